From an optimization exercise on the open Yosys and OpenROAD flow, aimed at a short achievable clock period and few clock cycles per item; shortcuts taken in it are not production practice.
At most, simulation tests tie the RTL to the original design; equivalence was not proved.
Order is by start time. A run may have started before the one above it ended, and the first run may already hold edits.
The series may have gaps, and a smaller design here may also do less where the tests do not look.
The RTL of run 1 was laid out without a check of its function.
No activity file was given, so power comes from the tool's default toggle rates.

File: flow/constraint.sdc
create_clock -name core_clock -period 6.0 [get_ports {clk}]
set_input_delay 1.2000 -clock core_clock [delete_from_list [all_inputs] [get_ports {clk}]]
set_output_delay 1.2000 -clock core_clock [all_outputs]
set_load 0.01 [all_outputs]
File: flow/run.sh
#!/bin/bash
# synth_recipe.tcl (not shown) runs the flow's synth.tcl, then flattens the netlist and writes it again
# the make line also repeats each setting of config.mk as NAME=value (left out here)
make -C /OpenROAD-flow-scripts/flow DESIGN_CONFIG=/design/flow/config.mk WORK_HOME=/design/flow/orfs CLKGATE_MAP_FILE= SYNTH_SCRIPT=/design/flow/synth_recipe.tcl finish
File: flow/design.v
package fetch_pkg;
	typedef logic [15:0] word_t;	 
	typedef logic [15:0] addr_t;	 
	typedef logic [2:0]  flags_t;	 
	typedef logic [2:0]  cond_t;	 
	typedef enum logic [1:0] {
		BK_B,	 
		BK_BR,	 
		BK_PCS,	 
		BK_HLT	 
	} branch_kind_t;
	localparam int FLAG_Z = 0;	 
	localparam int FLAG_V = 1;	 
	localparam int FLAG_N = 2;	 
	localparam cond_t COND_NE = 3'd0;	 
	localparam cond_t COND_EQ = 3'd1;	 
	localparam cond_t COND_GT = 3'd2;	 
	localparam cond_t COND_LT = 3'd3;	 
	localparam cond_t COND_GE = 3'd4;	 
	localparam cond_t COND_LE = 3'd5;	 
	localparam cond_t COND_OV = 3'd6;	 
	localparam cond_t COND_AL = 3'd7;	 
	localparam logic [3:0] OP_B   = 4'hC;
	localparam logic [3:0] OP_BR  = 4'hD;
	localparam logic [3:0] OP_PCS = 4'hE;
	localparam logic [3:0] OP_HLT = 4'hF;
	localparam int OPC_HI  = 15;	 
	localparam int OPC_LO  = 12;
	localparam int COND_HI = 11;	 
	localparam int COND_LO = 9;
	localparam int OFF_HI  = 8;	 
	localparam int OFF_LO  = 0;
endpackage
module pc_control #(
	parameter logic [7:0] IDX = 8'd0
) (
	input  fetch_pkg::word_t w,	 
	input  logic [7:0]       tv,	 
	input  logic [7:0]       rt_idx,	 
	output logic [7:0]       nidx,	 
	output logic [1:0]       ncls	 
);
	logic       taken;
	logic [9:0] rel;	 
	assign taken = tv[w[fetch_pkg::COND_HI:fetch_pkg::COND_LO]];
	assign rel   = {2'b00, IDX} + 10'd1 + {w[8], w[8:0]};
	always_comb begin
		if (w[15:12] == fetch_pkg::OP_B && taken) begin
			nidx = rel[7:0];
			ncls = rel[9:8];
		end else if (w[15:12] == fetch_pkg::OP_BR && taken) begin
			nidx = rt_idx;
			ncls = 2'b10;
		end else begin
			nidx = IDX + 8'd1;
			ncls = (IDX == 8'hFF) ? 2'b01 : 2'b00;
		end
	end
endmodule
module fetch_unit #(
	parameter int OUT_CREDITS = 2
) (
	input  logic              clk,
	input  logic              arst_n,
	input  logic              start,
	input  fetch_pkg::flags_t flags,
	input  fetch_pkg::addr_t  reg_target,
	input  logic              out_credit,
	input  logic [4095:0]     words,
	input  logic [2047:0]     nidx,
	input  logic [511:0]      ncls,
	input  logic [255:0]      hlt,
	output logic [7:0]        tv,	 
	output logic [7:0]        rt_idx,
	output logic              out_valid,
	output fetch_pkg::addr_t  out_pc,
	output fetch_pkg::word_t  out_instr
);
	localparam int CW = $clog2(OUT_CREDITS + 1);
	logic             start_r;
	fetch_pkg::addr_t rt;
	logic             fz, fv, fn;
	always_ff @(posedge clk or negedge arst_n) begin
		if (!arst_n)
			start_r <= 1'b0;
		else
			start_r <= start;
	end
	assign fz = flags[fetch_pkg::FLAG_Z];
	assign fv = flags[fetch_pkg::FLAG_V];
	assign fn = flags[fetch_pkg::FLAG_N];
	always_ff @(posedge clk) begin
		rt <= reg_target;
		tv <= {1'b1, fv, fz | fn, fz | (~fz & ~fn), fn, ~fz & ~fn, fz, ~fz};
	end
	assign rt_idx = rt[8:1];
	logic [255:0] cur;
	logic [7:0]   a_idx;
	logic [1:0]   a_cin;	 
	logic [6:0]   a_uprev;	 
	logic         a_bprev;
	logic [6:0]   a_up;	 
	logic         a_b0;
	logic         a_run;	 
	logic [7:0]   n_idx;
	logic [1:0]   n_cls;
	logic         n_hlt;
	logic         adv;	 
	mem_arbiter #(.N(256), .W(8)) u_rd_idx (.sel(cur), .data(nidx), .q(n_idx));
	mem_arbiter #(.N(256), .W(2)) u_rd_cls (.sel(cur), .data(ncls), .q(n_cls));
	mem_arbiter #(.N(256), .W(1)) u_rd_hlt (.sel(cur), .data(hlt), .q(n_hlt));
	always_comb begin
		a_b0 = a_bprev;
		case (a_cin)
			2'b01:   a_up = a_uprev + 7'd1;
			2'b11:   a_up = a_uprev - 7'd1;
			2'b10: begin
				a_up = rt[15:9];
				a_b0 = rt[0];
			end
			default: a_up = a_uprev;
		endcase
	end
	always_ff @(posedge clk) begin
		if (start_r) begin
			cur     <= 256'd1;
			a_idx   <= 8'd0;
			a_cin   <= 2'b00;
			a_uprev <= 7'd0;
			a_bprev <= 1'b0;
		end else if (adv) begin
			for (int j = 0; j < 256; j++)
				cur[j] <= (n_idx == 8'(j));
			a_idx   <= n_idx;
			a_cin   <= n_cls;
			a_uprev <= a_up;
			a_bprev <= a_b0;
		end
	end
	always_ff @(posedge clk or negedge arst_n) begin
		if (!arst_n)
			a_run <= 1'b0;
		else if (start_r)
			a_run <= 1'b1;
		else if (adv && n_hlt)
			a_run <= 1'b0;	 
	end
	logic [15:0]  lo_sel;
	logic [15:0]  hi_sel;
	logic [255:0] grp;
	logic [15:0]  word;
	always_comb
		for (int j = 0; j < 16; j++) begin
			lo_sel[j] = (a_idx[3:0] == 4'(j));
			hi_sel[j] = (a_idx[7:4] == 4'(j));
		end
	for (genvar g = 0; g < 16; g++) begin : g_grp
		mem_arbiter #(.N(16), .W(16)) u_rd (
			.sel(lo_sel), .data(words[256*g +: 256]), .q(grp[16*g +: 16])
		);
	end
	mem_arbiter #(.N(16), .W(16)) u_rd_grp (.sel(hi_sel), .data(grp), .q(word));
	logic [CW-1:0] cnt;	 
	logic [CW-1:0] cnt_next;
	logic          o_valid;	 
	logic          o_valid_next;
	assign adv = ~o_valid | out_valid;
	always_ff @(posedge clk) begin
		if (adv) begin
			out_pc    <= {a_up, a_idx, a_b0};
			out_instr <= word;
		end
	end
	assign o_valid_next = adv ? (a_run & ~start_r) : 1'b1;
	assign cnt_next     = cnt + CW'(out_valid) - CW'(out_credit);
	always_ff @(posedge clk or negedge arst_n) begin
		if (!arst_n) begin
			o_valid   <= 1'b0;
			out_valid <= 1'b0;
			cnt       <= '0;
		end else begin
			o_valid   <= o_valid_next;
			out_valid <= o_valid_next && (cnt_next < CW'(OUT_CREDITS));
			cnt       <= cnt_next;
		end
	end
endmodule
module program_loader (
	input  logic             clk,
	input  logic             arst_n,
	input  logic             ld_valid,
	input  fetch_pkg::addr_t ld_addr,
	input  fetch_pkg::word_t ld_data,
	output logic             ld_credit,
	output logic             we,	 
	output logic [7:0]       widx,	 
	output fetch_pkg::word_t wdata
);
	always_ff @(posedge clk or negedge arst_n) begin
		if (!arst_n)
			we <= 1'b0;	 
		else
			we <= ld_valid;
	end
	always_ff @(posedge clk) begin
		widx  <= ld_addr[8:1];
		wdata <= ld_data;
	end
	assign ld_credit = we;
endmodule
module mem_arbiter #(
	parameter int N = 256,
	parameter int W = 8
) (
	input  logic [N-1:0]   sel,	 
	input  logic [N*W-1:0] data,
	output logic [W-1:0]   q
);
	always_comb begin
		q = '0;
		for (int i = 0; i < N; i++)
			q = q | (data[W*i +: W] & {W{sel[i]}});
	end
endmodule
module imem (
	input  logic             clk,
	input  logic             we,
	input  logic [7:0]       widx,
	input  fetch_pkg::word_t wdata,
	input  logic [7:0]       tv,
	input  logic [7:0]       rt_idx,
	output logic [4095:0]    words,	 
	output logic [2047:0]    nidx,	 
	output logic [511:0]     ncls,	 
	output logic [255:0]     hlt
);
	for (genvar i = 0; i < 256; i++) begin : g_ent
		logic [7:0] ni;
		logic [1:0] nc;
		always_ff @(posedge clk) begin
			if (we && widx == 8'(i))
				words[16*i +: 16] <= wdata;
		end
		pc_control #(.IDX(8'(i))) u_pc (
			.w(words[16*i +: 16]), .tv(tv), .rt_idx(rt_idx),
			.nidx(ni), .ncls(nc)
		);
		always_ff @(posedge clk) begin
			nidx[8*i +: 8] <= ni;
			ncls[2*i +: 2] <= nc;
		end
		assign hlt[i] = (words[16*i+12 +: 4] == fetch_pkg::OP_HLT);
	end
endmodule
module fetch_top #(
	parameter int MEM_WORDS    = 256,
	parameter int LOAD_CREDITS = 4,
	parameter int OUT_CREDITS  = 2
) (
	input  logic              clk,
	input  logic              arst_n,
	input  logic              ld_valid,
	input  fetch_pkg::addr_t  ld_addr,
	input  fetch_pkg::word_t  ld_data,
	input  logic              start,
	input  fetch_pkg::flags_t flags,
	input  fetch_pkg::addr_t  reg_target,
	input  logic              out_credit,
	output logic              ld_credit,
	output logic              out_valid,
	output fetch_pkg::addr_t  out_pc,
	output fetch_pkg::word_t  out_instr
);
	logic             we;
	logic [7:0]       widx;
	fetch_pkg::word_t wdata;
	logic [7:0]       tv;
	logic [7:0]       rt_idx;
	logic [4095:0]    words;
	logic [2047:0]    nidx;
	logic [511:0]     ncls;
	logic [255:0]     hlt;
	program_loader u_loader (
		.clk(clk), .arst_n(arst_n),
		.ld_valid(ld_valid), .ld_addr(ld_addr), .ld_data(ld_data),
		.ld_credit(ld_credit), .we(we), .widx(widx), .wdata(wdata)
	);
	imem u_imem (
		.clk(clk), .we(we), .widx(widx), .wdata(wdata),
		.tv(tv), .rt_idx(rt_idx),
		.words(words), .nidx(nidx), .ncls(ncls), .hlt(hlt)
	);
	fetch_unit #(.OUT_CREDITS(OUT_CREDITS)) u_fetch (
		.clk(clk), .arst_n(arst_n), .start(start),
		.flags(flags), .reg_target(reg_target), .out_credit(out_credit),
		.words(words), .nidx(nidx), .ncls(ncls), .hlt(hlt),
		.tv(tv), .rt_idx(rt_idx),
		.out_valid(out_valid), .out_pc(out_pc), .out_instr(out_instr)
	);
endmodule
File: flow/config.mk
export PLATFORM = sky130hd
export DESIGN_NAME = fetch_top
export DESIGN_NICKNAME = fetch_top
export VERILOG_FILES = /design/flow/design.v
export SDC_FILE = /design/flow/constraint.sdc
export NUM_CORES = 4
export LEC_CHECK = 0
export ABC_CLOCK_PERIOD_IN_PS = 2500
export CAP_MARGIN = 20
export CORE_MARGIN = 2
export CORE_UTILIZATION = 45
export SETUP_SLACK_MARGIN = 3.3
export SLEW_MARGIN = 20
export SYNTH_MEMORY_MAX_BITS = 8192
==> results of run 1 <==
cells by family after synthesis:
group	count (synthesis)	share of synthesized area
mux	1561	0.0617
buf+inv	2505	0.0315
fa+ha+maj	263	0.0108
xor+xnor	1460	0.0419
simple gates	6604	0.0994
compound gates	6527	0.159
flops	7016	0.596
power groups by stage:
stage	clock (W)	combinational [W]	sequential (W)
CTS	0.0494	0.0228	0.0522
floorplan	0	0.00770	0.0528
global placement	0	0.0206	0.0533
detailed placement	0	0.0207	0.0533
cell usage after synthesis, types with 23 or more instances:
cell          n
clkbuf_1   1615
a21oi_1     914
dfxtp_1    2881
o21a_1       63
and3_1      260
and2_1       53
a21o_1       33
o211ai_1    233
o31a_1       23
o21ai_0     805
edfxtp_1   4128
a31oi_1     341
a211o_1     375
xor2_1      813
nor4_1      221
mux2i_1    1304
inv_1       607
nand3b_1     41
buf_1       121
nor2b_1     100
a41oi_1      26
or3_1       285
buf_2       153
nor3_1      456
nor3b_1      95
nand2b_1    220
xnor2_1     647
nor2_1     2854
o31ai_1      33
a221oi_1   1350
mux4_2      256
o2111ai_1    26
a22o_1     1582
ha_1        262
nand3_1     430
nand2_1    1227
nand4_1     271
a22oi_1     626
routing by layer:
layer,GRT overflow,track usage
met5,23,0.646
met4,1219,0.796
met3,134,0.793
met2,2346,0.934
met1,123,0.871
metrics by stage:
step                      hold WS [ns]  setup WS, ns
after CTS                        0.230          1.98
after detailed placement         0.454         0.548
after floorplan                  0.406          3.39
after global placement           0.455         0.488
worst min path at each step:
stage / start / endpoint / slack, ns / cells past startpoint
2_1_floorplan: u_fetch.a_idx[4] / u_fetch.out_pc[5] / 0.41 / 0
3_3_place_gp: u_fetch.a_bprev / u_fetch.a_bprev / 0.45 / 2
3_5_place_dp: u_fetch.a_bprev / u_fetch.a_bprev / 0.45 / 2
4_1_cts: arst_n / u_fetch.o_valid / 0.23 / 1
what timing repair did:
action / 4_1_cts
pin swaps: 556
setup buffers: 486
gates resized for setup: 2593
setup endpoints to repair: 6495
cloned: 57
==> flow_metrics.py, run 1 <==
metrics = {
    "place": {
        "gp_congestion": 1.49,
        "placed_cells": 35000,
        "numPortBuffers": 81,
        "place_area_um2": 330000,
        "dpl.hpwl_um": 2140000,
    },
    "clock_tree": {
        "cts-buffers-inserted": 748,
        "clockBufferDepth": 4,
        "ctsHoldBuffers": 0,
        "cts_sinks": 7016,
        "h-tree-depth": 6,
        "root_buffer": "clkbuf_16",
    },
    "global_route": {
        "grt_pass1_wl_um": 3880000,
        "grt_pass1_vias": 316000,
        "grt.total_usage": 0.855,
        "grt.overflow.total": 3845,
        "grt_max_degree": 109,
    },
    "yosys": {
        "syn-num-nets": 26300,
        "synth_enable_flop_cells": 4128,
        "yosysWarnings": 263,
        "ys_ff_latch": 7016,
        "yosysTopAreaCell": "edfxtp_1",
        "synth.top_cell.area_share": 0.406,
        "synth_cells": 25900,
        "synth.top_cells.by_area": "edfxtp_1 (41%), dfxtp_1 (19%), a22o_1 (4.5%), mux2i_1 (4.3%), a221oi_1 (3.9%)",
        "yosysSeqAreaShare": 0.596,
        "synth.distinct_cells": 70,
        "synth_area_um2": 305000,
        "synth_area_per_cell_um2": 11.8,
        "async_flop_share": 0.000998,
        "synth_ff_type": "edfxtp_1",
    },
    "floorplan": {
        "pin_count": 90,
        "die_w_um": 828,
        "start_util": 0.452,
        "die_y_um": 828,
        "row_count": 302,
    },
    "outcome": {
        "stop_error": "[ERROR GRT-0116] Global routing finished with congestion. Check the congestion regions in the DRC Viewer.",
        "failed_stage": "global routing",
        "outcome": "did not finish",
    },
}
==> run 2: changes to the inputs <==
==> flow/design.v (replaced) <==
package fetch_pkg;
	typedef logic [15:0] word_t;	 
	typedef logic [15:0] addr_t;	 
	typedef logic [2:0]  flags_t;	 
	typedef logic [2:0]  cond_t;	 
	typedef enum logic [1:0] {
		BK_B,	 
		BK_BR,	 
		BK_PCS,	 
		BK_HLT	 
	} branch_kind_t;
	localparam int FLAG_Z = 0;	 
	localparam int FLAG_V = 1;	 
	localparam int FLAG_N = 2;	 
	localparam cond_t COND_NE = 3'd0;	 
	localparam cond_t COND_EQ = 3'd1;	 
	localparam cond_t COND_GT = 3'd2;	 
	localparam cond_t COND_LT = 3'd3;	 
	localparam cond_t COND_GE = 3'd4;	 
	localparam cond_t COND_LE = 3'd5;	 
	localparam cond_t COND_OV = 3'd6;	 
	localparam cond_t COND_AL = 3'd7;	 
	localparam logic [3:0] OP_B   = 4'hC;
	localparam logic [3:0] OP_BR  = 4'hD;
	localparam logic [3:0] OP_PCS = 4'hE;
	localparam logic [3:0] OP_HLT = 4'hF;
	localparam int OPC_HI  = 15;	 
	localparam int OPC_LO  = 12;
	localparam int COND_HI = 11;	 
	localparam int COND_LO = 9;
	localparam int OFF_HI  = 8;	 
	localparam int OFF_LO  = 0;
endpackage
module pc_control (
	input  fetch_pkg::cond_t        cond,
	input  fetch_pkg::flags_t       flags,
	input  logic [8:0]              offset,
	input  fetch_pkg::addr_t        target,
	input  fetch_pkg::branch_kind_t branch_kind,
	input  fetch_pkg::addr_t        pc,
	output fetch_pkg::addr_t        next_pc
);
	logic  taken;	 
	fetch_pkg::addr_t pc_inc;	 
	fetch_pkg::addr_t off_shft;	 
	fetch_pkg::addr_t pc_b;	 
	always_comb begin
		case (cond)
			fetch_pkg::COND_NE: taken = ~flags[fetch_pkg::FLAG_Z];
			fetch_pkg::COND_EQ: taken = flags[fetch_pkg::FLAG_Z];
			fetch_pkg::COND_GT: taken = ~flags[fetch_pkg::FLAG_Z] & ~flags[fetch_pkg::FLAG_N];
			fetch_pkg::COND_LT: taken = flags[fetch_pkg::FLAG_N];
			fetch_pkg::COND_GE: taken = flags[fetch_pkg::FLAG_Z] | (~flags[fetch_pkg::FLAG_Z] & ~flags[fetch_pkg::FLAG_N]);
			fetch_pkg::COND_LE: taken = flags[fetch_pkg::FLAG_Z] | flags[fetch_pkg::FLAG_N];
			fetch_pkg::COND_OV: taken = flags[fetch_pkg::FLAG_V];
			fetch_pkg::COND_AL: taken = 1'b1;
			default: taken = 1'b0;
		endcase
	end
	assign pc_inc   = pc + 16'd2;
	assign off_shft = {{6{offset[8]}}, offset, 1'b0};
	assign pc_b     = pc_inc + off_shft;	 
	always_comb begin
		case (branch_kind)
			fetch_pkg::BK_B:    next_pc = taken ? pc_b : pc_inc;	 
			fetch_pkg::BK_BR:   next_pc = taken ? target : pc_inc;	 
			fetch_pkg::BK_PCS:  next_pc = pc_inc;	 
			fetch_pkg::BK_HLT:  next_pc = pc;	 
			default: next_pc = pc_inc;
		endcase
	end
endmodule
module fetch_unit #(
	parameter int OUT_CREDITS = 2
) (
	input  logic              clk,
	input  logic              arst_n,
	input  logic              start,
	input  fetch_pkg::flags_t flags,
	input  fetch_pkg::addr_t  reg_target,
	input  logic              out_credit,
	input  logic [4095:0]     words,
	input  logic [2047:0]     nidx,
	input  logic [255:0]      hlt,
	output logic [7:0]        tv,	 
	output logic [7:0]        rt_idx,
	output logic              out_valid,
	output fetch_pkg::addr_t  out_pc,
	output fetch_pkg::word_t  out_instr
);
	localparam int CW = $clog2(OUT_CREDITS + 1);
	logic              start_r;
	fetch_pkg::addr_t  rt;
	fetch_pkg::flags_t fl;
	logic              fz, fv, fn;
	always_ff @(posedge clk or negedge arst_n) begin
		if (!arst_n)
			start_r <= 1'b0;
		else
			start_r <= start;
	end
	assign fz = flags[fetch_pkg::FLAG_Z];
	assign fv = flags[fetch_pkg::FLAG_V];
	assign fn = flags[fetch_pkg::FLAG_N];
	always_ff @(posedge clk) begin
		rt <= reg_target;
		fl <= flags;
		tv <= {1'b1, fv, fz | fn, fz | (~fz & ~fn), fn, ~fz & ~fn, fz, ~fz};
	end
	assign rt_idx = rt[8:1];
	logic [255:0]     cur;
	logic             a_first;	 
	logic             a_run;	 
	logic [7:0]       n_idx;
	logic             n_hlt;
	fetch_pkg::word_t word;
	logic             adv;	 
	mem_arbiter #(.N(256), .W(8))  u_rd_idx (.sel(cur), .data(nidx),  .q(n_idx));
	mem_arbiter #(.N(256), .W(1))  u_rd_hlt (.sel(cur), .data(hlt),   .q(n_hlt));
	mem_arbiter #(.N(256), .W(16)) u_rd_wrd (.sel(cur), .data(words), .q(word));
	always_ff @(posedge clk) begin
		if (start_r)
			cur <= 256'd1;
		else if (adv)
			for (int j = 0; j < 256; j++)
				cur[j] <= (n_idx == 8'(j));
	end
	always_ff @(posedge clk or negedge arst_n) begin
		if (!arst_n) begin
			a_run   <= 1'b0;
			a_first <= 1'b0;
		end else if (start_r) begin
			a_run   <= 1'b1;
			a_first <= 1'b1;
		end else if (adv) begin
			a_first <= 1'b0;
			if (n_hlt)
				a_run <= 1'b0;	 
		end
	end
	fetch_pkg::branch_kind_t kind;
	fetch_pkg::addr_t        next_pc;
	logic [CW-1:0]           cnt;	 
	logic [CW-1:0]           cnt_next;
	logic                    o_valid;	 
	logic                    o_valid_next;
	always_comb begin
		case (out_instr[fetch_pkg::OPC_HI:fetch_pkg::OPC_LO])
			fetch_pkg::OP_B:    kind = fetch_pkg::BK_B;
			fetch_pkg::OP_BR:   kind = fetch_pkg::BK_BR;
			fetch_pkg::OP_HLT:  kind = fetch_pkg::BK_HLT;
			default: kind = fetch_pkg::BK_PCS;
		endcase
	end
	pc_control u_pc_control (
		.cond        (out_instr[fetch_pkg::COND_HI:fetch_pkg::COND_LO]),
		.flags       (fl),
		.offset      (out_instr[fetch_pkg::OFF_HI:fetch_pkg::OFF_LO]),
		.target      (rt),
		.branch_kind (kind),
		.pc          (out_pc),
		.next_pc     (next_pc)
	);
	assign adv = ~o_valid | out_valid;
	always_ff @(posedge clk) begin
		if (adv) begin
			out_pc    <= a_first ? 16'd0 : next_pc;
			out_instr <= word;
		end
	end
	assign o_valid_next = adv ? (a_run & ~start_r) : 1'b1;
	assign cnt_next     = cnt + CW'(out_valid) - CW'(out_credit);
	always_ff @(posedge clk or negedge arst_n) begin
		if (!arst_n) begin
			o_valid   <= 1'b0;
			out_valid <= 1'b0;
			cnt       <= '0;
		end else begin
			o_valid   <= o_valid_next;
			out_valid <= o_valid_next && (cnt_next < CW'(OUT_CREDITS));
			cnt       <= cnt_next;
		end
	end
endmodule
module program_loader (
	input  logic             clk,
	input  logic             arst_n,
	input  logic             ld_valid,
	input  fetch_pkg::addr_t ld_addr,
	input  fetch_pkg::word_t ld_data,
	output logic             ld_credit,
	output logic             we,	 
	output logic [7:0]       widx,	 
	output fetch_pkg::word_t wdata
);
	always_ff @(posedge clk or negedge arst_n) begin
		if (!arst_n)
			we <= 1'b0;	 
		else
			we <= ld_valid;
	end
	always_ff @(posedge clk) begin
		widx  <= ld_addr[8:1];
		wdata <= ld_data;
	end
	assign ld_credit = we;
endmodule
module mem_arbiter #(
	parameter int N = 256,
	parameter int W = 8
) (
	input  logic [N-1:0]   sel,	 
	input  logic [N*W-1:0] data,
	output logic [W-1:0]   q
);
	always_comb begin
		q = '0;
		for (int i = 0; i < N; i++)
			q = q | (data[W*i +: W] & {W{sel[i]}});
	end
endmodule
module imem (
	input  logic             clk,
	input  logic             we,
	input  logic [7:0]       widx,
	input  fetch_pkg::word_t wdata,
	input  logic [7:0]       tv,	 
	input  logic [7:0]       rt_idx,	 
	output logic [4095:0]    words,	 
	output logic [2047:0]    nidx,	 
	output logic [255:0]     hlt
);
	for (genvar i = 0; i < 256; i++) begin : g_ent
		fetch_pkg::word_t w;
		logic             taken;
		logic [7:0]       ni;
		always_ff @(posedge clk) begin
			if (we && widx == 8'(i))
				words[16*i +: 16] <= wdata;
		end
		assign w     = words[16*i +: 16];
		assign taken = tv[w[fetch_pkg::COND_HI:fetch_pkg::COND_LO]];
		always_comb begin
			if (w[fetch_pkg::OPC_HI:fetch_pkg::OPC_LO] == fetch_pkg::OP_B && taken)
				ni = 8'(i + 1) + w[7:0];
			else if (w[fetch_pkg::OPC_HI:fetch_pkg::OPC_LO] == fetch_pkg::OP_BR && taken)
				ni = rt_idx;
			else
				ni = 8'(i + 1);
		end
		always_ff @(posedge clk)
			nidx[8*i +: 8] <= ni;
		assign hlt[i] = (w[fetch_pkg::OPC_HI:fetch_pkg::OPC_LO] == fetch_pkg::OP_HLT);
	end
endmodule
module fetch_top #(
	parameter int MEM_WORDS    = 256,
	parameter int LOAD_CREDITS = 4,
	parameter int OUT_CREDITS  = 2
) (
	input  logic              clk,
	input  logic              arst_n,
	input  logic              ld_valid,
	input  fetch_pkg::addr_t  ld_addr,
	input  fetch_pkg::word_t  ld_data,
	input  logic              start,
	input  fetch_pkg::flags_t flags,
	input  fetch_pkg::addr_t  reg_target,
	input  logic              out_credit,
	output logic              ld_credit,
	output logic              out_valid,
	output fetch_pkg::addr_t  out_pc,
	output fetch_pkg::word_t  out_instr
);
	logic             we;
	logic [7:0]       widx;
	fetch_pkg::word_t wdata;
	logic [7:0]       tv;
	logic [7:0]       rt_idx;
	logic [4095:0]    words;
	logic [2047:0]    nidx;
	logic [255:0]     hlt;
	program_loader u_loader (
		.clk(clk), .arst_n(arst_n),
		.ld_valid(ld_valid), .ld_addr(ld_addr), .ld_data(ld_data),
		.ld_credit(ld_credit), .we(we), .widx(widx), .wdata(wdata)
	);
	imem u_imem (
		.clk(clk), .we(we), .widx(widx), .wdata(wdata),
		.tv(tv), .rt_idx(rt_idx),
		.words(words), .nidx(nidx), .hlt(hlt)
	);
	fetch_unit #(.OUT_CREDITS(OUT_CREDITS)) u_fetch (
		.clk(clk), .arst_n(arst_n), .start(start),
		.flags(flags), .reg_target(reg_target), .out_credit(out_credit),
		.words(words), .nidx(nidx), .hlt(hlt),
		.tv(tv), .rt_idx(rt_idx),
		.out_valid(out_valid), .out_pc(out_pc), .out_instr(out_instr)
	);
endmodule
==> flow/config.mk (replaced) <==
export PLATFORM = sky130hd
export DESIGN_NAME = fetch_top
export DESIGN_NICKNAME = fetch_top
export VERILOG_FILES = /design/flow/design.v
export SDC_FILE = /design/flow/constraint.sdc
export NUM_CORES = 4
export LEC_CHECK = 0
export ABC_CLOCK_PERIOD_IN_PS = 4000
export CAP_MARGIN = 20
export CORE_MARGIN = 2
export CORE_UTILIZATION = 40
export SETUP_SLACK_MARGIN = 1.5
export SLEW_MARGIN = 20
export SYNTH_MEMORY_MAX_BITS = 8192
==> run 2 against run 1 <==
Compared with the run above: the flow again stops in global routing; synthesized area decreased by 7.3%; synthesized cell count down 9.8%.
==> flow_metrics.py, run 2 <==
metrics = {
    "global_route": {
        "grt_pass1_wl_um": 4440000,
        "grt_max_degree": 185,
        "grt.total_usage": 0.959,
        "grt_pass1_vias": 323000,
        "grt.overflow.total": 68600,
    },
    "yosys": {
        "yosysSeqAreaShare": 0.605,
        "syn-num-nets": 23700,
        "async_flop_share": 0.00123,
        "yosysTopAreaCell": "edfxtp_1",
        "synth_enable_flop_cells": 4128,
        "ys_ff_latch": 6487,
        "synth_ff_type": "edfxtp_1",
        "synth_area_um2": 283000,
        "synth_commonest_cells": "edfxtp_1 (4128), dfxtp_1 (2351), nand2_1 (1861), nor2_1 (1421), clkbuf_1 (1395)",
        "synth_cells": 23400,
        "yosysWarnings": 7,
        "synth.top_cell.area_share": 0.438,
        "yosysMostFrequentCell": "edfxtp_1",
        "synth.top_cells.by_area": "edfxtp_1 (44%), dfxtp_1 (17%), mux2i_1 (4.6%), a22o_1 (3.9%), a221oi_1 (3.6%)",
        "synth.distinct_cells": 71,
        "synth_area_per_cell_um2": 12.1,
    },
    "floorplan": {
        "die_w_um": 845,
        "start_util": 0.402,
        "die_y_um": 845,
        "row_count": 308,
        "pin_count": 90,
    },
    "clock_tree": {
        "clockBufferDepth": 4,
        "cts_sinks": 6487,
        "ctsHoldBuffers": 0,
        "h-tree-depth": 6,
        "cts-buffers-inserted": 682,
        "root_buffer": "clkbuf_16",
    },
    "place": {
        "numPortBuffers": 81,
        "gp_congestion": 2.21,
        "dpl.hpwl_um": 2110000,
        "placed_cells": 32600,
    },
    "outcome": {
        "outcome": "did not finish",
        "failed_stage": "global routing",
        "stop_error": "[ERROR GRT-0116] Global routing finished with congestion. Check the congestion regions in the DRC Viewer.",
    },
}
run 2: routing by layer:
layer	GRT overflow	global-route usage
met4	8304	0.858
met5	639	0.722
met3	6857	0.844
met2	39800	1.15
met1	13000	0.933
run 2: power groups by stage:
stage	logic [W]	registers, W	clock network (W)
2_1_floorplan	0.00281	0.0492	0
3_3_place_gp	0.00673	0.0496	0
4_1_cts	0.00687	0.0486	0.0438
3_5_place_dp	0.00683	0.0496	0
run 2: worst max path at each step:
stage	cells after the start	endpoint	slack (ns)	start
floorplan	0	u_imem.words[0]	1.77	u_loader.wdata[0]
global placement	10	u_fetch.cur[224]	0.38	u_fetch.cur[72]
detailed placement	9	u_fetch.cur[0]	0.59	u_imem.nidx[1832]
CTS	11	u_fetch.cur[0]	1.45	u_fetch.cur[22]
run 2: cell families after synthesis:
family                   Yosys count  share of synthesized area
flip-flops                      6487                      0.605
AND/OR/NAND/NOR                 5906                     0.0994
AO/OA/AOI/OAI                   5670                      0.147
buffers and inverters           2222                     0.0304
multiplexers                    1563                     0.0666
XOR/XNOR                        1265                     0.0392
adder cells (fa/ha/maj)          270                     0.0120
run 2: metrics by stage:
step | area [um2] | hold slack [ns] | setup slack [ns] | total power [W]
floorplan | 283000 | 0.450 | 1.77 | 0.0520
global placement | 304000 | 0.463 | 0.378 | 0.0563
detailed placement | 304000 | 0.471 | 0.586 | 0.0564
CTS | 328000 | 0.350 | 1.45 | 0.0993
run 2: timing repair:
item                                    in CTS
setup buffers                                0
resized for setup                           49
gates cloned                                 0
endpoints found under the setup margin     244
hold endpoints to repair                     0
pin swaps                                    1
Testbench counts for the RTL of run 2, summed over its fixed seeds: cycles 6,892, items 3,744.
==> run 3: changes to the inputs <==
--- a/flow/design.v
+++ b/flow/design.v
@@ -89,47 +89,42 @@
 	output fetch_pkg::word_t  out_instr
 );
 	localparam int CW = $clog2(OUT_CREDITS + 1);
-	logic              start_r;
 	fetch_pkg::addr_t  rt;
 	fetch_pkg::flags_t fl;
 	logic              fz, fv, fn;
-	always_ff @(posedge clk or negedge arst_n) begin
-		if (!arst_n)
-			start_r <= 1'b0;
-		else
-			start_r <= start;
-	end
 	assign fz = flags[fetch_pkg::FLAG_Z];
 	assign fv = flags[fetch_pkg::FLAG_V];
 	assign fn = flags[fetch_pkg::FLAG_N];
+	assign tv     = {1'b1, fv, fz | fn, fz | (~fz & ~fn), fn, ~fz & ~fn, fz, ~fz};
+	assign rt_idx = reg_target[8:1];
 	always_ff @(posedge clk) begin
 		rt <= reg_target;
 		fl <= flags;
-		tv <= {1'b1, fv, fz | fn, fz | (~fz & ~fn), fn, ~fz & ~fn, fz, ~fz};
-	end
-	assign rt_idx = rt[8:1];
+	end
 	logic [255:0]     cur;
+	logic [2047:0]    lnk;	 
 	logic             a_first;	 
 	logic             a_run;	 
+	logic [7:0]       n_sel;
 	logic [7:0]       n_idx;
 	logic             n_hlt;
 	fetch_pkg::word_t word;
 	logic             adv;	 
-	mem_arbiter #(.N(256), .W(8))  u_rd_idx (.sel(cur), .data(nidx),  .q(n_idx));
+	for (genvar i = 0; i < 256; i++) begin : g_lnk
+		assign lnk[8*i +: 8] = adv ? nidx[8*i +: 8] : 8'(i);
+	end
+	mem_arbiter #(.N(256), .W(8))  u_rd_idx (.sel(cur), .data(lnk),   .q(n_sel));
 	mem_arbiter #(.N(256), .W(1))  u_rd_hlt (.sel(cur), .data(hlt),   .q(n_hlt));
 	mem_arbiter #(.N(256), .W(16)) u_rd_wrd (.sel(cur), .data(words), .q(word));
-	always_ff @(posedge clk) begin
-		if (start_r)
-			cur <= 256'd1;
-		else if (adv)
-			for (int j = 0; j < 256; j++)
-				cur[j] <= (n_idx == 8'(j));
-	end
+	assign n_idx = start ? 8'd0 : n_sel;
+	always_ff @(posedge clk)
+		for (int j = 0; j < 256; j++)
+			cur[j] <= (n_idx == 8'(j));
 	always_ff @(posedge clk or negedge arst_n) begin
 		if (!arst_n) begin
 			a_run   <= 1'b0;
 			a_first <= 1'b0;
-		end else if (start_r) begin
+		end else if (start) begin
 			a_run   <= 1'b1;
 			a_first <= 1'b1;
 		end else if (adv) begin
@@ -168,7 +163,7 @@
 			out_instr <= word;
 		end
 	end
-	assign o_valid_next = adv ? (a_run & ~start_r) : 1'b1;
+	assign o_valid_next = adv ? a_run : 1'b1;
 	assign cnt_next     = cnt + CW'(out_valid) - CW'(out_credit);
 	always_ff @(posedge clk or negedge arst_n) begin
 		if (!arst_n) begin
@@ -183,8 +178,6 @@
 	end
 endmodule
 module program_loader (
-	input  logic             clk,
-	input  logic             arst_n,
 	input  logic             ld_valid,
 	input  fetch_pkg::addr_t ld_addr,
 	input  fetch_pkg::word_t ld_data,
@@ -193,17 +186,10 @@
 	output logic [7:0]       widx,	 
 	output fetch_pkg::word_t wdata
 );
-	always_ff @(posedge clk or negedge arst_n) begin
-		if (!arst_n)
-			we <= 1'b0;	 
-		else
-			we <= ld_valid;
-	end
-	always_ff @(posedge clk) begin
-		widx  <= ld_addr[8:1];
-		wdata <= ld_data;
-	end
-	assign ld_credit = we;
+	assign we        = ld_valid;
+	assign widx      = ld_addr[8:1];
+	assign wdata     = ld_data;
+	assign ld_credit = ld_valid;
 endmodule
 module mem_arbiter #(
 	parameter int N = 256,
@@ -281,7 +267,6 @@
 	logic [2047:0]    nidx;
 	logic [255:0]     hlt;
 	program_loader u_loader (
-		.clk(clk), .arst_n(arst_n),
 		.ld_valid(ld_valid), .ld_addr(ld_addr), .ld_data(ld_data),
 		.ld_credit(ld_credit), .we(we), .widx(widx), .wdata(wdata)
 	);
==> flow/config.mk (replaced) <==
export PLATFORM = sky130hd
export DESIGN_NAME = fetch_top
export DESIGN_NICKNAME = fetch_top
export VERILOG_FILES = /design/flow/design.v
export SDC_FILE = /design/flow/constraint.sdc
export NUM_CORES = 4
export LEC_CHECK = 0
export ABC_CLOCK_PERIOD_IN_PS = 2800
export CAP_MARGIN = 20
export CORE_MARGIN = 2
export CORE_UTILIZATION = 30
export SETUP_SLACK_MARGIN = 2.8
export SLEW_MARGIN = 20
export SYNTH_MEMORY_MAX_BITS = 8192
==> run 3 against run 2 <==
Compared with the run above: the flow again stops in global routing; synthesized cell count is 3.2% higher; synthesized area is 0.28% lower.
==> flow_metrics.py, run 3 <==
metrics = {
    "outcome": {
        "outcome": "did not finish",
        "failed_stage": "global routing",
        "stop_error": "[ERROR GRT-0116] Global routing finished with congestion. Check the congestion regions in the DRC Viewer.",
    },
    "floorplan": {
        "die_w_um": 974,
        "row_count": 356,
        "die_y_um": 974,
        "pin_count": 90,
        "start_util": 0.301,
    },
    "yosys": {
        "synth_enable_flop_cells": 4128,
        "synth_ff_type": "edfxtp_1",
        "synth.top_cell.area_share": 0.439,
        "yosysSeqAreaShare": 0.605,
        "synth_commonest_cells": "edfxtp_1 (4128), dfxtp_1 (2323), o21ai_0 (1983), nand2_1 (1770), nor2_1 (1462)",
        "synth_area_um2": 282000,
        "synth.top_cells.by_area": "edfxtp_1 (44%), dfxtp_1 (16%), o21ai_0 (3.5%), mux2i_1 (2.8%), a221oi_1 (2.5%)",
        "yosysWarnings": 6,
        "async_flop_share": 0.000929,
        "syn-num-nets": 24400,
        "synth.distinct_cells": 71,
        "yosysTopAreaCell": "edfxtp_1",
        "ys_ff_latch": 6457,
        "synth_cells": 24100,
        "synth_area_per_cell_um2": 11.7,
        "yosysMostFrequentCell": "edfxtp_1",
    },
    "clock_tree": {
        "ctsHoldBuffers": 0,
        "cts-buffers-inserted": 783,
        "clockBufferDepth": 5,
        "root_buffer": "clkbuf_16",
        "h-tree-depth": 6,
        "cts_sinks": 6457,
    },
    "global_route": {
        "grt.total_usage": 0.844,
        "grt_pass1_wl_um": 5220000,
        "grt.overflow.total": 36700,
        "grt_pass1_vias": 342000,
        "grt_max_degree": 138,
    },
    "place": {
        "dpl.hpwl_um": 2710000,
        "numPortBuffers": 81,
        "placed_cells": 37800,
        "gp_congestion": 1.71,
        "place_area_um2": 320000,
    },
}
run 3: power groups by stage:
stage	clock network [W]	registers [W]	logic, W
after global placement	0	0.0492	0.0123
after detailed placement	0	0.0492	0.0124
after CTS	0.0493	0.0481	0.0164
after floorplan	0	0.0487	0.00426
run 3: how the worst min path moves through the flow:
stage	slack, ns	cells past startpoint	end
detailed placement	0.47	1	u_fetch.cnt[0]
CTS	0.27	1	u_fetch.out_valid
global placement	0.46	1	u_fetch.a_run
floorplan	0.44	1	u_fetch.a_run
run 3: per-stage QoR:
| stage | hold slack [ns] | util | setup WS, ns | total power (W) |
|---|---|---|---|---|
| 4_1_cts | 0.270 | 0.379 | 1.23 | 0.114 |
| 3_5_place_dp | 0.474 | 0.340 | 0.490 | 0.0615 |
| 3_3_place_gp | 0.464 | 0.339 | -0.552 | 0.0615 |
| 2_1_floorplan | 0.441 | - | 2.78 | 0.0530 |
run 3: what timing repair did:
item / in CTS
gates resized for setup: 1423
cloned: 52
endpoints found under the setup margin: 863
setup buffers: 282
pin swaps: 265
run 3: kinds of logic after synthesis:
group | count (synthesis) | share of synthesized area
fa+ha+maj | 270 | 0.0120
compound gates | 6743 | 0.165
flops | 6457 | 0.605
mux | 1054 | 0.0385
simple gates | 6190 | 0.111
xor+xnor | 1277 | 0.0397
buf+inv | 2131 | 0.0290
run 3: routing by layer:
layer	GRT usage	overflow
met1	0.859	3383
met2	0.975	23800
met3	0.743	2183
met4	0.756	7145
met5	0.562	247
Testbench counts for the RTL of run 3, summed over its fixed seeds: cycles 6,764, items 3,744.
==> run 4: changes to the inputs <==
--- a/flow/design.v
+++ b/flow/design.v
@@ -102,24 +102,22 @@
 		fl <= flags;
 	end
 	logic [255:0]     cur;
-	logic [2047:0]    lnk;	 
 	logic             a_first;	 
 	logic             a_run;	 
-	logic [7:0]       n_sel;
 	logic [7:0]       n_idx;
 	logic             n_hlt;
 	fetch_pkg::word_t word;
 	logic             adv;	 
-	for (genvar i = 0; i < 256; i++) begin : g_lnk
-		assign lnk[8*i +: 8] = adv ? nidx[8*i +: 8] : 8'(i);
-	end
-	mem_arbiter #(.N(256), .W(8))  u_rd_idx (.sel(cur), .data(lnk),   .q(n_sel));
+	mem_arbiter #(.N(256), .W(8))  u_rd_idx (.sel(cur), .data(nidx),  .q(n_idx));
 	mem_arbiter #(.N(256), .W(1))  u_rd_hlt (.sel(cur), .data(hlt),   .q(n_hlt));
 	mem_arbiter #(.N(256), .W(16)) u_rd_wrd (.sel(cur), .data(words), .q(word));
-	assign n_idx = start ? 8'd0 : n_sel;
-	always_ff @(posedge clk)
-		for (int j = 0; j < 256; j++)
-			cur[j] <= (n_idx == 8'(j));
+	always_ff @(posedge clk) begin
+		if (start)
+			cur <= 256'd1;
+		else if (adv)
+			for (int j = 0; j < 256; j++)
+				cur[j] <= (n_idx == 8'(j));
+	end
 	always_ff @(posedge clk or negedge arst_n) begin
 		if (!arst_n) begin
 			a_run   <= 1'b0;
--- a/flow/config.mk
+++ b/flow/config.mk
@@ -8,7 +8,8 @@
 export ABC_CLOCK_PERIOD_IN_PS = 2800
 export CAP_MARGIN = 20
 export CORE_MARGIN = 2
-export CORE_UTILIZATION = 30
-export SETUP_SLACK_MARGIN = 2.8
+export CORE_UTILIZATION = 36
+export PLACE_DENSITY = 0.42
+export SETUP_SLACK_MARGIN = 2.5
 export SLEW_MARGIN = 20
 export SYNTH_MEMORY_MAX_BITS = 8192
==> run 4 against run 3 <==
Compared with the run above: the run again fails in global routing; synthesized area is 0.26% lower; synthesized cell count down 2.9%.
==> flow_metrics.py, run 4 <==
metrics = {
    "yosys": {
        "synth_commonest_cells": "edfxtp_1 (4128), dfxtp_1 (2323), nand2_1 (1754), nor2_1 (1475), a22o_1 (1426)",
        "synth.top_cells.by_area": "edfxtp_1 (44%), dfxtp_1 (17%), a22o_1 (4.4%), a221oi_1 (3.6%), mux2i_1 (2.8%)",
        "synth.top_cell.area_share": 0.441,
        "synth_enable_flop_cells": 4128,
        "async_flop_share": 0.000929,
        "ys_ff_latch": 6457,
        "yosysSeqAreaShare": 0.606,
        "synth_area_um2": 281000,
        "yosysTopAreaCell": "edfxtp_1",
        "synth_ff_type": "edfxtp_1",
        "syn-num-nets": 23800,
        "synth_area_per_cell_um2": 12.0,
        "synth.distinct_cells": 78,
        "yosysMostFrequentCell": "edfxtp_1",
        "yosysWarnings": 6,
        "synth_cells": 23400,
    },
    "global_route": {
        "grt.total_usage": 0.969,
        "grt_pass1_vias": 335000,
        "grt_max_degree": 128,
        "grt_pass1_wl_um": 4960000,
        "grt.overflow.total": 53300,
    },
    "clock_tree": {
        "root_buffer": "clkbuf_16",
        "h-tree-depth": 6,
        "cts-buffers-inserted": 741,
        "clockBufferDepth": 4,
        "cts_sinks": 6457,
    },
    "place": {
        "numPortBuffers": 81,
        "dpl.hpwl_um": 2720000,
        "placed_cells": 34400,
        "gp_congestion": 1.66,
        "post-place-ws_ns": 0.424,
        "place_area_um2": 311000,
    },
    "floorplan": {
        "start_util": 0.361,
        "die_w_um": 888,
        "row_count": 324,
        "pin_count": 90,
        "die_y_um": 888,
    },
    "outcome": {
        "outcome": "did not finish",
        "failed_stage": "global routing",
        "stop_error": "[ERROR GRT-0116] Global routing finished with congestion. Check the congestion regions in the DRC Viewer.",
    },
}
[run 4: cell count changes after synthesis, sizes merged, moves of 25 or more]
cell	previous run	this run
and3	199	224
a22oi	879	672
a22o	808	1426
clkbuf	1430	1303
buf	200	424
o21ai	1999	961
nand4	660	486
nor3	136	111
a221oi	811	1181
nor4	437	145
[run 4: metrics by stage]
step / total power, W / hold slack, ns
floorplan: 0.0514 / 0.442
global placement: 0.0573 / 0.453
detailed placement: 0.0573 / 0.472
CTS: 0.104 / 0.210
[run 4: per-layer routing]
| metal | GRT overflow | GRT usage |
|---|---|---|
| met1 | 4424 | 0.933 |
| met2 | 37000 | 1.15 |
| met3 | 3060 | 0.849 |
| met4 | 8538 | 0.913 |
| met5 | 238 | 0.712 |
[run 4: cells by family after synthesis]
group / share of synthesized area
XOR/XNOR: 0.0398
buffers and inverters: 0.0319
flip-flops: 0.606
multiplexers: 0.0385
AO/OA/AOI/OAI: 0.172
adder cells (fa/ha/maj): 0.0120
AND/OR/NAND/NOR: 0.0994
[run 4: power by group through the flow]
stage | logic (W) | registers (W) | clock network, W
global placement | 0.00820 | 0.0491 | 0
floorplan | 0.00270 | 0.0487 | 0
detailed placement | 0.00823 | 0.0491 | 0
CTS | 0.00907 | 0.0480 | 0.0472
[run 4: timing repair]
action | CTS
setup buffers | 371
hold buffers | 0
gates cloned | 17
pin swaps | 353
setup endpoints to repair | 455
resized for setup | 1374
[run 4: worst max path at each step]
| stage | start | to | depth (start not counted) |
|---|---|---|---|
| 3_3_place_gp | u_fetch.cur[225] | u_fetch.cur[98] | 11 |
| 2_1_floorplan | flags[2] | u_imem.nidx[2016] | 8 |
| 3_5_place_dp | u_fetch.cur[84] | u_fetch.cur[215] | 10 |
| 4_1_cts | u_fetch.cur[210] | u_fetch.cur[129] | 15 |
Testbench counts for the RTL of run 4, summed over its fixed seeds: cycles 6,764, items 3,744.
==> run 5: changes to the inputs <==
--- a/flow/design.v
+++ b/flow/design.v
@@ -80,10 +80,7 @@
 	input  fetch_pkg::addr_t  reg_target,
 	input  logic              out_credit,
 	input  logic [4095:0]     words,
-	input  logic [2047:0]     nidx,
-	input  logic [255:0]      hlt,
-	output logic [7:0]        tv,	 
-	output logic [7:0]        rt_idx,
+	input  logic [2047:0]     rels,
 	output logic              out_valid,
 	output fetch_pkg::addr_t  out_pc,
 	output fetch_pkg::word_t  out_instr
@@ -91,48 +88,70 @@
 	localparam int CW = $clog2(OUT_CREDITS + 1);
 	fetch_pkg::addr_t  rt;
 	fetch_pkg::flags_t fl;
-	logic              fz, fv, fn;
-	assign fz = flags[fetch_pkg::FLAG_Z];
-	assign fv = flags[fetch_pkg::FLAG_V];
-	assign fn = flags[fetch_pkg::FLAG_N];
-	assign tv     = {1'b1, fv, fz | fn, fz | (~fz & ~fn), fn, ~fz & ~fn, fz, ~fz};
-	assign rt_idx = reg_target[8:1];
+	logic [7:0]        tv;	 
 	always_ff @(posedge clk) begin
 		rt <= reg_target;
 		fl <= flags;
 	end
-	logic [255:0]     cur;
-	logic             a_first;	 
-	logic             a_run;	 
-	logic [7:0]       n_idx;
-	logic             n_hlt;
-	fetch_pkg::word_t word;
+	assign tv = {1'b1, fl[fetch_pkg::FLAG_V],
+		fl[fetch_pkg::FLAG_Z] | fl[fetch_pkg::FLAG_N],
+		fl[fetch_pkg::FLAG_Z] | (~fl[fetch_pkg::FLAG_Z] & ~fl[fetch_pkg::FLAG_N]),
+		fl[fetch_pkg::FLAG_N],
+		~fl[fetch_pkg::FLAG_Z] & ~fl[fetch_pkg::FLAG_N],
+		fl[fetch_pkg::FLAG_Z], ~fl[fetch_pkg::FLAG_Z]};
+	logic [7:0]       f_idx;
+	logic             running;	 
 	logic             adv;	 
-	mem_arbiter #(.N(256), .W(8))  u_rd_idx (.sel(cur), .data(nidx),  .q(n_idx));
-	mem_arbiter #(.N(256), .W(1))  u_rd_hlt (.sel(cur), .data(hlt),   .q(n_hlt));
-	mem_arbiter #(.N(256), .W(16)) u_rd_wrd (.sel(cur), .data(words), .q(word));
+	logic [16*24-1:0] grp;
+	logic [16*24-1:0] g_q;
+	logic [3:0]       g_hi;	 
+	for (genvar g = 0; g < 16; g++) begin : g_grp
+		logic [16*24-1:0] d;
+		for (genvar j = 0; j < 16; j++) begin : g_e
+			assign d[24*j +: 24] = {rels[8*(16*g+j) +: 8], words[16*(16*g+j) +: 16]};
+		end
+		assign grp[24*g +: 24] = d[24*f_idx[3:0] +: 24];
+	end
+	always_ff @(posedge clk) begin
+		if (adv) begin
+			g_q  <= grp;
+			g_hi <= f_idx[7:4];
+		end
+	end
+	fetch_pkg::word_t w_word;
+	logic [7:0]       w_rel;
+	logic             w_valid;
+	logic             w_taken;
+	logic             w_b, w_br, w_hlt;
+	logic             redirect;
+	assign {w_rel, w_word} = g_q[24*g_hi +: 24];
+	assign w_taken  = tv[w_word[fetch_pkg::COND_HI:fetch_pkg::COND_LO]];
+	assign w_b      = (w_word[fetch_pkg::OPC_HI:fetch_pkg::OPC_LO] == fetch_pkg::OP_B) & w_taken;
+	assign w_br     = (w_word[fetch_pkg::OPC_HI:fetch_pkg::OPC_LO] == fetch_pkg::OP_BR) & w_taken;
+	assign w_hlt    = w_valid & (w_word[fetch_pkg::OPC_HI:fetch_pkg::OPC_LO] == fetch_pkg::OP_HLT);
+	assign redirect = w_valid & (w_b | w_br);
 	always_ff @(posedge clk) begin
 		if (start)
-			cur <= 256'd1;
+			f_idx <= 8'd0;
 		else if (adv)
-			for (int j = 0; j < 256; j++)
-				cur[j] <= (n_idx == 8'(j));
+			f_idx <= redirect ? (w_b ? w_rel : rt[8:1]) : f_idx + 8'd1;
 	end
 	always_ff @(posedge clk or negedge arst_n) begin
 		if (!arst_n) begin
-			a_run   <= 1'b0;
-			a_first <= 1'b0;
+			running <= 1'b0;
+			w_valid <= 1'b0;
 		end else if (start) begin
-			a_run   <= 1'b1;
-			a_first <= 1'b1;
+			running <= 1'b1;
+			w_valid <= 1'b0;
 		end else if (adv) begin
-			a_first <= 1'b0;
-			if (n_hlt)
-				a_run <= 1'b0;	 
+			w_valid <= running & ~redirect & ~w_hlt;
+			if (w_hlt)
+				running <= 1'b0;	 
 		end
 	end
 	fetch_pkg::branch_kind_t kind;
 	fetch_pkg::addr_t        next_pc;
+	logic                    o_first;	 
 	logic [CW-1:0]           cnt;	 
 	logic [CW-1:0]           cnt_next;
 	logic                    o_valid;	 
@@ -156,12 +175,20 @@
 	);
 	assign adv = ~o_valid | out_valid;
 	always_ff @(posedge clk) begin
-		if (adv) begin
-			out_pc    <= a_first ? 16'd0 : next_pc;
-			out_instr <= word;
-		end
-	end
-	assign o_valid_next = adv ? a_run : 1'b1;
+		if (adv && w_valid) begin
+			out_pc    <= o_first ? 16'd0 : next_pc;
+			out_instr <= w_word;
+		end
+	end
+	always_ff @(posedge clk or negedge arst_n) begin
+		if (!arst_n)
+			o_first <= 1'b0;
+		else if (start)
+			o_first <= 1'b1;
+		else if (adv && w_valid)
+			o_first <= 1'b0;
+	end
+	assign o_valid_next = adv ? w_valid : 1'b1;
 	assign cnt_next     = cnt + CW'(out_valid) - CW'(out_credit);
 	always_ff @(posedge clk or negedge arst_n) begin
 		if (!arst_n) begin
@@ -208,33 +235,18 @@
 	input  logic             we,
 	input  logic [7:0]       widx,
 	input  fetch_pkg::word_t wdata,
-	input  logic [7:0]       tv,	 
-	input  logic [7:0]       rt_idx,	 
 	output logic [4095:0]    words,	 
-	output logic [2047:0]    nidx,	 
-	output logic [255:0]     hlt
-);
+	output logic [2047:0]    rels	 
+);
+	logic [7:0] wrel;
+	assign wrel = widx + 8'd1 + wdata[7:0];
 	for (genvar i = 0; i < 256; i++) begin : g_ent
-		fetch_pkg::word_t w;
-		logic             taken;
-		logic [7:0]       ni;
 		always_ff @(posedge clk) begin
-			if (we && widx == 8'(i))
+			if (we && widx == 8'(i)) begin
 				words[16*i +: 16] <= wdata;
-		end
-		assign w     = words[16*i +: 16];
-		assign taken = tv[w[fetch_pkg::COND_HI:fetch_pkg::COND_LO]];
-		always_comb begin
-			if (w[fetch_pkg::OPC_HI:fetch_pkg::OPC_LO] == fetch_pkg::OP_B && taken)
-				ni = 8'(i + 1) + w[7:0];
-			else if (w[fetch_pkg::OPC_HI:fetch_pkg::OPC_LO] == fetch_pkg::OP_BR && taken)
-				ni = rt_idx;
-			else
-				ni = 8'(i + 1);
-		end
-		always_ff @(posedge clk)
-			nidx[8*i +: 8] <= ni;
-		assign hlt[i] = (w[fetch_pkg::OPC_HI:fetch_pkg::OPC_LO] == fetch_pkg::OP_HLT);
+				rels[8*i +: 8]    <= wrel;
+			end
+		end
 	end
 endmodule
 module fetch_top #(
@@ -259,25 +271,19 @@
 	logic             we;
 	logic [7:0]       widx;
 	fetch_pkg::word_t wdata;
-	logic [7:0]       tv;
-	logic [7:0]       rt_idx;
 	logic [4095:0]    words;
-	logic [2047:0]    nidx;
-	logic [255:0]     hlt;
+	logic [2047:0]    rels;
 	program_loader u_loader (
 		.ld_valid(ld_valid), .ld_addr(ld_addr), .ld_data(ld_data),
 		.ld_credit(ld_credit), .we(we), .widx(widx), .wdata(wdata)
 	);
 	imem u_imem (
-		.clk(clk), .we(we), .widx(widx), .wdata(wdata),
-		.tv(tv), .rt_idx(rt_idx),
-		.words(words), .nidx(nidx), .hlt(hlt)
+		.clk(clk), .we(we), .widx(widx), .wdata(wdata), .words(words), .rels(rels)
 	);
 	fetch_unit #(.OUT_CREDITS(OUT_CREDITS)) u_fetch (
 		.clk(clk), .arst_n(arst_n), .start(start),
 		.flags(flags), .reg_target(reg_target), .out_credit(out_credit),
-		.words(words), .nidx(nidx), .hlt(hlt),
-		.tv(tv), .rt_idx(rt_idx),
+		.words(words), .rels(rels),
 		.out_valid(out_valid), .out_pc(out_pc), .out_instr(out_instr)
 	);
 endmodule
--- a/flow/config.mk
+++ b/flow/config.mk
@@ -8,8 +8,9 @@
 export ABC_CLOCK_PERIOD_IN_PS = 2800
 export CAP_MARGIN = 20
 export CORE_MARGIN = 2
-export CORE_UTILIZATION = 36
-export PLACE_DENSITY = 0.42
-export SETUP_SLACK_MARGIN = 2.5
+export CORE_UTILIZATION = 45
+export CTS_CLUSTER_DIAMETER = 100
+export CTS_CLUSTER_SIZE = 30
+export SETUP_SLACK_MARGIN = 3.0
 export SLEW_MARGIN = 20
 export SYNTH_MEMORY_MAX_BITS = 8192
==> run 5 against run 4 <==
Compared with the run above: the run now finishes clean; synthesized cell count down 58%; synthesized area down 11%.
==> flow_metrics.py, run 5 <==
metrics = {
    "route": {
        "vias_per_cell": 6.31,
        "drt_iter0_drc": 16600,
        "antenna_left": 0,
        "wirelength_um": 659000,
        "wl_per_cell_um": 37.0,
        "detailroute.via_count": 112000,
        "drtPass1Iterations": 6,
        "drc": 0,
    },
    "yosys": {
        "synth_commonest_cells": "edfxtp_1 (6564), mux4_2 (2035), clkbuf_1 (389), nor2_1 (285), buf_1 (94)",
        "synth_area_per_cell_um2": 25.5,
        "synth_enable_flop_cells": 6564,
        "yosysSeqAreaShare": 0.794,
        "yosysMostFrequentCell": "edfxtp_1",
        "synth.top_cell.area_share": 0.791,
        "synth_compound_area_frac": 0.00271,
        "synth.distinct_cells": 68,
        "synth_ff_type": "edfxtp_1",
        "syn-num-nets": 9872,
        "synth_comb_area_leader": "multiplexers",
        "synth_fa_ha_area_frac": 0.00157,
        "async_flop_share": 0.00106,
        "yosysWarnings": 3,
        "synth_xor_area_frac": 0.000949,
        "synth_cells": 9786,
        "synthMuxAreaShare": 0.185,
        "synth.top_cells.by_area": "edfxtp_1 (79%), mux4_2 (18%), clkbuf_1 (0.59%), nor2_1 (0.43%), dfxtp_1 (0.22%)",
        "synth_area_um2": 249000,
        "synth-simple-area-share": 0.00797,
        "ys_ff_latch": 6598,
        "yosysTopAreaCell": "edfxtp_1",
    },
    "cells_and_area": {
        "layout.cells.most_common": "edfxtp_1",
        "area_delta_synth_final_pct": 10.5,
        "nets": 10500,
        "largest_reg_flops": 4096,
        "final_cells": 17800,
        "top_register": "u_imem.words",
        "seq_area_um2": 198000,
        "layout_common_cells": "edfxtp_1 (6564), mux4_2 (2036), buf_4 (476), nor2_4 (255), clkbuf_16 (251)",
        "drive_above_1_share": 0.338,
        "multiInputGateArea_um2": 52800,
        "fill_cells": 42300,
        "reg_top3": "u_imem.words: 4096 flops, u_imem.rels: 2048 flops, u_fetch.g_q: 384 flops",
    },
    "setup_path": {
        "cp.required_ns": 6.93,
        "crit_path_end_kind": "register",
        "arrival_ns": 4.22,
        "critPathKind": "reg -> reg",
        "crit_fanout": 15,
        "start_kind": "register",
        "r2r_slack_ns": 2.70,
    },
    "floorplan": {
        "core_region_area_um2": 552000,
        "pin_count": 90,
        "row_count": 273,
        "dieArea_um2": 560000,
        "die_w_um": 748,
        "die_y_um": 748,
        "start_util": 0.451,
    },
    "global_route": {
        "grt_pass1_vias": 110000,
        "grt_max_degree": 193,
        "grt.total_usage": 0.231,
        "grt.overflow.total": 0,
        "grt_pass1_wl_um": 900000,
        "antenna_found_initial": 90,
    },
    "clock_tree": {
        "h-tree-depth": 4,
        "cts_sinks": 6598,
        "clockBufferDepth": 4,
        "cts_tree": "done",
        "clkLatencyLatePin_ns": 1.05,
        "cts-buffers-inserted": 244,
        "root_buffer": "clkbuf_16",
        "path_clk_slew_ns": 0.11,
        "ctsHoldBuffers": 0,
    },
    "outcome": {
        "outcome": "no timing/DRC/antenna violations",
    },
    "sta": {
        "slew_viol_final": 0,
        "period_needed_ns": 3.30,
        "clock_skew_ns": 0.0672,
        "slew_headroom": 0.119,
        "fmax_mhz": 303,
        "setup_slack_ns": 2.70,
        "setup_viol": 0,
        "hold_viol": 0,
        "worst_pin_slew_ns": 1.32,
        "rsz0062_at_grt": "yes",
        "period_share": 0.549,
    },
    "flow_run": {
        "drv_cap": 0,
    },
    "power_and_ir_drop": {
        "p_total_w": 0.101,
        "cellPowerDensity_nw_per_um2": 367,
        "vdd_drop_max_mv": 0.409,
        "leakagePower_nw": 80.9,
    },
    "place": {
        "post-place-ws_ns": 0.737,
        "numPortBuffers": 81,
        "gp_congestion": 0.852,
        "dpl.hpwl_um": 363000,
        "placed_cells": 17000,
    },
    "worst_hold_path": {
        "hold_class": "in -> async",
    },
}
-- run 5: changes by cell type after synthesis, moves of 943 or more --
cell / change
dfxtp_1: -2296
mux4_2: +2035
edfxtp_1: +2436
o21ai_0: -943
a22o_1: -1426
nand2_1: -1702
a221oi_1: -1149
nor2_1: -1190
-- run 5: worst paths after layout --
kind,startpoint,endpoint,cells past startpoint
max,u_fetch.g_hi[0],u_fetch.f_idx[2],10
min,arst_n,u_fetch.o_first,1
max reg2reg,u_fetch.g_hi[0],u_fetch.f_idx[2],10
min reg2reg,u_fetch.cnt[0],u_fetch.cnt[0],1
max in group asynchronous,arst_n,u_fetch.out_valid,1
min in group core_clock,u_fetch.cnt[0],u_fetch.cnt[0],1
-- run 5: power by group --
part,switching [W],internal (W),total [W],leakage (nW)
sequential,0.00159,0.0538,0.0554,59.8
combinational,0.0140,0.0109,0.0248,18.0
clock,0.0133,0.00762,0.0209,3.20
total,0.0288,0.0723,0.101,80.9
-- run 5: cell type report --
class | count | area share
Multi-Input combinational cell | 2771 | 0.192
Sequential cell | 6598 | 0.718
Clock inverter | 17 | 0.000900
Tap cell | 7287 | 0.0331
Antenna cell | 34 | 0.000309
Timing Repair Buffer | 784 | 0.0321
Clock buffer | 275 | 0.0229
Inverter | 25 | 0.000473
-- run 5: what timing repair did --
item | CTS | global route
gates resized for setup | 361 | 68
pin swaps | 187 | 44
endpoints found under the setup margin | 7735 | 1562
gates cloned | 112 | 7
setup buffers | 257 | 47
-- run 5: cell families (layout without fill, tap and decap cells) --
| family | after synthesis | after routing |
|---|---|---|
| fa+ha+maj | 30 | 30 |
| flops | 6598 | 6598 |
| other cells | 0 | 34 |
| compound gates | 98 | 98 |
| buf+inv | 527 | 1101 |
| xor+xnor | 27 | 27 |
| mux | 2053 | 2053 |
| simple gates | 453 | 563 |
-- run 5: critical path: stages, from the launching register on --
cell	delay, ns
edfxtp_1	0.39
buf_12	0.16
buf_12	0.19
mux4_2	0.68
a22oi_2	0.27
o31a_1	0.34
inv_1	0.14
a21oi_4	0.23
nand4_4	0.19
or3_1	0.35
a31oi_1	0.19
-- run 5: stage by stage --
step / setup TNS, ns / hold WS [ns] / util / cell area, um2
floorplan: -625.10 / 0.432 / - / 249000
global placement: 0 / 0.464 / 0.476 / 263000
detailed placement: 0 / 0.495 / 0.476 / 263000
CTS: 0 / 0.438 / 0.497 / 274000
global route: 0 / 0.484 / 0.498 / 275000
finish: 0 / 0.515 / 0.499 / 275000
-- run 5: per-layer routing --
metal	track usage	part of all wire	vias up
met5	0	0.00013	-
met4	0.0596	0.031	12
met3	0.0423	0.096	711
met2	0.372	0.48	5602
met1	0.329	0.39	62400
li1	-	-	43600
Testbench counts for the RTL of run 5, summed over its fixed seeds: cycles 7,100, items 3,744.
==> run 6: changes to the inputs <==
--- a/flow/design.v
+++ b/flow/design.v
@@ -80,7 +80,7 @@
 	input  fetch_pkg::addr_t  reg_target,
 	input  logic              out_credit,
 	input  logic [4095:0]     words,
-	input  logic [2047:0]     rels,
+	input  logic [2559:0]     rels,
 	output logic              out_valid,
 	output fetch_pkg::addr_t  out_pc,
 	output fetch_pkg::word_t  out_instr
@@ -102,29 +102,37 @@
 	logic [7:0]       f_idx;
 	logic             running;	 
 	logic             adv;	 
-	logic [16*24-1:0] grp;
-	logic [16*24-1:0] g_q;
-	logic [3:0]       g_hi;	 
+	logic [16*26-1:0] grp;
+	logic [16*26-1:0] g_q;
+	logic [7:0]       g_idx;	 
+	logic [15:0]      g_hot;	 
 	for (genvar g = 0; g < 16; g++) begin : g_grp
-		logic [16*24-1:0] d;
+		logic [16*26-1:0] d;
 		for (genvar j = 0; j < 16; j++) begin : g_e
-			assign d[24*j +: 24] = {rels[8*(16*g+j) +: 8], words[16*(16*g+j) +: 16]};
-		end
-		assign grp[24*g +: 24] = d[24*f_idx[3:0] +: 24];
+			assign d[26*j +: 26] = {rels[10*(16*g+j) +: 10], words[16*(16*g+j) +: 16]};
+		end
+		assign grp[26*g +: 26] = d[26*f_idx[3:0] +: 26];
 	end
 	always_ff @(posedge clk) begin
 		if (adv) begin
-			g_q  <= grp;
-			g_hi <= f_idx[7:4];
+			g_q   <= grp;
+			g_idx <= f_idx;
+			for (int g = 0; g < 16; g++)
+				g_hot[g] <= (f_idx[7:4] == 4'(g));
 		end
 	end
 	fetch_pkg::word_t w_word;
 	logic [7:0]       w_rel;
+	logic [1:0]       w_cls;	 
 	logic             w_valid;
 	logic             w_taken;
 	logic             w_b, w_br, w_hlt;
 	logic             redirect;
-	assign {w_rel, w_word} = g_q[24*g_hi +: 24];
+	always_comb begin
+		{w_cls, w_rel, w_word} = '0;
+		for (int g = 0; g < 16; g++)
+			{w_cls, w_rel, w_word} = {w_cls, w_rel, w_word} | (g_q[26*g +: 26] & {26{g_hot[g]}});
+	end
 	assign w_taken  = tv[w_word[fetch_pkg::COND_HI:fetch_pkg::COND_LO]];
 	assign w_b      = (w_word[fetch_pkg::OPC_HI:fetch_pkg::OPC_LO] == fetch_pkg::OP_B) & w_taken;
 	assign w_br     = (w_word[fetch_pkg::OPC_HI:fetch_pkg::OPC_LO] == fetch_pkg::OP_BR) & w_taken;
@@ -149,35 +157,47 @@
 				running <= 1'b0;	 
 		end
 	end
-	fetch_pkg::branch_kind_t kind;
-	fetch_pkg::addr_t        next_pc;
-	logic                    o_first;	 
-	logic [CW-1:0]           cnt;	 
-	logic [CW-1:0]           cnt_next;
-	logic                    o_valid;	 
-	logic                    o_valid_next;
-	always_comb begin
-		case (out_instr[fetch_pkg::OPC_HI:fetch_pkg::OPC_LO])
-			fetch_pkg::OP_B:    kind = fetch_pkg::BK_B;
-			fetch_pkg::OP_BR:   kind = fetch_pkg::BK_BR;
-			fetch_pkg::OP_HLT:  kind = fetch_pkg::BK_HLT;
-			default: kind = fetch_pkg::BK_PCS;
+	localparam logic [1:0] MV_KEEP = 2'b00;
+	localparam logic [1:0] MV_INC  = 2'b01;
+	localparam logic [1:0] MV_LOAD = 2'b10;	 
+	localparam logic [1:0] MV_DEC  = 2'b11;
+	logic [1:0]       w_mv;	 
+	logic [1:0]       o_mv;	 
+	logic [6:0]       up_in;
+	logic             b0_in;
+	logic             o_first;	 
+	logic             o_load;
+	logic [CW-1:0]    cnt;	 
+	logic [CW-1:0]    cnt_next;
+	logic             o_valid;	 
+	logic             o_valid_next;
+	always_comb begin
+		if (w_b)
+			w_mv = w_cls;
+		else if (w_br)
+			w_mv = MV_LOAD;
+		else
+			w_mv = (g_idx == 8'hFF) ? MV_INC : MV_KEEP;
+	end
+	always_comb begin
+		b0_in = out_pc[0];
+		case (o_mv)
+			MV_INC:  up_in = out_pc[15:9] + 7'd1;
+			MV_DEC:  up_in = out_pc[15:9] - 7'd1;
+			MV_LOAD: begin
+				up_in = rt[15:9];
+				b0_in = rt[0];
+			end
+			default: up_in = out_pc[15:9];
 		endcase
 	end
-	pc_control u_pc_control (
-		.cond        (out_instr[fetch_pkg::COND_HI:fetch_pkg::COND_LO]),
-		.flags       (fl),
-		.offset      (out_instr[fetch_pkg::OFF_HI:fetch_pkg::OFF_LO]),
-		.target      (rt),
-		.branch_kind (kind),
-		.pc          (out_pc),
-		.next_pc     (next_pc)
-	);
-	assign adv = ~o_valid | out_valid;
+	assign adv    = ~o_valid | out_valid;
+	assign o_load = adv & w_valid;	 
 	always_ff @(posedge clk) begin
-		if (adv && w_valid) begin
-			out_pc    <= o_first ? 16'd0 : next_pc;
+		if (o_load) begin
+			out_pc    <= o_first ? 16'd0 : {up_in, g_idx, b0_in};
 			out_instr <= w_word;
+			o_mv      <= w_mv;
 		end
 	end
 	always_ff @(posedge clk or negedge arst_n) begin
@@ -185,7 +205,7 @@
 			o_first <= 1'b0;
 		else if (start)
 			o_first <= 1'b1;
-		else if (adv && w_valid)
+		else if (o_load)
 			o_first <= 1'b0;
 	end
 	assign o_valid_next = adv ? w_valid : 1'b1;
@@ -236,15 +256,15 @@
 	input  logic [7:0]       widx,
 	input  fetch_pkg::word_t wdata,
 	output logic [4095:0]    words,	 
-	output logic [2047:0]    rels	 
-);
-	logic [7:0] wrel;
-	assign wrel = widx + 8'd1 + wdata[7:0];
+	output logic [2559:0]    rels	 
+);
+	logic [9:0] wrel;	 
+	assign wrel = {2'b00, widx} + 10'd1 + {wdata[8], wdata[8:0]};
 	for (genvar i = 0; i < 256; i++) begin : g_ent
 		always_ff @(posedge clk) begin
 			if (we && widx == 8'(i)) begin
 				words[16*i +: 16] <= wdata;
-				rels[8*i +: 8]    <= wrel;
+				rels[10*i +: 10]  <= wrel;
 			end
 		end
 	end
@@ -272,7 +292,7 @@
 	logic [7:0]       widx;
 	fetch_pkg::word_t wdata;
 	logic [4095:0]    words;
-	logic [2047:0]    rels;
+	logic [2559:0]    rels;
 	program_loader u_loader (
 		.ld_valid(ld_valid), .ld_addr(ld_addr), .ld_data(ld_data),
 		.ld_credit(ld_credit), .we(we), .widx(widx), .wdata(wdata)
==> run 6 against run 5 <==
Compared with the run above: synthesized cell count is 8.4% higher; setup slack better by 0.036 ns; routed wire length is 12% higher; total power is 16% higher; worst hold slack better by 0.012 ns; clock power is 13% higher; utilization is 0.098 points higher; count of clock-buffer cells in the layout is 43 higher; first-iteration DRC count is 15% higher; die area is 7.8% higher.
==> flow_metrics.py, run 6 <==
metrics = {
    "outcome": {
        "outcome": "no timing/DRC/antenna violations",
    },
    "floorplan": {
        "start_util": 0.452,
        "dieArea_um2": 603000,
        "row_count": 283,
        "die_w_um": 777,
        "core_region_area_um2": 595000,
        "pin_count": 90,
        "die_y_um": 777,
    },
    "yosys": {
        "syn-num-nets": 10700,
        "synth.top_cell.area_share": 0.797,
        "ys_ff_latch": 7164,
        "yosysWarnings": 2,
        "synth_cells": 10600,
        "yosysTopAreaCell": "edfxtp_1",
        "synth_area_per_cell_um2": 25.3,
        "synth_enable_flop_cells": 7130,
        "yosysMostFrequentCell": "edfxtp_1",
        "synth.distinct_cells": 51,
        "synth_commonest_cells": "edfxtp_1 (7130), mux4_2 (2080), clkbuf_1 (355), nor2_1 (288), buf_1 (193)",
        "synth.top_cells.by_area": "edfxtp_1 (80%), mux4_2 (17%), clkbuf_1 (0.50%), nor2_1 (0.40%), buf_1 (0.27%)",
        "synth_area_um2": 269000,
        "async_flop_share": 0.000977,
        "yosysSeqAreaShare": 0.800,
        "synth_ff_type": "edfxtp_1",
    },
    "setup_path": {
        "crit_path_end_kind": "register",
        "path_delay_family": "compound AO/OA/AOI/OAI gates",
        "start_kind": "register",
        "critPathKind": "reg -> reg",
        "path_buf_inv": 1,
        "slowest_stage": "a221oi_1",
        "path_cells": "buf_4 > a22o_1 > a221oi_1 > nand4_1 > a2111o_1 > o2111ai_1 > a31oi_1",
        "arrival_ns": 4.15,
        "cp.required_ns": 6.89,
        "crit_fanout": 14,
        "slowest_delay_ns": 0.73,
    },
    "sta": {
        "setup_slack_ns": 2.74,
        "hold_viol": 0,
        "rsz0062_at_grt": "yes",
        "period_needed_ns": 3.26,
        "setup_viol": 0,
        "slew_viol_final": 0,
        "period_share": 0.543,
        "slew_headroom": 0.0728,
        "worst_pin_slew_ns": 1.39,
        "finalSetupTns_ns": 0,
        "fmax_mhz": 307,
        "clock_skew_ns": 0.0512,
    },
    "global_route": {
        "antenna_found_initial": 67,
        "grt_max_degree": 149,
        "grt.overflow.total": 0,
        "grt_pass1_wl_um": 993000,
        "grt_pass1_vias": 118000,
        "grt.total_usage": 0.238,
    },
    "route": {
        "drc": 0,
        "detailroute.via_count": 122000,
        "vias_per_cell": 6.37,
        "wl_per_cell_um": 38.5,
        "drtPass1Iterations": 8,
        "drt_iter0_drc": 19100,
        "wirelength_um": 736000,
        "antenna_left": 0,
    },
    "cells_and_area": {
        "area_delta_synth_final_pct": 10.5,
        "fill_cells": 45400,
        "drive_above_1_share": 0.318,
        "nets": 11200,
        "top_register": "u_imem.words",
        "largest_reg_flops": 4096,
        "layout.cells.most_common": "edfxtp_1",
        "layout_common_cells": "edfxtp_1 (7130), mux4_2 (2080), buf_4 (494), clkbuf_16 (303), nor2_4 (285)",
        "reg_top3": "u_imem.words: 4096 flops, u_imem.rels: 2560 flops, u_fetch.g_q: 416 flops",
    },
    "clock_tree": {
        "clockBufferDepth": 4,
        "h-tree-depth": 5,
        "root_buffer": "clkbuf_16",
        "path_clk_slew_ns": 0.12,
        "clkLatencyLatePin_ns": 1.02,
        "cts_tree": "done",
        "cts-buffers-inserted": 280,
        "cts_sinks": 7164,
    },
    "power_and_ir_drop": {
        "cellPowerDensity_nw_per_um2": 394,
        "vdd_drop_max_mv": 0.390,
        "leakagePower_nw": 87.0,
        "p_total_w": 0.117,
    },
    "place": {
        "gp_congestion": 0.920,
        "post-place-ws_ns": 0.662,
        "dpl.hpwl_um": 436000,
        "numPortBuffers": 81,
    },
    "worst_hold_path": {
        "hold_class": "reg -> reg",
    },
    "flow_run": {
        "drv_cap": 0,
    },
}
## run 6: cell count changes after synthesis, moves of 7 or more
cell | previous run | this run
ha_1 | 28 | 21
mux2i_1 | 11 | 2
xor2_1 | 11 | 4
buf_2 | 17 | 7
clkbuf_1 | 389 | 355
mux4_2 | 2035 | 2080
a22o_1 | 0 | 75
buf_1 | 94 | 193
nand4_1 | 5 | 21
a221oi_1 | 2 | 72
a22oi_1 | 10 | 62
edfxtp_1 | 6564 | 7130
## run 6: layout make-up
type                    instances  area, um2  area share
flip-flops and latches       7164     215000       0.723
multi-input cells            2898      54900       0.185
well taps                    7837       9810      0.0330
repair buffers                799       9420      0.0317
clock buffers                 318       7340      0.0247
clock inverters                31        432     0.00145
diodes                         44        110    0.000371
inverters                      22        109    0.000367
repair inverters                1       7.51   0.0000253
## run 6: repair_timing
item	in CTS	in global routing
gates cloned	62	19
pin swaps	91	48
gates resized for setup	254	87
hold buffers	0	0
setup endpoints to repair	8755	1461
endpoints found under the hold margin	0	0
setup buffers	161	48
## run 6: power by group
part           leakage (nW)  internal (W)  switching, W
Sequential             64.8        0.0589       0.00338
Clock                  3.79       0.00902        0.0146
Combinational          18.4        0.0138        0.0173
Total                  87.0        0.0817        0.0353
## run 6: final timing paths
| path | depth (start not counted) | endpoint | slack (ns) | start |
|---|---|---|---|---|
| setup / recovery | 7 | u_fetch.f_idx[0] | 2.74 | u_fetch.g_hot[10] |
| hold / removal | 2 | u_fetch.running | 0.53 | u_fetch.running |
| setup reg to reg | 7 | u_fetch.f_idx[0] | 2.74 | u_fetch.g_hot[10] |
| hold reg to reg | 2 | u_fetch.running | 0.53 | u_fetch.running |
| max in group asynchronous | 1 | u_fetch.out_valid | 5.07 | arst_n |
| min in group asynchronous | 1 | u_fetch.o_first | 0.55 | arst_n |
## run 6: per-layer routing
| layer | global-route usage | share of wire | up-vias |
|---|---|---|---|
| li1 | - | - | 46900 |
| met1 | 0.338 | 0.39 | 67600 |
| met2 | 0.364 | 0.46 | 6310 |
| met3 | 0.0603 | 0.11 | 871 |
| met4 | 0.0840 | 0.042 | 18 |
| met5 | 0 | 0.00017 | - |
## run 6: stage by stage
step,cell area (um2),utilization,cells,hold WS (ns)
finish,297000,0.500,19100,0.527
global route,297000,0.499,19100,0.482
global placement,284000,0.478,18400,0.464
detailed placement,284000,0.478,18400,0.484
CTS,296000,0.497,19000,0.447
floorplan,269000,-,10600,0.406
## run 6: tightest hold or removal path, stage by stage (launching register included)
cell     delay [ns]
dfrtp_1        0.37
a21oi_1        0.06
nand2_1        0.07
## run 6: kinds of logic (layout without fill, tap and decap cells)
group,Yosys count,after routing,synth area share
DFF,7164,7164,0.800
muxes,2082,2082,0.174
buffers and inverters,585,1171,0.00841
and+or+nand+nor,457,494,0.00742
AOI/OAI and AO/OA,279,279,0.00844
adders and majority gates,23,23,0.00113
xor gates and xnor gates,20,20,0.000652
other,0,44,0
Testbench counts for the RTL of run 6, summed over its fixed seeds: cycles 7,100, items 3,744.
==> run 7: changes to the inputs <==
--- a/flow/config.mk
+++ b/flow/config.mk
@@ -9,8 +9,6 @@
 export CAP_MARGIN = 20
 export CORE_MARGIN = 2
 export CORE_UTILIZATION = 45
-export CTS_CLUSTER_DIAMETER = 100
-export CTS_CLUSTER_SIZE = 30
 export SETUP_SLACK_MARGIN = 3.0
 export SLEW_MARGIN = 20
 export SYNTH_MEMORY_MAX_BITS = 8192
==> run 7 against run 6 <==
Compared with the run above: cell count up 4.7%; largest cell class unchanged; critical path depth up 4; critical endpoint is now u_fetch.f_idx[6]; final area increased by 4.6%; routed wire length increased by 1.1%; still clean.
==> flow_metrics.py, run 7 <==
metrics = {
    "clock_tree": {
        "ctsHoldBuffers": 0,
        "h-tree-depth": 6,
        "cts_tree": "done",
        "cts-buffers-inserted": 700,
        "clockBufferDepth": 4,
        "cts_sinks": 7164,
        "clkLatencyLatePin_ns": 1.15,
        "path_clk_slew_ns": 0.06,
        "root_buffer": "clkbuf_16",
    },
    "yosys": {
        "yosysSeqAreaShare": 0.800,
        "synth_area_um2": 269000,
        "yosysMostFrequentCell": "edfxtp_1",
        "synth_enable_flop_cells": 7130,
        "synth_xor_area_frac": 0.000652,
        "synth.top_cell.area_share": 0.797,
        "ys_ff_latch": 7164,
        "synth.top_cells.by_area": "edfxtp_1 (80%), mux4_2 (17%), clkbuf_1 (0.50%), nor2_1 (0.40%), buf_1 (0.27%)",
        "async_flop_share": 0.000977,
        "synth_compound_area_frac": 0.00844,
        "synth_ff_type": "edfxtp_1",
        "yosysWarnings": 2,
        "synth_comb_area_leader": "multiplexers",
        "synthMuxAreaShare": 0.174,
        "synth_fa_ha_area_frac": 0.00113,
        "yosysTopAreaCell": "edfxtp_1",
        "syn-num-nets": 10700,
        "synth_commonest_cells": "edfxtp_1 (7130), mux4_2 (2080), clkbuf_1 (355), nor2_1 (288), buf_1 (193)",
        "synth-simple-area-share": 0.00742,
        "synth_cells": 10600,
        "synth_area_per_cell_um2": 25.3,
        "synth.distinct_cells": 51,
    },
    "power_and_ir_drop": {
        "p_total_w": 0.136,
        "cellPowerDensity_nw_per_um2": 438,
        "leakagePower_nw": 93.6,
        "vdd_drop_max_mv": 0.400,
    },
    "sta": {
        "fmax_mhz": 304,
        "holdWs_ns": 0.426,
        "period_share": 0.548,
        "setup_slack_ns": 2.71,
        "setup_viol": 0,
        "clock_skew_ns": 0.0705,
        "slew_viol_final": 0,
        "slew_headroom": 0.123,
        "hold_viol": 0,
        "finalSetupTns_ns": 0,
        "period_needed_ns": 3.29,
        "rsz0062_at_grt": "yes",
        "worst_pin_slew_ns": 1.32,
    },
    "worst_hold_path": {
        "min_from": "ld_data[1]",
        "hold_class": "in -> reg",
    },
    "route": {
        "wl_per_cell_um": 37.2,
        "vias_per_cell": 6.24,
        "detailroute.via_count": 125000,
        "drc": 0,
        "drtPass1Iterations": 6,
        "antenna_left": 0,
        "wirelength_um": 744000,
        "drt_iter0_drc": 18600,
    },
    "place": {
        "numPortBuffers": 81,
        "gp_congestion": 0.920,
        "post-place-ws_ns": 0.662,
        "dpl.hpwl_um": 436000,
    },
    "global_route": {
        "grt_pass1_wl_um": 1010000,
        "antenna_found_initial": 74,
        "grt-busiest-layer": "met2",
        "grt.met2_usage": 0.366,
        "grt_pass1_vias": 123000,
        "met3_usage": 0.0696,
        "grt.total_usage": 0.242,
        "grt.overflow.total": 0,
        "grt_max_degree": 149,
        "use_met1": 0.339,
    },
    "cells_and_area": {
        "area_delta_synth_final_pct": 15.6,
        "top_register": "u_imem.words",
        "layout.cells.most_common": "edfxtp_1",
        "layout_common_cells": "edfxtp_1 (7130), mux4_2 (2080), clkbuf_16 (712), buf_4 (459), nor2_4 (283)",
        "drive_above_1_share": 0.345,
        "reg_top3": "u_imem.words: 4096 flops, u_imem.rels: 2560 flops, u_fetch.g_q: 416 flops",
        "nets": 11600,
        "largest_reg_flops": 4096,
    },
    "setup_path": {
        "crit_start": "u_fetch.g_hot[0]",
        "reg2reg_depth": 11,
        "start_kind": "register",
        "critPathKind": "reg -> reg",
        "cp.required_ns": 6.98,
        "crit_fanout": 4,
        "r2r_end": "u_fetch.f_idx[6]",
        "r2r-start": "u_fetch.g_hot[0]",
        "endpoint": "u_fetch.f_idx[6]",
        "arrival_ns": 4.27,
        "crit_path_end_kind": "register",
        "r2r_slack_ns": 2.71,
    },
    "floorplan": {
        "die_w_um": 777,
        "row_count": 283,
        "core_region_area_um2": 595000,
        "dieArea_um2": 603000,
        "start_util": 0.452,
        "die_y_um": 777,
        "pin_count": 90,
    },
    "flow_run": {
        "drv_cap": 0,
    },
    "outcome": {
        "outcome": "no timing/DRC/antenna violations",
    },
}
[run 7: cell count changes in the layout (fill, tap and decap cells not counted), moves of 10 or more]
cell	change
buf_2	+21
buf_4	-35
bufinv_16	+44
clkbuf_1	+134
clkbuf_16	+409
clkdlybuf4s15_1	-12
clkinv_1	+167
clkinv_16	+18
clkinv_2	+126
diode_2	+14
dlygate4sd2_1	-14
inv_16	+10
[run 7: layer usage]
metal / wire, um / vias to the layer above
met5: 330 / -
met4: 31900 / 18
met3: 84500 / 1141
met2: 341000 / 6888
met1: 286000 / 68500
li1: - / 48400
[run 7: logic make-up after synthesis]
kind of cell	after synthesis
DFF	7164
muxes	2082
buffers and inverters	585
and+or+nand+nor	457
AOI/OAI and AO/OA	279
adders and majority gates	23
xor gates and xnor gates	20
[run 7: worst min-delay path by stage]
stage | cells past startpoint | slack [ns] | endpoint
after floorplan | 0 | 0.41 | u_fetch.g_idx[2]
after global placement | 1 | 0.46 | u_fetch.cnt[0]
after detailed placement | 2 | 0.48 | u_fetch.running
after CTS | 1 | 0.34 | u_imem.words[3857]
after global routing | 1 | 0.38 | u_imem.words[3857]
final | 1 | 0.43 | u_imem.words[3857]
[run 7: cell type report]
cell class	count	area, um2
fill	44300	284000
inverter	22	98.8
antenna	58	145
tap	7837	9810
timing repair buffer	750	8650
clock buffer	869	18300
timing repair inverter	1	7.51
clock inverter	412	3890
multi-input combinational	2896	54800
sequential	7164	215000
[run 7: per-stage QoR]
| stage | utilization | instances | cell area, um2 |
|---|---|---|---|
| finish | 0.522 | 20000 | 311000 |
| global route | 0.522 | 20000 | 310000 |
| CTS | 0.521 | 19900 | 310000 |
| detailed placement | 0.478 | 18400 | 284000 |
| global placement | 0.478 | 18400 | 284000 |
| floorplan | - | 10600 | 269000 |
[run 7: report_power, final]
group | total [W] | switching (W) | internal (W)
sequential | 0.0623 | 0.00338 | 0.0590
clock | 0.0426 | 0.0189 | 0.0237
combinational | 0.0310 | 0.0173 | 0.0137
total | 0.136 | 0.0395 | 0.0964
[run 7: timing repair]
| action | 4_1_cts | 5_1_grt |
|---|---|---|
| endpoints found under the hold margin | 0 | 0 |
| resized for setup | 309 | 88 |
| pin swaps | 76 | 45 |
| endpoints found under the setup margin | 8372 | 2110 |
| setup buffers | 158 | 18 |
| cloned | 50 | 14 |
[run 7: critical path, stage by stage (launching register included)]
cell      delay, ns
edfxtp_1       0.40
buf_6          0.17
buf_12         0.15
buf_4          0.15
buf_4          0.17
a22o_1         0.40
a221oi_1       0.69
and3_1         0.32
nand4_1        0.09
o21ai_0        0.31
or3_1          0.20
a31oi_1        0.06
==> run 8: changes to the inputs <==
--- a/flow/design.v
+++ b/flow/design.v
@@ -191,7 +191,10 @@
 			default: up_in = out_pc[15:9];
 		endcase
 	end
-	assign adv    = ~o_valid | out_valid;
+	logic ov_n;
+	logic ov;
+	assign ov     = ~ov_n;
+	assign adv    = ~o_valid | ov;
 	assign o_load = adv & w_valid;	 
 	always_ff @(posedge clk) begin
 		if (o_load) begin
@@ -209,15 +212,17 @@
 			o_first <= 1'b0;
 	end
 	assign o_valid_next = adv ? w_valid : 1'b1;
-	assign cnt_next     = cnt + CW'(out_valid) - CW'(out_credit);
+	assign cnt_next     = cnt + CW'(ov) - CW'(out_credit);
 	always_ff @(posedge clk or negedge arst_n) begin
 		if (!arst_n) begin
 			o_valid   <= 1'b0;
 			out_valid <= 1'b0;
+			ov_n      <= 1'b1;
 			cnt       <= '0;
 		end else begin
 			o_valid   <= o_valid_next;
 			out_valid <= o_valid_next && (cnt_next < CW'(OUT_CREDITS));
+			ov_n      <= ~(o_valid_next && (cnt_next < CW'(OUT_CREDITS)));
 			cnt       <= cnt_next;
 		end
 	end
--- a/flow/config.mk
+++ b/flow/config.mk
@@ -9,6 +9,8 @@
 export CAP_MARGIN = 20
 export CORE_MARGIN = 2
 export CORE_UTILIZATION = 45
+export CTS_CLUSTER_DIAMETER = 100
+export CTS_CLUSTER_SIZE = 30
 export SETUP_SLACK_MARGIN = 3.0
 export SLEW_MARGIN = 20
 export SYNTH_MEMORY_MAX_BITS = 8192
==> run 8 against run 7 <==
Compared with the run above: total power is 13% lower; clock skew is 0.019 ns higher; sequential power is 0.8% lower; critical path type is now in -> reg.
==> flow_metrics.py, run 8 <==
metrics = {
    "outcome": {
        "outcome": "no timing/DRC/antenna violations",
    },
    "sta": {
        "clock_skew_ns": 0.0894,
        "hold_viol": 0,
        "rsz0062_at_grt": "yes",
        "fmax_mhz": 298,
        "setup_slack_ns": 2.65,
        "period_share": 0.559,
        "worst_pin_slew_ns": 1.24,
        "period_needed_ns": 3.35,
        "setup_viol": 0,
        "finalSetupTns_ns": 0,
        "slew_viol_final": 0,
        "slew_headroom": 0.172,
    },
    "place": {
        "post-place-ws_ns": 0.186,
        "dpl.hpwl_um": 438000,
        "place_area_um2": 285000,
        "gp_congestion": 0.938,
        "numPortBuffers": 81,
    },
    "route": {
        "drc": 0,
        "drtPass1Iterations": 8,
        "wirelength_um": 760000,
        "detailroute.via_count": 125000,
        "vias_per_cell": 6.42,
        "drt_iter0_drc": 20100,
        "antenna_left": 0,
        "wl_per_cell_um": 39.2,
    },
    "clock_tree": {
        "h-tree-depth": 5,
        "path_clk_slew_ns": 0.11,
        "clockBufferDepth": 4,
        "clkLatencyLatePin_ns": 1.07,
        "cts_tree": "done",
        "ctsHoldBuffers": 0,
        "cts_sinks": 7165,
        "cts-buffers-inserted": 279,
        "root_buffer": "clkbuf_16",
    },
    "yosys": {
        "synth_commonest_cells": "edfxtp_1 (7130), mux4_2 (2080), clkbuf_1 (342), nor2_1 (292), buf_1 (206)",
        "synth_ff_type": "edfxtp_1",
        "synth.distinct_cells": 59,
        "yosysSeqAreaShare": 0.800,
        "syn-num-nets": 10700,
        "synth.top_cells.by_area": "edfxtp_1 (80%), mux4_2 (17%), clkbuf_1 (0.48%), nor2_1 (0.41%), buf_1 (0.29%)",
        "async_flop_share": 0.00112,
        "yosysWarnings": 2,
        "yosysMostFrequentCell": "edfxtp_1",
        "synth_enable_flop_cells": 7130,
        "synth.top_cell.area_share": 0.797,
        "synth_area_um2": 269000,
        "ys_ff_latch": 7165,
        "synth_area_per_cell_um2": 25.3,
        "yosysTopAreaCell": "edfxtp_1",
        "synth_cells": 10600,
    },
    "power_and_ir_drop": {
        "switching_share": 0.306,
        "cellPowerDensity_nw_per_um2": 393,
        "leakagePower_nw": 89.5,
        "p_int_w": 0.0820,
        "p_switching_w": 0.0362,
        "vdd_drop_max_mv": 0.315,
        "p_seq_frac": 0.523,
        "clkPwrFrac": 0.200,
        "p_comb_frac": 0.278,
    },
    "setup_path": {
        "arrival_ns": 4.12,
        "cp.required_ns": 6.77,
        "endpoint": "u_imem.rels[708]",
        "r2r_slack_ns": 2.76,
        "critPathKind": "in -> reg",
        "crit_start": "ld_addr[2]",
        "reg2reg_depth": 11,
        "r2r-start": "u_fetch.g_hot[6]",
        "r2r_end": "u_fetch.f_idx[6]",
        "crit_path_end_kind": "register",
        "crit_fanout": 7,
        "start_kind": "input port",
    },
    "cells_and_area": {
        "reg_top3": "u_imem.words: 4096 flops, u_imem.rels: 2560 flops, u_fetch.g_q: 416 flops",
        "stdcell_area_um2": 301000,
        "area_delta_synth_final_pct": 12.0,
        "top_register": "u_imem.words",
        "drive_above_1_share": 0.334,
        "largest_reg_flops": 4096,
        "nets": 11500,
        "layout_common_cells": "edfxtp_1 (7130), mux4_2 (2080), buf_4 (604), nor2_4 (315), clkbuf_16 (306)",
        "layout.cells.most_common": "edfxtp_1",
    },
    "global_route": {
        "grt.overflow.total": 0,
        "grt_pass1_wl_um": 1020000,
        "grt_pass1_vias": 120000,
        "antenna_found_initial": 81,
        "grt_max_degree": 177,
        "grt.total_usage": 0.246,
    },
    "floorplan": {
        "die_w_um": 777,
        "core_region_area_um2": 595000,
        "pin_count": 90,
        "dieArea_um2": 603000,
        "row_count": 283,
        "start_util": 0.452,
        "die_y_um": 777,
    },
    "flow_run": {
        "drv_cap": 0,
    },
    "worst_hold_path": {
        "hold_class": "in -> reg",
    },
}
-- run 8: stage by stage --
stage	instances	hold WS [ns]	util	power, W
after CTS	19200	0.399	0.502	0.118
final	19400	0.512	0.506	0.118
after global routing	19400	0.461	0.506	0.121
after floorplan	10600	0.406	-	0.0789
after global placement	18500	0.480	0.479	0.0925
after detailed placement	18500	0.494	0.479	0.0929
-- run 8: cell type report --
cell class	count	area (um2)
Fill cell	45000	294000
Sequential cell	7165	215000
Multi-Input combinational cell	2934	55400
Timing Repair Buffer	1037	12800
Tap cell	7837	9810
Clock buffer	312	7190
Clock inverter	31	520
Antenna cell	62	155
Inverter	23	126
-- run 8: power groups by stage --
stage / Combinational [W] / Sequential (W) / Clock (W)
finish: 0.0328 / 0.0618 / 0.0236
global route: 0.0339 / 0.0616 / 0.0255
CTS: 0.0321 / 0.0616 / 0.0240
detailed placement: 0.0301 / 0.0629 / 0
global placement: 0.0295 / 0.0630 / 0
floorplan: 0.0184 / 0.0605 / 0
-- run 8: routing by layer --
layer,part of all wire,global-route usage
met1,0.38,0.350
met2,0.46,0.376
met3,0.11,0.0573
met4,0.044,0.0860
met5,0.00053,0
-- run 8: cells by family (layout without fill, tap and decap cells) --
logic type	count (synthesis)	after routing	synth area share
compound gates	273	273	0.00812
xor+xnor	21	22	0.000685
fa+ha+maj	23	23	0.00113
buf+inv	587	1403	0.00842
flops	7165	7165	0.800
mux	2084	2084	0.174
other cells	0	62	0
simple gates	466	532	0.00754
-- run 8: worst min path at each step --
stage | start | end | slack [ns] | cells past startpoint
finish | ld_data[0] | u_imem.words[688] | 0.51 | 1
global route | ld_data[0] | u_imem.words[688] | 0.46 | 1
CTS | ld_data[0] | u_imem.words[688] | 0.40 | 1
detailed placement | u_fetch.running | u_fetch.running | 0.49 | 2
global placement | u_fetch.running | u_fetch.running | 0.48 | 2
floorplan | u_fetch.f_idx[2] | u_fetch.g_idx[2] | 0.41 | 0
-- run 8: what timing repair did --
action	CTS	global route
resized for setup	404	115
setup endpoints to repair	9574	2658
gates cloned	118	32
setup buffers	269	96
pin swaps	167	64
-- run 8: worst max-delay path, cell delays in order --
cell,delay (ns)
buf_12,0.12
inv_8,0.04
ha_4,0.24
fa_4,0.49
a21oi_4,0.17
nor2_4,0.06
nor2_4,0.13
o21bai_4,0.12
a21oi_4,0.21
o21bai_4,0.12
a21oi_4,0.22
xnor2_4,0.10
buf_6,0.13
buf_12,0.14
buf_8,0.13
buf_16,0.15
buf_12,0.14
buf_16,0.13
Testbench counts for the RTL of run 8, summed over its fixed seeds: cycles 7,100, items 3,744.

-- re-timing with driven ports --
The flow's constraints put no driver on any port. The routed layouts listed below were extracted and timed again, unchanged, in two steps.
Step 1, drivers: a clkbuf_16 drives clk and a buf_2 each remaining input, both assumed.
Step 2 moves the port delays by t, midway between the first and last clock arrival at a register: inputs arrive t later, outputs are due t later. That takes back most of the time a late clock gives input paths.
Three values: no drivers, after step 1, after step 2; two values: the first two.
run | shift t [ns] | setup slack, ns | pins driven straight from the clock port
run 5 | 1.135 | 2.704 / 2.704 / 1.833 | 1
run 6 | 1.135 | 2.740 / 2.740 / 1.751 | 1
run 7 | 1.240 | 2.712 / 2.712 / 1.661 | 1
run 8 | 1.158 | 2.648 / 2.681 / 1.523 | 1
After both steps setup and hold are still met in every run listed. For run 8, which loses most, drivers alone change the setup slack by +0.033 ns; drivers and shift together by -1.125 ns.
